Background: an optimization exercise with open tools, aiming at small area. Do not read the settings as production practice. Where RTL was checked, it was by simulation tests only, not by an equivalence proof against the original. The runs stand in the order in which they began. Some may have run side by side, so a run need not build on the results above it, and the first need not be the original design. Not every run is shown, and edits may drop behaviour that the tests do not exercise. No functional check of the RTL was part of runs 2 to 5. Power and IR drop assume default switching activity.

==> flow/design.v <==
`timescale 1ns/1ps
package icb_pkg;
    localparam int ADDR_W         = 32;
    localparam int BUS_W          = 32;
    localparam int BYTES_PER_BEAT = BUS_W / 8;
    typedef struct packed {
        logic              valid;
        logic [ADDR_W-1:0] addr;
        logic [7:0]        len;
    } icb_cmd_t;
    typedef struct packed {
        logic             valid;
        logic [BUS_W-1:0] rdata;
    } icb_rsp_t;
endpackage
`timescale 1ns/1ps
package ia_pkg;
    localparam int REG_W = 32;
    typedef logic signed [15:0] elem_t;    
    typedef struct packed {
        logic [REG_W-1:0]        k;           
        logic [REG_W-1:0]        n;           
        logic [REG_W-1:0]        m;           
        logic [REG_W-1:0]        base;        
        logic [REG_W-1:0]        stride;      
        logic signed [REG_W-1:0] zp;          
        logic                    use_16bits;  
    } ia_cfg_t;
    typedef struct packed {
        logic [REG_W-1:0] row_tiles;   
        logic [REG_W-1:0] col_tiles;   
        logic [REG_W-1:0] loops;       
        logic [REG_W-1:0] last_rows;   
    } tile_geom_t;
endpackage
`timescale 1ns/1ps
module ia_loader_top (
    input  logic          clk,
    input  logic          rst_n,
    input  logic          init_cfg,
    input  logic [31:0]   cfg_k,
    input  logic [31:0]   cfg_n,
    input  logic [31:0]   cfg_m,
    input  logic [31:0]   cfg_base,
    input  logic [31:0]   cfg_stride,
    input  logic [31:0]   cfg_zp,
    input  logic          cfg_use_16bits,
    input  logic          cmd_ready,
    input  logic          rsp_valid,
    input  logic [31:0]   rsp_rdata,
    input  logic          send_ia_trigger,
    output logic          cmd_valid,
    output logic [31:0]   cmd_addr,
    output logic [7:0]    cmd_len,
    output logic          rsp_ready,
    output logic [255:0]  ia_out,
    output logic          ia_row_valid,
    output logic          ia_is_init_data,
    output logic          ia_calc_done,
    output logic          ia_sending_done,
    output logic          ia_data_valid,
    output logic          busy
);
    logic        start_q;       
    logic        busy_q;        
    logic        cmd_valid_q;
    logic        kick_q;        
    logic        dv_q;          
    logic        send_q;        
    logic [2:0]  beat_q;        
    logic [3:0]  rc_q;          
    logic [3:0]  cc_q;          
    logic        use16_q;
    logic [16:0] zp_q;          
    logic [31:0] stride_q;
    logic [7:0]  ctm1_q;        
    logic [7:0]  lm1_q;         
    logic [3:0]  olast_q;       
    logic [7:0]  tc_q;          
    logic [7:0]  lp_q;          
    logic [7:0]  tr_q;          
    logic [31:0] rb_q;          
    logic [31:0] addr_q;        
    logic        accept, in_send, hs, cmd_hs;
    logic        last_row_t, last_col, last_loop, last_all;
    logic [3:0]  oeff, tm1;
    logic        last_beat, rc_last, cc_last, tile_loaded, rows_done;
    assign accept     = init_cfg && !busy_q && !start_q;
    assign in_send    = dv_q || send_q;              
    assign hs         = rsp_valid && busy_q;
    assign cmd_hs     = cmd_valid_q && cmd_ready;
    assign last_row_t = tr_q == 8'd0;
    assign last_col   = tc_q == ctm1_q;
    assign last_loop  = lp_q == 8'd0;
    assign last_all   = last_row_t && last_loop && last_col;
    assign oeff       = last_row_t ? olast_q : 4'd0;
    assign tm1        = ~oeff;                       
    assign last_beat  = beat_q == {use16_q, 2'b11};
    assign rc_last    = rc_q == tm1;
    assign cc_last    = cc_q == tm1;
    assign tile_loaded = hs && last_beat && rc_last;
    assign rows_done  = send_q && rc_last;
    always_ff @(posedge clk or negedge rst_n) begin
        if (!rst_n) begin
            start_q     <= 1'b0;
            busy_q      <= 1'b0;
            cmd_valid_q <= 1'b0;
            kick_q      <= 1'b0;
            dv_q        <= 1'b0;
            send_q      <= 1'b0;
            beat_q      <= '0;
            rc_q        <= '0;
            cc_q        <= '0;
        end else begin
            start_q <= accept;
            kick_q  <= rows_done && !last_all;
            if (start_q)
                busy_q <= 1'b1;
            else if (rows_done && last_all)
                busy_q <= 1'b0;
            if (start_q || kick_q)
                cmd_valid_q <= 1'b1;
            else if (cmd_hs && cc_last)
                cmd_valid_q <= 1'b0;
            if (cmd_hs)
                cc_q <= cc_last ? 4'd0 : cc_q + 4'd1;
            if (hs)
                beat_q <= last_beat ? 3'd0 : beat_q + 3'd1;
            if ((hs && last_beat) || send_q)
                rc_q <= rc_last ? 4'd0 : rc_q + 4'd1;
            if (tile_loaded)
                dv_q <= 1'b1;
            else if (send_ia_trigger)
                dv_q <= 1'b0;
            send_q <= (send_ia_trigger && dv_q) || (send_q && !rc_last);
        end
    end
    logic        zp_fits;
    logic [16:0] zp_c;
    logic [12:0] k_m1, n_m1, m_m1;
    logic [8:0]  tc_off;
    logic [27:0] step, row_sum;
    assign zp_fits = cfg_zp[31:16] == {16{cfg_zp[16]}};
    assign zp_c    = zp_fits ? cfg_zp[16:0] : (cfg_zp[31] ? 17'h10000 : 17'h0ffff);
    assign k_m1    = cfg_k[12:0] - 13'd1;
    assign n_m1    = cfg_n[12:0] - 13'd1;
    assign m_m1    = cfg_m[12:0] - 13'd1;
    assign tc_off  = use16_q ? {tc_q, 1'b0} : {1'b0, tc_q};
    assign step    = in_send ? stride_q[27:0] : {19'd0, tc_off};
    assign row_sum = rb_q[31:4] + step;
    always_ff @(posedge clk) begin
        if (accept) begin
            use16_q  <= cfg_use_16bits;
            zp_q     <= zp_c;
            stride_q <= cfg_stride;
            ctm1_q   <= n_m1[11:4];
            lm1_q    <= m_m1[11:4];
            olast_q  <= 4'd0 - cfg_k[3:0];
            tc_q     <= 8'd0;
            lp_q     <= m_m1[11:4];
            tr_q     <= k_m1[11:4];
        end else if (rows_done) begin
            tc_q <= last_col ? 8'd0 : tc_q + 8'd1;
            if (last_col) begin
                lp_q <= last_loop ? lm1_q : lp_q - 8'd1;
                if (last_loop)
                    tr_q <= tr_q - 8'd1;
            end
        end
    end
    always_ff @(posedge clk) begin
        if (accept)
            rb_q <= cfg_base;
        else if (rows_done && last_col && last_loop)
            rb_q[31:4] <= row_sum;
        if (accept)
            addr_q <= cfg_base;
        else if (kick_q)
            addr_q <= {row_sum, rb_q[3:0]};
        else if (cmd_hs)
            addr_q <= addr_q + stride_q;
    end
    function automatic logic [15:0] sat16(input logic [17:0] s);
        if (s[17:15] == 3'b000 || s[17:15] == 3'b111)
            sat16 = s[15:0];
        else
            sat16 = s[17] ? 16'h8000 : 16'h7fff;
    endfunction
    logic [15:0] v0, v1;
    logic [17:0] zp18;
    logic [15:0] s0, s1, s2, s3;
    logic [15:0] wl [4];
    assign v0   = use16_q ? rsp_rdata[15:0]  : {{8{rsp_rdata[7]}},  rsp_rdata[7:0]};
    assign v1   = use16_q ? rsp_rdata[31:16] : {{8{rsp_rdata[15]}}, rsp_rdata[15:8]};
    assign zp18 = {zp_q[16], zp_q};
    assign s0   = sat16({{2{v0[15]}}, v0} + zp18);
    assign s1   = sat16({{2{v1[15]}}, v1} + zp18);
    assign s2   = sat16({{10{rsp_rdata[23]}}, rsp_rdata[23:16]} + zp18);
    assign s3   = sat16({{10{rsp_rdata[31]}}, rsp_rdata[31:24]} + zp18);
    assign wl[0] = s0;
    assign wl[1] = s1;
    assign wl[2] = use16_q ? s0 : s2;
    assign wl[3] = use16_q ? s1 : s3;
    logic [15:0][255:0] st_q;
    logic [15:0]        col_en;
    logic [3:0]         ent;           
    assign ent = 4'b0001 << oeff[3:2];
    genvar c, r;
    generate
        for (c = 0; c < 16; c++) begin : g_col
            assign col_en[c] = send_q ||
                               (hs && (use16_q ? beat_q == 3'(c >> 1)
                                               : beat_q[1:0] == 2'(c >> 2)));
            for (r = 0; r < 16; r++) begin : g_row
                always_ff @(posedge clk) begin
                    if (col_en[c]) begin
                        if (r == 15)
                            st_q[r][16*c +: 16] <= wl[c % 4];
                        else if (r % 4 == 3)
                            st_q[r][16*c +: 16] <= ent[(15 - r) / 4] ? wl[c % 4]
                                                                     : st_q[r+1][16*c +: 16];
                        else
                            st_q[r][16*c +: 16] <= st_q[r+1][16*c +: 16];
                    end
                end
            end
        end
    endgenerate
    always_comb begin
        case (oeff[1:0])
            2'd0:    ia_out = st_q[0];
            2'd1:    ia_out = st_q[1];
            2'd2:    ia_out = st_q[2];
            default: ia_out = st_q[3];
        endcase
    end
    assign cmd_valid       = cmd_valid_q;
    assign cmd_addr        = addr_q;
    assign cmd_len         = {5'd0, use16_q, 2'b11};
    assign rsp_ready       = busy_q;
    assign ia_row_valid    = send_q;
    assign ia_is_init_data = send_q && tc_q == 8'd0;
    assign ia_calc_done    = send_q && last_col;
    assign ia_sending_done = rows_done;
    assign ia_data_valid   = dv_q;
    assign busy            = busy_q;
endmodule
==> flow/run.sh <==
#!/bin/bash
# synth_recipe.tcl (not shown) runs the flow's synth.tcl, then flattens the netlist and writes it again
# the make line also repeats each setting of config.mk as NAME=value (left out here)
make -C /OpenROAD-flow-scripts/flow DESIGN_CONFIG=/design/flow/config.mk WORK_HOME=/design/flow/orfs CLKGATE_MAP_FILE= SYNTH_SCRIPT=/design/flow/synth_recipe.tcl finish
==> flow/config.mk <==
export PLATFORM = sky130hd
export DESIGN_NAME = ia_loader_top
export DESIGN_NICKNAME = ia_loader_top
export VERILOG_FILES = /design/flow/design.v
export SDC_FILE = /design/flow/constraint.sdc
export NUM_CORES = 4
export LEC_CHECK = 0
export CAP_MARGIN = 20
export CORE_MARGIN = 2
export CORE_UTILIZATION = 40
export SLEW_MARGIN = 20
==> flow/constraint.sdc <==
create_clock -name core_clock -period 12.0 [get_ports {clk}]
set_input_delay 2.4000 -clock core_clock [delete_from_list [all_inputs] [get_ports {clk}]]
set_output_delay 2.4000 -clock core_clock [all_outputs]
set_load 0.01 [all_outputs]
==> flow_summary.json, run 1 <==
{
  "ant_nets": 0,
  "wl_mm": 385,
  "synth_edf_count": 4246,
  "p_leak_nw": 60.9,
  "cts.clk_slew.worst_paths_ns": 0.06,
  "grt_usage_pct": 18.8,
  "io_buffers": 467,
  "clock_latency_ns": 0.97,
  "place_congestion": 0.853,
  "io_pins": 535,
  "final_util_pct": 46.4,
  "synth_area_leader_cell": "edfxtp_1",
  "firstDrtPassIters": 8,
  "ys_seq_area_share_pct": 81.2,
  "hold_viol": 0,
  "tightest_slew_ns": 1.24,
  "criticalPathCategory": "reg2out",
  "numClockSinks": 4271,
  "grt_remaining_overflow": 0,
  "skew_ns": 0.0583,
  "fmaxAchievable_mhz": 117,
  "cts_max_path_buffers": 4,
  "seqPwrFrac_pct": 55.7,
  "synth.most_common_cell": "edfxtp_1",
  "drv_cap": 0,
  "avgSynthCellArea_sq_um": 17.7,
  "slew_viol_final": 0,
  "run_status": "no timing/DRC/antenna violations",
  "fin_cells": 15100,
  "synth_ff_type": "edfxtp_1",
  "path_max_fanout": 46,
  "yosysTopAreaCellShare_pct": 80.8,
  "die_h_um": 632,
  "required_ns": 9.60,
  "p_sw_share_pct": 27.6,
  "drc": 0,
  "power.share.clock_pct": 28.1,
  "rows": 230,
  "cts_root_buf": "clkbuf_16",
  "rsz0062_at_grt": "no",
  "cts_tree": "built",
  "final.setup.tns_ns": 0,
  "cts_setup_buffers": 0,
  "start_kind": "flip-flop",
  "ir_drop_uv": 200,
  "dp.final_hpwl_mm": 243,
  "grt_pass1_vias": 78700,
  "ys_warn_count": 2,
  "netlist_instances": 8929,
  "power_mw": 44.9,
  "synth_commonest_cells": "edfxtp_1 (4,246), a21oi_1 (457), a21o_1 (421)",
  "initial_core_util_pct": 40.2,
  "drt_iter0_markers": 8531,
  "drive_gt1_share_pct": 11.2,
  "grt_max_degree": 177,
  "grt_pass1_wl_mm": 554,
  "endpoint_kind": "output port",
  "die_x_um": 632,
  "async_flop_share_pct": 0.398,
  "setup_violations": 0,
  "via_per_inst": 5.37,
  "dr_total_vias": 81200,
  "p_per_area_nw_per_um2": 247,
  "min_period_ns": 8.53,
  "combPwrFrac_pct": 16.2,
  "synth_seq_cells": 4271,
  "core_area_sq_um": 393000,
  "htree_num_levels": 5,
  "maxSlewHeadroom_pct": 17.4,
  "cts_resized": 0,
  "switchingPower_mw": 12.4,
  "die_area_sq_um": 399000,
  "hold_buffers": 0,
  "yosysUniqueCellTypes": 102,
  "arrival_ns": 6.13,
  "mappedNetlistArea_sq_um": 158000,
  "syn_to_final_growth_pct": 15.5,
  "place_inst": 14400,
  "fin_nets": 9934,
  "wl_per_cell_um": 25.5,
  "hold_path_class": "reg2reg",
  "antenna_found_initial": 32,
  "period_share_pct": 71.1,
  "synth.area.top_cells": "edfxtp_1 (81%), a21o_1 (2.0%), a21oi_1 (1.5%), o21ai_0 (1.2%), mux2_2 (1.2%)",
  "intPower_mw": 32.5,
  "numCtsBuffers": 413
}
worst max-delay path, cell delays in order, from the launching register on:
cell and delay, ns:
edfxtp_1 0.46, or4_1 0.59, nor3_2 0.13, buf_4 0.48, and2_4 0.77, buf_4 0.72, buf_4 0.68, a22oi_1 0.14
o21ai_0 0.40, clkdlybuf4s50_1 0.70
placed cells by master, fill, tap and decap left out, types with 22 or more instances in the layout:
| cell type | n |
|---|---|
| clkbuf_16 | 417 |
| clkinv_2 | 69 |
| clkbuf_1 | 84 |
| clkdlybuf4s50_1 | 467 |
| nor3_2 | 32 |
| clkinvlp_4 | 23 |
| nor3_1 | 56 |
| buf_4 | 147 |
| a21o_1 | 421 |
| nand4_1 | 24 |
| nor2_1 | 353 |
| bufinv_16 | 32 |
| buf_12 | 23 |
| xnor2_1 | 69 |
| mux2_2 | 167 |
| nand3_1 | 207 |
| a22oi_1 | 131 |
| o21ai_0 | 365 |
| nor2b_1 | 158 |
| a211oi_2 | 57 |
| a221oi_1 | 135 |
| nand2_1 | 387 |
| a211oi_1 | 39 |
| edfxtp_1 | 4246 |
| o21a_1 | 213 |
| o211ai_1 | 22 |
| ha_1 | 141 |
| a21oi_1 | 456 |
| nand2b_1 | 169 |
| xor2_1 | 67 |
| a31oi_1 | 156 |
| clkinv_1 | 97 |
| inv_1 | 86 |
final cells by class:
| cell class | instances | area [sq um] |
|---|---|---|
| multi-input combinational | 4139 | 27800 |
| fill | 33100 | 210000 |
| antenna | 12 | 30.0 |
| clock buffer | 502 | 10800 |
| clock inverter | 251 | 2340 |
| tap | 5220 | 6530 |
| inverter | 90 | 344 |
| timing repair buffer | 641 | 6310 |
| sequential | 4271 | 128000 |
power by group through the flow:
stage               logic [mW]  clock network (mW)  registers, mW
detailed placement        7.43                   0           25.3
floorplan                 4.18                   0           27.4
global placement          7.22                   0           25.0
CTS                       7.45                12.9           25.0
global route              7.97                13.5           25.4
finish                    7.29                12.6           25.0
registers in the layout, indices dropped and copies added (netlist names), 3 cells and up:
name      count
rb_q         32
olast_q       4
rc_q          4
stride_q     32
tr_q          8
lp_q          8
addr_q       32
zp_q         17
st_q       4096
lm1_q         8
beat_q        3
ctm1_q        8
tc_q          8
cc_q          4
layer usage:
layer  global-route usage [%]  wire length (um)  vias to the layer above
met4                     5.49             11500                       16
met5                        0                96                        -
met1                     26.7            169000                    41800
met3                     2.67             23000                      535
li1                         -                 -                    36200
met2                     30.1            181000                     2694
metrics by stage:
step / worst slack, ns / hold WS [ns] / instance area, sq um
global route: 3.26 / 0.381 / 182000
floorplan: -4.77 / 0.400 / 158000
detailed placement: 3.42 / 0.405 / 169000
finish: 3.47 / 0.379 / 182000
global placement: 3.42 / 0.400 / 169000
CTS: 3.32 / 0.377 / 182000
kinds of logic after synthesis:
group	Yosys count	synth area share, %
muxes	188	1.33
AOI/OAI and AO/OA	2161	9.43
and+or+nand+nor	1496	4.67
buffers and inverters	524	1.37
adders and majority gates	147	1.19
DFF	4271	81.2
other	2	0.00476
xor gates and xnor gates	140	0.778
worst paths after layout:
path	cells past startpoint	end	slack (ns)	from
worst max register to register	14	st_q[958]	5.08	use16_q
max in group asynchronous	1	beat_q[1]	9.53	rst_n
min in group asynchronous	1	cmd_valid_q	1.94	rst_n
worst min-delay path	0	st_q[1176]	0.38	st_q[1432]
worst min register to register	0	st_q[1176]	0.38	st_q[1432]
worst max-delay path	9	ia_out[142]	3.47	tr_q[3]
==> inputs of run 2 (changes only) <==
--- a/flow/design.v
+++ b/flow/design.v
@@ -67,6 +67,7 @@
     logic        kick_q;        
     logic        dv_q;          
     logic        send_q;        
+    logic        sh_q;          
     logic [2:0]  beat_q;        
     logic [3:0]  rc_q;          
     logic [3:0]  cc_q;          
@@ -81,12 +82,21 @@
     logic [7:0]  tr_q;          
     logic [31:0] rb_q;          
     logic [31:0] addr_q;        
-    logic        accept, in_send, hs, cmd_hs;
+    function automatic logic [32:0] rca(input logic [31:0] a, input logic [31:0] b,
+                                        input logic ci);
+        logic c;
+        c = ci;
+        for (int i = 0; i < 32; i++) begin
+            rca[i] = a[i] ^ b[i] ^ c;
+            c      = (a[i] & b[i]) | (c & (a[i] ^ b[i]));
+        end
+        rca[32] = c;
+    endfunction
+    logic        accept, hs, cmd_hs;
     logic        last_row_t, last_col, last_loop, last_all;
     logic [3:0]  oeff, tm1;
     logic        last_beat, rc_last, cc_last, tile_loaded, rows_done;
     assign accept     = init_cfg && !busy_q && !start_q;
-    assign in_send    = dv_q || send_q;              
     assign hs         = rsp_valid && busy_q;
     assign cmd_hs     = cmd_valid_q && cmd_ready;
     assign last_row_t = tr_q == 8'd0;
@@ -108,6 +118,7 @@
             kick_q      <= 1'b0;
             dv_q        <= 1'b0;
             send_q      <= 1'b0;
+            sh_q        <= 1'b0;
             beat_q      <= '0;
             rc_q        <= '0;
             cc_q        <= '0;
@@ -123,48 +134,56 @@
             else if (cmd_hs && cc_last)
                 cmd_valid_q <= 1'b0;
             if (cmd_hs)
-                cc_q <= cc_last ? 4'd0 : cc_q + 4'd1;
+                cc_q <= cc_last ? 4'd0 : 4'(rca(32'(cc_q), 32'd0, 1'b1));
             if (hs)
-                beat_q <= last_beat ? 3'd0 : beat_q + 3'd1;
+                beat_q <= last_beat ? 3'd0 : 3'(rca(32'(beat_q), 32'd0, 1'b1));
             if ((hs && last_beat) || send_q)
-                rc_q <= rc_last ? 4'd0 : rc_q + 4'd1;
+                rc_q <= rc_last ? 4'd0 : 4'(rca(32'(rc_q), 32'd0, 1'b1));
             if (tile_loaded)
                 dv_q <= 1'b1;
             else if (send_ia_trigger)
                 dv_q <= 1'b0;
             send_q <= (send_ia_trigger && dv_q) || (send_q && !rc_last);
+            sh_q   <= tile_loaded && oeff[0];
         end
     end
     logic        zp_fits;
     logic [16:0] zp_c;
-    logic [12:0] k_m1, n_m1, m_m1;
+    logic [7:0]  k_t, n_t, m_t;
     logic [8:0]  tc_off;
-    logic [27:0] step, row_sum;
+    logic [27:0] kick_sum, row_back;
+    logic [20:0] lo_sum;
+    logic [11:0] hi_sum0, hi_sum1;
+    logic [31:0] addr_next;
     assign zp_fits = cfg_zp[31:16] == {16{cfg_zp[16]}};
     assign zp_c    = zp_fits ? cfg_zp[16:0] : (cfg_zp[31] ? 17'h10000 : 17'h0ffff);
-    assign k_m1    = cfg_k[12:0] - 13'd1;
-    assign n_m1    = cfg_n[12:0] - 13'd1;
-    assign m_m1    = cfg_m[12:0] - 13'd1;
+    assign k_t     = 8'(rca(32'(cfg_k[11:4]), 32'hff, |cfg_k[3:0]));
+    assign n_t     = 8'(rca(32'(cfg_n[11:4]), 32'hff, |cfg_n[3:0]));
+    assign m_t     = 8'(rca(32'(cfg_m[11:4]), 32'hff, |cfg_m[3:0]));
     assign tc_off  = use16_q ? {tc_q, 1'b0} : {1'b0, tc_q};
-    assign step    = in_send ? stride_q[27:0] : {19'd0, tc_off};
-    assign row_sum = rb_q[31:4] + step;
+    assign kick_sum = 28'(rca(32'(rb_q[31:4]), 32'(tc_off), 1'b0));
+    assign row_back = 28'(rca(32'(addr_q[31:4]), {4'd0, 19'h7ffff, ~tc_off}, 1'b1));
+    assign lo_sum    = 21'(rca(32'(addr_q[19:0]), 32'(stride_q[19:0]), 1'b0));
+    assign hi_sum0   = 12'(rca(32'(addr_q[31:20]), 32'(stride_q[31:20]), 1'b0));
+    assign hi_sum1   = 12'(rca(32'(hi_sum0), 32'd0, 1'b1));
+    assign addr_next = {lo_sum[20] ? hi_sum1 : hi_sum0, lo_sum[19:0]};
     always_ff @(posedge clk) begin
         if (accept) begin
             use16_q  <= cfg_use_16bits;
             zp_q     <= zp_c;
             stride_q <= cfg_stride;
-            ctm1_q   <= n_m1[11:4];
-            lm1_q    <= m_m1[11:4];
-            olast_q  <= 4'd0 - cfg_k[3:0];
+            ctm1_q   <= n_t;
+            lm1_q    <= m_t;
+            olast_q  <= 4'(rca(32'(~cfg_k[3:0]), 32'd0, 1'b1));
             tc_q     <= 8'd0;
-            lp_q     <= m_m1[11:4];
-            tr_q     <= k_m1[11:4];
+            lp_q     <= m_t;
+            tr_q     <= k_t;
         end else if (rows_done) begin
-            tc_q <= last_col ? 8'd0 : tc_q + 8'd1;
+            tc_q <= last_col ? 8'd0 : 8'(rca(32'(tc_q), 32'd0, 1'b1));
             if (last_col) begin
-                lp_q <= last_loop ? lm1_q : lp_q - 8'd1;
+                lp_q <= last_loop ? lm1_q : 8'(rca(32'(lp_q), 32'hff, 1'b0));
                 if (last_loop)
-                    tr_q <= tr_q - 8'd1;
+                    tr_q <= 8'(rca(32'(tr_q), 32'hff, 1'b0));
             end
         end
     end
@@ -172,13 +191,13 @@
         if (accept)
             rb_q <= cfg_base;
         else if (rows_done && last_col && last_loop)
-            rb_q[31:4] <= row_sum;
+            rb_q[31:4] <= row_back;
         if (accept)
             addr_q <= cfg_base;
         else if (kick_q)
-            addr_q <= {row_sum, rb_q[3:0]};
+            addr_q <= {kick_sum, rb_q[3:0]};
         else if (cmd_hs)
-            addr_q <= addr_q + stride_q;
+            addr_q <= addr_next;
     end
     function automatic logic [15:0] sat16(input logic [17:0] s);
         if (s[17:15] == 3'b000 || s[17:15] == 3'b111)
@@ -187,28 +206,26 @@
             sat16 = s[17] ? 16'h8000 : 16'h7fff;
     endfunction
     logic [15:0] v0, v1;
-    logic [17:0] zp18;
     logic [15:0] s0, s1, s2, s3;
     logic [15:0] wl [4];
     assign v0   = use16_q ? rsp_rdata[15:0]  : {{8{rsp_rdata[7]}},  rsp_rdata[7:0]};
     assign v1   = use16_q ? rsp_rdata[31:16] : {{8{rsp_rdata[15]}}, rsp_rdata[15:8]};
-    assign zp18 = {zp_q[16], zp_q};
-    assign s0   = sat16({{2{v0[15]}}, v0} + zp18);
-    assign s1   = sat16({{2{v1[15]}}, v1} + zp18);
-    assign s2   = sat16({{10{rsp_rdata[23]}}, rsp_rdata[23:16]} + zp18);
-    assign s3   = sat16({{10{rsp_rdata[31]}}, rsp_rdata[31:24]} + zp18);
+    assign s0   = sat16(18'(rca(32'($signed(v0)), 32'($signed(zp_q)), 1'b0)));
+    assign s1   = sat16(18'(rca(32'($signed(v1)), 32'($signed(zp_q)), 1'b0)));
+    assign s2   = sat16(18'(rca(32'($signed(rsp_rdata[23:16])), 32'($signed(zp_q)), 1'b0)));
+    assign s3   = sat16(18'(rca(32'($signed(rsp_rdata[31:24])), 32'($signed(zp_q)), 1'b0)));
     assign wl[0] = s0;
     assign wl[1] = s1;
     assign wl[2] = use16_q ? s0 : s2;
     assign wl[3] = use16_q ? s1 : s3;
     logic [15:0][255:0] st_q;
     logic [15:0]        col_en;
-    logic [3:0]         ent;           
-    assign ent = 4'b0001 << oeff[3:2];
+    logic               ent7;          
+    assign ent7 = oeff[3];
     genvar c, r;
     generate
         for (c = 0; c < 16; c++) begin : g_col
-            assign col_en[c] = send_q ||
+            assign col_en[c] = send_q || sh_q ||
                                (hs && (use16_q ? beat_q == 3'(c >> 1)
                                                : beat_q[1:0] == 2'(c >> 2)));
             for (r = 0; r < 16; r++) begin : g_row
@@ -216,9 +233,8 @@
                     if (col_en[c]) begin
                         if (r == 15)
                             st_q[r][16*c +: 16] <= wl[c % 4];
-                        else if (r % 4 == 3)
-                            st_q[r][16*c +: 16] <= ent[(15 - r) / 4] ? wl[c % 4]
-                                                                     : st_q[r+1][16*c +: 16];
+                        else if (r == 7)
+                            st_q[r][16*c +: 16] <= ent7 ? wl[c % 4] : st_q[r+1][16*c +: 16];
                         else
                             st_q[r][16*c +: 16] <= st_q[r+1][16*c +: 16];
                     end
@@ -227,11 +243,11 @@
         end
     endgenerate
     always_comb begin
-        case (oeff[1:0])
+        case (oeff[2:1])
             2'd0:    ia_out = st_q[0];
-            2'd1:    ia_out = st_q[1];
-            2'd2:    ia_out = st_q[2];
-            default: ia_out = st_q[3];
+            2'd1:    ia_out = st_q[2];
+            2'd2:    ia_out = st_q[4];
+            default: ia_out = st_q[6];
         endcase
     end
     assign cmd_valid       = cmd_valid_q;
--- a/flow/config.mk
+++ b/flow/config.mk
@@ -7,5 +7,9 @@
 export LEC_CHECK = 0
 export CAP_MARGIN = 20
 export CORE_MARGIN = 2
-export CORE_UTILIZATION = 40
+export CORE_UTILIZATION = 60
+export CTS_BUF_LIST = sky130_fd_sc_hd__clkbuf_16
+export CTS_CLUSTER_DIAMETER = 100
+export CTS_CLUSTER_SIZE = 30
+export PLACE_DENSITY = 0.7
 export SLEW_MARGIN = 20
==> flow_summary.json, run 2 <==
{
  "hold_viol": 0,
  "slew_viol_final": 0,
  "synth.area.top_cells": "edfxtp_1 (88%), mux2_2 (2.1%), fa_1 (1.5%), a21o_1 (1.3%), a21oi_1 (1.1%)",
  "setup_violations": 0,
  "hold_path_class": "reg2reg",
  "multi_input_comb_area_sq_um": 15900,
  "htree_num_levels": 4,
  "largest_reg_flops": 4096,
  "cts_root_buf": "clkbuf_16",
  "die_h_um": 496,
  "cts_tree": "built",
  "initial_core_util_pct": 60.4,
  "path_max_fanout": 10,
  "hold_buffers": 0,
  "ir_drop_uv": 398,
  "switchingPower_mw": 11.9,
  "place_congestion": 0.938,
  "fin_nets": 7792,
  "cts_setup_buffers": 0,
  "via_per_inst": 5.78,
  "maxSlewHeadroom_pct": 21.3,
  "tightest_slew_ns": 1.18,
  "endpoint_kind": "flip-flop",
  "clock_latency_ns": 0.88,
  "numClockSinks": 4272,
  "io_buffers": 467,
  "synth_area_leader_cell": "edfxtp_1",
  "top_register": "st_q",
  "p_leak_nw": 54.5,
  "setup_ws_ns": 1.01,
  "drc": 0,
  "combPwrFrac_pct": 17.3,
  "r2r-end": "st_q[1955]",
  "final.setup.tns_ns": 0,
  "arrival_ns": 11.60,
  "critical_path.endpoint": "st_q[1955]",
  "final_cell_mix": "edfxtp_1 (4,246), clkdlybuf4s50_1 (467), nor2_1 (342)",
  "p_per_area_nw_per_um2": 281,
  "grt_pass1_vias": 59800,
  "synth.most_common_cell": "edfxtp_1",
  "yosysTopAreaCellShare_pct": 87.6,
  "io_pins": 535,
  "p_sw_share_pct": 26.7,
  "rsz0062_at_grt": "no",
  "power.share.clock_pct": 14.7,
  "final_common_cell": "edfxtp_1",
  "drive_gt1_share_pct": 8.33,
  "r2r_start": "zp_q[0]",
  "ff_latch_area_sq_um": 128000,
  "final_util_pct": 66.1,
  "grt_usage_pct": 21.4,
  "nFillCells": 15200,
  "skew_ns": 0.0508,
  "ff2ff_path_depth": 24,
  "rows": 180,
  "run_status": "no timing/DRC/antenna violations",
  "r2r_setup_slack_ns": 2.49,
  "power_mw": 44.6,
  "synth_seq_cells": 4272,
  "intPower_mw": 32.7,
  "mappedNetlistArea_sq_um": 146000,
  "period_share_pct": 91.6,
  "ant_nets": 0,
  "synth_edf_count": 4246,
  "dp.final_hpwl_mm": 162,
  "grt_pass1_wl_mm": 387,
  "synth_ff_type": "edfxtp_1",
  "cts_max_path_buffers": 3,
  "dr_total_vias": 61100,
  "die_area_sq_um": 247000,
  "cts.clk_slew.worst_paths_ns": 0.11,
  "seqPwrFrac_pct": 68.0,
  "ys_warn_count": 2,
  "grt_remaining_overflow": 0,
  "firstDrtPassIters": 6,
  "whs_ns": 0.395,
  "criticalPathCategory": "in2reg",
  "required_ns": 12.61,
  "drt_iter0_markers": 6622,
  "antenna_found_initial": 33,
  "yosysUniqueCellTypes": 59,
  "numCtsBuffers": 161,
  "drv_cap": 0,
  "die_x_um": 496,
  "crit_start": "rsp_rdata[0]",
  "avgSynthCellArea_sq_um": 21.4,
  "fmaxAchievable_mhz": 91.0,
  "worstHoldPathCells": 0,
  "synth_commonest_cells": "edfxtp_1 (4,246), nor2_1 (342), a21oi_1 (329)",
  "netlist_instances": 6812,
  "min_period_ns": 10.99,
  "syn_to_final_growth_pct": 9.29,
  "ys_seq_area_share_pct": 88.0,
  "async_flop_share_pct": 0.421,
  "start_kind": "primary input",
  "grt_max_degree": 185,
  "cts_resized": 0,
  "wl_mm": 267,
  "place_worst_setup_slack_ns": 0.231,
  "core_area_sq_um": 241000,
  "wl_per_cell_um": 25.3
}
## run 2: cell types whose count changed in the layout (fill, tap and decap cells not counted), sizes merged, moves of 129 or more
cell    previous run  this run
a21o             426       244
a21oi            458       329
a221oi           135         0
a31oi            157         6
clkbuf           503       167
clkinv           188         7
nand2            391       150
nand2b           169         5
nand3            208         4
nor2b            160         8
o21a             214         4
o21ai            390        99
o22ai              9       263
## run 2: kinds of logic after synthesis
group | synth area share [%]
adder cells (fa/ha/maj) | 2.42
flip-flops | 88.0
buffers and inverters | 1.18
multiplexers | 2.35
AND/OR/NAND/NOR | 1.68
AO/OA/AOI/OAI | 4.19
XOR/XNOR | 0.144
other | 0.00516
## run 2: layout make-up
| type | count | area share [%] |
|---|---|---|
| flip-flops and latches | 4272 | 80.6 |
| clock inverters | 23 | 0.135 |
| inverters | 172 | 0.415 |
| diodes | 9 | 0.0142 |
| repair buffers | 605 | 3.79 |
| multi-input cells | 2133 | 9.97 |
| clock buffers | 167 | 2.63 |
| well taps | 3185 | 2.51 |
## run 2: stage by stage
| step | instance area, sq um | instances |
|---|---|---|
| 3_5_place_dp | 155000 | 10400 |
| 3_3_place_gp | 155000 | 10400 |
| 4_1_cts | 159000 | 10600 |
| 6_report | 159000 | 10600 |
| 5_1_grt | 159000 | 10600 |
| 2_1_floorplan | 146000 | 6817 |
## run 2: power by group through the flow
stage / Combinational [mW] / Clock [mW] / Sequential (mW)
after global placement: 7.67 / 0 / 30.1
after floorplan: 4.36 / 0 / 32.8
after CTS: 7.93 / 6.76 / 30.4
after detailed placement: 7.89 / 0 / 30.7
after global routing: 8.53 / 7.20 / 31.0
final: 7.74 / 6.56 / 30.3
## run 2: metal layers
layer | global-route usage (%) | part of all wire (%)
met1 | 32.6 | 45
met2 | 31.9 | 46
met3 | 4.66 | 7.0
met4 | 6.22 | 2.7
met5 | 0.483 | 0.088
## run 2: worst min-delay path by stage
stage	slack (ns)	end	from
floorplan	0.40	st_q[0]	st_q[256]
global placement	0.40	st_q[2141]	st_q[2397]
detailed placement	0.40	st_q[1040]	st_q[1296]
CTS	0.41	st_q[3404]	st_q[3660]
global route	0.41	st_q[692]	st_q[948]
finish	0.40	st_q[3404]	st_q[3660]
## run 2: critical path: stages
cell and delay (ns):
clkdlybuf4s50_1 0.42, ha_1 0.21, fa_1 0.40, fa_1 0.42
fa_1 0.43, fa_1 0.42, fa_1 0.46, fa_1 0.41
fa_1 0.39, fa_1 0.38, fa_1 0.38, fa_1 0.39
fa_1 0.39, fa_1 0.40, fa_1 0.40, fa_1 0.43
fa_1 0.41, fa_1 0.43, inv_2 0.16, nor2_1 0.17
o21ai_0 0.77, a22oi_1 0.25, buf_4 0.22, and3_1 0.28
a21o_1 0.18
==> inputs of run 3 (changes only) <==
--- a/flow/design.v
+++ b/flow/design.v
@@ -80,7 +80,6 @@
     logic [7:0]  tc_q;          
     logic [7:0]  lp_q;          
     logic [7:0]  tr_q;          
-    logic [31:0] rb_q;          
     logic [31:0] addr_q;        
     function automatic logic [32:0] rca(input logic [31:0] a, input logic [31:0] b,
                                         input logic ci);
@@ -150,8 +149,10 @@
     logic        zp_fits;
     logic [16:0] zp_c;
     logic [7:0]  k_t, n_t, m_t;
-    logic [8:0]  tc_off;
-    logic [27:0] kick_sum, row_back;
+    logic        back, first_t;
+    logic [8:0]  ct_off;
+    logic [31:0] stride_x, tile_b;
+    logic [27:0] tile_sum;
     logic [20:0] lo_sum;
     logic [11:0] hi_sum0, hi_sum1;
     logic [31:0] addr_next;
@@ -160,13 +161,16 @@
     assign k_t     = 8'(rca(32'(cfg_k[11:4]), 32'hff, |cfg_k[3:0]));
     assign n_t     = 8'(rca(32'(cfg_n[11:4]), 32'hff, |cfg_n[3:0]));
     assign m_t     = 8'(rca(32'(cfg_m[11:4]), 32'hff, |cfg_m[3:0]));
-    assign tc_off  = use16_q ? {tc_q, 1'b0} : {1'b0, tc_q};
-    assign kick_sum = 28'(rca(32'(rb_q[31:4]), 32'(tc_off), 1'b0));
-    assign row_back = 28'(rca(32'(addr_q[31:4]), {4'd0, 19'h7ffff, ~tc_off}, 1'b1));
-    assign lo_sum    = 21'(rca(32'(addr_q[19:0]), 32'(stride_q[19:0]), 1'b0));
-    assign hi_sum0   = 12'(rca(32'(addr_q[31:20]), 32'(stride_q[31:20]), 1'b0));
+    assign back      = send_q && !(last_col && last_loop);
+    assign stride_x  = stride_q ^ {32{back}};
+    assign lo_sum    = 21'(rca(32'(addr_q[19:0]), 32'(stride_x[19:0]), back));
+    assign hi_sum0   = 12'(rca(32'(addr_q[31:20]), 32'(stride_x[31:20]), 1'b0));
     assign hi_sum1   = 12'(rca(32'(hi_sum0), 32'd0, 1'b1));
     assign addr_next = {lo_sum[20] ? hi_sum1 : hi_sum0, lo_sum[19:0]};
+    assign first_t   = tc_q == 8'd0;
+    assign ct_off    = use16_q ? {ctm1_q, 1'b0} : {1'b0, ctm1_q};
+    assign tile_b    = first_t ? ~(32'(ct_off)) : {30'd0, use16_q, !use16_q};
+    assign tile_sum  = 28'(rca(32'(addr_q[31:4]), tile_b, first_t));
     always_ff @(posedge clk) begin
         if (accept) begin
             use16_q  <= cfg_use_16bits;
@@ -189,14 +193,10 @@
     end
     always_ff @(posedge clk) begin
         if (accept)
-            rb_q <= cfg_base;
-        else if (rows_done && last_col && last_loop)
-            rb_q[31:4] <= row_back;
-        if (accept)
             addr_q <= cfg_base;
         else if (kick_q)
-            addr_q <= {kick_sum, rb_q[3:0]};
-        else if (cmd_hs)
+            addr_q[31:4] <= tile_sum;
+        else if (cmd_hs || back)
             addr_q <= addr_next;
     end
     function automatic logic [15:0] sat16(input logic [17:0] s);
@@ -255,7 +255,7 @@
     assign cmd_len         = {5'd0, use16_q, 2'b11};
     assign rsp_ready       = busy_q;
     assign ia_row_valid    = send_q;
-    assign ia_is_init_data = send_q && tc_q == 8'd0;
+    assign ia_is_init_data = send_q && first_t;
     assign ia_calc_done    = send_q && last_col;
     assign ia_sending_done = rows_done;
     assign ia_data_valid   = dv_q;
==> flow/config.mk (replaced) <==
export PLATFORM = sky130hd
export DESIGN_NAME = ia_loader_top
export DESIGN_NICKNAME = ia_loader_top
export VERILOG_FILES = /design/flow/design.v
export SDC_FILE = /design/flow/constraint.sdc
export NUM_CORES = 4
export LEC_CHECK = 0
export ABC_AREA = 1
export CAP_MARGIN = 20
export CORE_MARGIN = 2
export CORE_UTILIZATION = 70
export CTS_BUF_LIST = sky130_fd_sc_hd__clkbuf_16
export CTS_CLUSTER_DIAMETER = 60
export CTS_CLUSTER_SIZE = 24
export PLACE_DENSITY = 0.78
export SLEW_MARGIN = 20
==> flow_summary.json, run 3 <==
{
  "drc": 0,
  "synth_commonest_cells": "edfxtp_1 (4,214), nand2_1 (1,853), nand4_1 (270)",
  "wl_per_cell_um": 26.6,
  "clock_latency_ns": 0.90,
  "core_area_sq_um": 203000,
  "drive_gt1_share_pct": 5.79,
  "die_x_um": 456,
  "cts.clk_slew.worst_paths_ns": 0.09,
  "slew_viol_final": 0,
  "die_area_sq_um": 208000,
  "avgSynthCellArea_sq_um": 19.6,
  "cts_root_buf": "clkbuf_16",
  "ant_nets": 0,
  "finish.instance_area_sq_um": 158000,
  "yosysTopAreaCellShare_pct": 88.6,
  "place_congestion": 0.867,
  "die_h_um": 456,
  "rows": 165,
  "largestRegisters": "st_q x4096, addr_q x32, stride_q x32",
  "largest_reg_flops": 4096,
  "synth_area_leader_cell": "edfxtp_1",
  "numClockSinks": 4240,
  "cts_max_path_buffers": 3,
  "synth_edf_count": 4214,
  "crit_path_top_delay_cell": "fa_2",
  "firstDrtPassIters": 6,
  "cts_tree": "built",
  "tightest_slew_ns": 1.28,
  "cts_setup_buffers": 0,
  "fmaxAchievable_mhz": 86.3,
  "ir_drop_uv": 271,
  "synth_seq_cells": 4240,
  "wl_mm": 283,
  "endpoint_kind": "flip-flop",
  "ys_seq_area_share_pct": 89.0,
  "via_per_inst": 6.02,
  "p_leak_nw": 54.4,
  "maxSlewHeadroom_pct": 14.8,
  "skew_ns": 0.0361,
  "grt_remaining_overflow": 0,
  "setup_violations": 0,
  "min_period_ns": 11.59,
  "initial_core_util_pct": 70.6,
  "grt_pass1_vias": 65500,
  "start_kind": "flip-flop",
  "io_buffers": 467,
  "whs_ns": 0.400,
  "async_flop_share_pct": 0.425,
  "dr_total_vias": 64200,
  "drv_cap": 0,
  "yosysUniqueCellTypes": 42,
  "antenna_found_initial": 31,
  "mappedNetlistArea_sq_um": 143000,
  "synth.most_common_cell": "edfxtp_1",
  "criticalPathCategory": "reg2reg",
  "final_cell_mix": "edfxtp_1 (4,214), nand2_1 (1,851), clkdlybuf4s50_1 (466)",
  "required_ns": 12.64,
  "synth.area.top_cells": "edfxtp_1 (89%), nand2_1 (4.9%), fa_1 (1.7%), nand4_1 (1.2%), ha_1 (0.60%)",
  "dp.final_hpwl_mm": 160,
  "rsz0062_at_grt": "no",
  "ys_warn_count": 2,
  "fin_nets": 8307,
  "hold_path_class": "reg2reg",
  "io_pins": 535,
  "top_register": "st_q",
  "final_common_cell": "edfxtp_1",
  "grt_max_degree": 188,
  "grt_pass1_wl_mm": 416,
  "drt_iter0_markers": 7606,
  "arrival_ns": 12.24,
  "hold_viol": 0,
  "netlist_instances": 7280,
  "syn_to_final_growth_pct": 10.3,
  "synth_ff_type": "edfxtp_1",
  "p_per_area_nw_per_um2": 275,
  "max_stage_delay_ns": 0.42,
  "run_status": "no timing/DRC/antenna violations",
  "grt_usage_pct": 27.3,
  "htree_num_levels": 4,
  "period_share_pct": 96.6,
  "numCtsBuffers": 212,
  "cpMostUsedCell": "fa_2",
  "postPlaceCellArea_sq_um": 151000,
  "path_max_fanout": 5,
  "power_mw": 43.3,
  "hold_buffers": 0
}
run 3: cell count changes in the layout (fill, tap and decap cells not counted), sizes merged, moves of 33 or more:
| cell | change |
|---|---|
| nor2 | -300 |
| a21oi | -286 |
| o22ai | -263 |
| ha | -39 |
| clkbuf | +46 |
| nand3 | +34 |
| mux2i | -33 |
| nand4 | +260 |
| mux2 | -268 |
| a21o | -243 |
| nand2 | +1711 |
run 3: cell families (layout without fill, tap and decap cells):
kind of cell / count (synthesis) / count (layout) / share of synthesized area, %
buffers and inverters: 377 / 1060 / 1.13
other: 2 / 19 / 0.00526
flip-flops: 4240 / 4240 / 89.0
multiplexers: 7 / 7 / 0.0490
adder cells (fa/ha/maj): 188 / 188 / 2.28
AND/OR/NAND/NOR: 2227 / 2227 / 6.45
XOR/XNOR: 49 / 49 / 0.300
AO/OA/AOI/OAI: 190 / 190 / 0.800
run 3: metrics by stage:
| stage | util (%) | setup WS [ns] | instances | setup TNS, ns |
|---|---|---|---|---|
| after global routing | 77.8 | 0.0200 | 10600 | 0 |
| after global placement | 74.7 | -0.434 | 10300 | -0.519 |
| after detailed placement | 74.7 | -0.474 | 10300 | -0.631 |
| final | 77.8 | 0.407 | 10700 | 0 |
| after CTS | 77.8 | 0.0371 | 10600 | 0 |
| after floorplan | - | -4.77 | 7285 | - |
run 3: report_power, final:
part,leakage (nW),switching (mW),internal (mW),total (mW)
Clock,3.11,4.46,3.43,7.89
Sequential,40.9,2.46,26.0,28.4
Combinational,10.4,4.99,1.98,6.98
Total,54.4,11.9,31.4,43.3
run 3: worst paths after layout:
path                            startpoint          end  slack (ns)  cells after the start
worst min register to register  st_q[2695]   st_q[2439]        0.40                      0
worst max-delay path               tc_q[0]   addr_q[31]        0.41                     42
worst min-delay path            st_q[2695]   st_q[2439]        0.40                      0
max in group asynchronous            rst_n      start_q       10.14                      1
min in group asynchronous            rst_n  cmd_valid_q        1.49                      1
worst max register to register     tc_q[0]   addr_q[31]        0.41                     42
run 3: layout make-up:
cell class	instances	area, sq um
antenna	12	30.0
fill	9831	44900
tap	2672	3340
multi-input combinational	2668	14300
sequential	4240	127000
inverter	177	682
clock inverter	81	967
clock buffer	213	5330
timing repair buffer	589	5820
run 3: worst max-delay path, delay by kind of cell (launching register included):
kind,cells,cell delay [ns]
buffers and inverters,5,0.28
adder cells (fa/ha/maj),28,9.78
AO/OA/AOI/OAI,4,0.48
XOR/XNOR,1,0.17
AND/OR/NAND/NOR,4,0.29
flip-flops,1,0.35
run 3: per-layer routing:
metal	part of all wire, %	global-route usage [%]	vias to the layer above
li1	-	-	28100
met2	50	44.8	2881
met4	3.6	9.87	30
met1	40	38.3	32700
met5	0.070	0	-
met3	6.6	3.82	409
run 3: timing repair:
action / CTS / global route
pin swaps: 3 / 3
endpoints found under the setup margin: 2 / 2
gates resized for setup: 14 / 10
==> inputs of run 4 (changes only) <==
--- a/flow/config.mk
+++ b/flow/config.mk
@@ -9,8 +9,8 @@
 export CAP_MARGIN = 20
 export CORE_MARGIN = 2
 export CORE_UTILIZATION = 70
-export CTS_BUF_LIST = sky130_fd_sc_hd__clkbuf_16
-export CTS_CLUSTER_DIAMETER = 60
-export CTS_CLUSTER_SIZE = 24
+export CTS_BUF_LIST = sky130_fd_sc_hd__clkbuf_8
+export CTS_CLUSTER_DIAMETER = 50
+export CTS_CLUSTER_SIZE = 16
 export PLACE_DENSITY = 0.78
 export SLEW_MARGIN = 20
==> flow_summary.json, run 4 <==
{
  "cts_tree": "built",
  "hold_path_class": "reg2reg",
  "final.setup.tns_ns": 0,
  "wl_mm": 263,
  "via_per_inst": 5.87,
  "endpoint_kind": "flip-flop",
  "antenna_found_initial": 34,
  "top_register": "st_q",
  "start_kind": "flip-flop",
  "arrival_ns": 12.38,
  "die_h_um": 456,
  "ant_nets": 0,
  "max_stage_delay_ns": 0.42,
  "syn_to_final_growth_pct": 9.76,
  "p_per_area_nw_per_um2": 269,
  "clock_latency_ns": 1.06,
  "synth_edf_count": 4214,
  "synth_area_leader_cell": "edfxtp_1",
  "mappedNetlistArea_sq_um": 143000,
  "htree_num_levels": 5,
  "largestRegisters": "st_q x4096, addr_q x32, stride_q x32",
  "drv_cap": 0,
  "die_area_sq_um": 208000,
  "intPower_mw": 30.8,
  "io_pins": 535,
  "crit_path_top_delay_cell": "fa_2",
  "die_x_um": 456,
  "place_worst_setup_slack_ns": -0.474,
  "grt_remaining_overflow": 0,
  "initial_core_util_pct": 70.6,
  "min_period_ns": 11.60,
  "slew_viol_final": 0,
  "yosysUniqueCellTypes": 42,
  "drive_gt1_share_pct": 7.23,
  "rsz0062_at_grt": "no",
  "postPlaceCellArea_sq_um": 151000,
  "cts_root_buf": "clkbuf_8",
  "switchingPower_mw": 11.3,
  "netlist_instances": 7280,
  "criticalPathCategory": "reg2reg",
  "tightest_slew_ns": 1.17,
  "fin_nets": 8432,
  "synth.most_common_cell": "edfxtp_1",
  "cpMostUsedCell": "fa_2",
  "synth.area.top_cells": "edfxtp_1 (89%), nand2_1 (4.9%), fa_1 (1.7%), nand4_1 (1.2%), ha_1 (0.60%)",
  "grt_usage_pct": 25.3,
  "numCtsBuffers": 337,
  "setup_violations": 0,
  "rows": 165,
  "synth_seq_cells": 4240,
  "core_area_sq_um": 203000,
  "place_congestion": 0.867,
  "required_ns": 12.78,
  "ys_seq_area_share_pct": 89.0,
  "final_common_cell": "edfxtp_1",
  "nFillCells": 9920,
  "p_leak_nw": 54.1,
  "seqPwrFrac_pct": 66.8,
  "drt_iter0_markers": 7185,
  "io_buffers": 467,
  "dp.final_hpwl_mm": 160,
  "place_inst": 10300,
  "avgSynthCellArea_sq_um": 19.6,
  "p_sw_share_pct": 26.9,
  "final_util_pct": 77.4,
  "setup_ws_ns": 0.396,
  "run_status": "no timing/DRC/antenna violations",
  "async_flop_share_pct": 0.425,
  "synth_ff_type": "edfxtp_1",
  "maxSlewHeadroom_pct": 21.9,
  "combPwrFrac_pct": 16.3,
  "cts_max_path_buffers": 4,
  "largest_reg_flops": 4096,
  "power_mw": 42.1,
  "cts.clk_slew.worst_paths_ns": 0.09,
  "skew_ns": 0.0743,
  "numClockSinks": 4240,
  "grt_max_degree": 188,
  "period_share_pct": 96.7,
  "path_max_fanout": 5,
  "synth_commonest_cells": "edfxtp_1 (4,214), nand2_1 (1,853), nand4_1 (270)",
  "dr_total_vias": 63200,
  "fmaxAchievable_mhz": 86.2,
  "whs_ns": 0.391,
  "yosysTopAreaCellShare_pct": 88.6,
  "fin_cells": 10800,
  "final_cell_mix": "edfxtp_1 (4,214), nand2_1 (1,851), clkdlybuf4s50_1 (466)",
  "wl_per_cell_um": 24.5,
  "drc": 0,
  "hold_viol": 0,
  "ys_warn_count": 2,
  "grt_pass1_wl_mm": 389,
  "ir_drop_uv": 258,
  "grt_pass1_vias": 63600,
  "power.share.clock_pct": 16.9,
  "finish.instance_area_sq_um": 157000,
  "firstDrtPassIters": 6
}
## run 4: cell counts after synthesis
No cell type changed its count.
## run 4: metal layers
metal	vias up	global-route usage, %	routed length [um]
li1	28300	-	-
met3	439	3.96	17300
met5	-	0	207
met2	2575	40.1	127000
met4	32	8.71	8910
met1	31900	37.0	110000
## run 4: path summary, 6_finish.rpt
check	endpoint	depth (start not counted)	slack, ns	from
worst max-delay path	addr_q[31]	39	0.40	tc_q[6]
worst min-delay path	st_q[3384]	0	0.39	st_q[3640]
worst max register to register	addr_q[31]	39	0.40	tc_q[6]
worst min register to register	st_q[3384]	0	0.39	st_q[3640]
max in group asynchronous	dv_q	1	10.22	rst_n
min in group asynchronous	start_q	1	1.36	rst_n
## run 4: kinds of logic (layout without fill, tap and decap cells)
kind of cell	Yosys count	after routing	share of synthesized area, %
buf+inv	377	1180	1.13
xor+xnor	49	49	0.300
compound gates	190	190	0.800
simple gates	2227	2227	6.45
fa+ha+maj	188	188	2.28
other cells	2	19	0.00526
mux	7	7	0.0490
flops	4240	4240	89.0
## run 4: what timing repair did
action,CTS,global route
hold buffers,0,0
setup endpoints to repair,2,2
pin swaps,3,3
gates resized for setup,14,10
setup buffers,0,0
## run 4: cell type report
class	instances	area, sq um	share of cell area [%]
sequential	4240	127000	81.1
multi-input combinational	2668	14300	9.14
timing repair buffer	589	5820	3.71
clock buffer	346	4760	3.04
tap	2672	3340	2.13
clock inverter	68	709	0.452
inverter	177	682	0.435
antenna	12	30.0	0.0191
## run 4: power by group through the flow
stage	logic, mW	registers (mW)	clock network [mW]
after detailed placement	6.97	28.4	0
after global placement	6.71	27.9	0
final	6.86	28.2	7.11
after floorplan	3.77	30.3	0
after CTS	6.99	28.2	7.28
after global routing	7.58	28.7	7.72
## run 4: critical path, delay by kind of cell (launching register included)
kind | cells | cell delay (ns)
DFF | 1 | 0.32
adders and majority gates | 27 | 9.55
AOI/OAI and AO/OA | 3 | 0.33
xor gates and xnor gates | 1 | 0.17
and+or+nand+nor | 3 | 0.46
buffers and inverters | 5 | 0.45
==> inputs of run 5 (changes only) <==
==> flow/flow/run.sh (new file) <==
#!/bin/bash
# The standard layout (standard.sh: standard synthesis, floorplan, place,
# CTS, route, finish) with one change: the buffers that buffer_ports puts on
# every input and output port are the smallest buffer cell, buf_1, in place
# of the delay buffer it picks by default. The make output goes to
# standard.log here; ORFS's per-step logs stay under orfs/logs/.
set -uo pipefail
bash standard.sh "BUFFER_PORTS_ARGS=-buffer_cell sky130_fd_sc_hd__buf_1" finish > standard.log 2>&1
status=$?
tail -n 40 standard.log
exit $status
==> flow/standard.sh (new file) <==
#!/bin/bash
# synth_recipe.tcl (not shown) runs the flow's synth.tcl, then flattens the netlist and writes it again
# the make line also repeats each setting of config.mk as NAME=value (left out here)
make -C /OpenROAD-flow-scripts/flow DESIGN_CONFIG=/design/flow/config.mk WORK_HOME=/design/flow/orfs CLKGATE_MAP_FILE= SYNTH_SCRIPT=/design/flow/synth_recipe.tcl "${@:-finish}"
removed: flow/run.sh
==> flow_summary.json, run 5 <==
{
  "syn_to_final_growth_pct": 7.71,
  "synth_seq_cells": 4240,
  "ff_latch_area_sq_um": 127000,
  "power_mw": 41.5,
  "cts_max_path_buffers": 4,
  "drive_gt1_share_pct": 7.15,
  "tightest_slew_ns": 1.43,
  "ys_seq_area_share_pct": 89.0,
  "synth.area.top_cells": "edfxtp_1 (89%), nand2_1 (4.9%), fa_1 (1.7%), nand4_1 (1.2%), ha_1 (0.60%)",
  "skew_ns": 0.0595,
  "ir_drop_uv": 289,
  "arrival_ns": 12.40,
  "max_stage_delay_ns": 0.42,
  "grt_pass1_wl_mm": 385,
  "core_area_sq_um": 203000,
  "die_x_um": 456,
  "combPwrFrac_pct": 15.1,
  "place_congestion": 0.886,
  "slew_viol_final": 0,
  "hold_viol": 0,
  "drv_cap": 0,
  "hold_buffers": 0,
  "cpMostUsedCell": "fa_2",
  "nFillCells": 10400,
  "die_area_sq_um": 208000,
  "power.share.clock_pct": 17.1,
  "synth_commonest_cells": "edfxtp_1 (4,214), nand2_1 (1,853), nand4_1 (270)",
  "drt_iter0_markers": 7232,
  "dr_total_vias": 63300,
  "final_util_pct": 76.0,
  "largestRegisters": "st_q x4096, addr_q x32, stride_q x32",
  "yosysTopAreaCellShare_pct": 88.6,
  "seqPwrFrac_pct": 67.8,
  "cts_setup_buffers": 0,
  "synth_area_leader_cell": "edfxtp_1",
  "grt_max_degree": 207,
  "numCtsBuffers": 338,
  "hold_path_class": "reg2reg",
  "firstDrtPassIters": 6,
  "crit_path_top_delay_cell": "fa_2",
  "fmaxAchievable_mhz": 86.1,
  "dp.final_hpwl_mm": 158,
  "place_worst_setup_slack_ns": -0.355,
  "async_flop_share_pct": 0.425,
  "fin_cells": 10800,
  "largest_reg_flops": 4096,
  "intPower_mw": 30.2,
  "rows": 165,
  "ys_warn_count": 2,
  "clock_latency_ns": 1.08,
  "mappedNetlistArea_sq_um": 143000,
  "wl_mm": 261,
  "io_pins": 535,
  "grt_usage_pct": 25.0,
  "synth.most_common_cell": "edfxtp_1",
  "start_kind": "flip-flop",
  "path_max_fanout": 4,
  "top_register": "st_q",
  "criticalPathCategory": "reg2reg",
  "endpoint_kind": "flip-flop",
  "final_cell_mix": "edfxtp_1 (4,214), nand2_1 (1,852), buf_1 (467)",
  "ant_nets": 0,
  "io_buffers": 467,
  "avgSynthCellArea_sq_um": 19.6,
  "p_sw_share_pct": 27.3,
  "p_per_area_nw_per_um2": 269,
  "die_h_um": 456,
  "grt_remaining_overflow": 0,
  "run_status": "no timing/DRC/antenna violations",
  "period_share_pct": 96.7,
  "setup_violations": 0,
  "wl_per_cell_um": 24.3,
  "numClockSinks": 4240,
  "final.setup.tns_ns": 0,
  "required_ns": 12.79,
  "htree_num_levels": 5,
  "antenna_found_initial": 33,
  "place_inst": 10300,
  "switchingPower_mw": 11.3,
  "cts_root_buf": "clkbuf_8",
  "fin_nets": 8427,
  "multi_input_comb_area_sq_um": 14300,
  "synth_ff_type": "edfxtp_1",
  "min_period_ns": 11.61,
  "drc": 0,
  "final_common_cell": "edfxtp_1",
  "cts_tree": "built",
  "setup_ws_ns": 0.390,
  "grt_pass1_vias": 62900,
  "via_per_inst": 5.88,
  "p_leak_nw": 52.8,
  "maxSlewHeadroom_pct": 4.44,
  "cts.clk_slew.worst_paths_ns": 0.09,
  "synth_edf_count": 4214,
  "netlist_instances": 7280,
  "yosysUniqueCellTypes": 42,
  "initial_core_util_pct": 70.6
}
run 5: repair_timing:
| item | 4_1_cts | 5_1_grt |
|---|---|---|
| endpoints found under the setup margin | 2 | 2 |
| pin swaps | 1 | 4 |
| resized for setup | 8 | 12 |
run 5: metal layers:
layer,vias to the layer above,GRT usage [%],share of wire (%)
li1,28300,-,-
met1,32100,36.6,42
met2,2464,39.3,48
met3,499,4.06,6.2
met4,36,9.14,3.6
met5,-,0,0.088
run 5: power by group through the flow:
stage	logic (mW)	clock network (mW)	registers [mW]
after CTS	6.34	7.26	28.2
final	6.25	7.09	28.1
after detailed placement	6.33	0	28.4
after global placement	6.10	0	27.8
after floorplan	3.77	0	30.3
after global routing	6.94	7.71	28.7
run 5: layout make-up:
| cell class | count | share of cell area [%] |
|---|---|---|
| inverters | 177 | 0.443 |
| clock inverters | 69 | 0.463 |
| well taps | 2672 | 2.17 |
| clock buffers | 345 | 3.09 |
| flip-flops and latches | 4240 | 82.6 |
| diodes | 12 | 0.0195 |
| repair buffers | 583 | 1.91 |
| multi-input cells | 2668 | 9.30 |
run 5: stage by stage:
stage                     hold slack (ns)  area (sq um)
after global placement              0.400        148000
after global routing                0.387        154000
after detailed placement            0.405        148000
after CTS                           0.378        154000
after floorplan                     0.400        143000
final                               0.381        154000
run 5: worst paths after layout:
check / start / end / slack (ns) / cells after the start
max reg2reg: tc_q[0] / addr_q[31] / 0.39 / 42
max: tc_q[0] / addr_q[31] / 0.39 / 42
min reg2reg: st_q[1463] / st_q[1207] / 0.38 / 0
min in group asynchronous: rst_n / start_q / 1.33 / 2
max in group asynchronous: rst_n / rc_q[1] / 10.40 / 2
min: st_q[1463] / st_q[1207] / 0.38 / 0
run 5: critical path, delay by kind of cell, from the launching register on:
kind | cells | cell delay, ns
AND/OR/NAND/NOR | 4 | 0.29
AO/OA/AOI/OAI | 4 | 0.48
XOR/XNOR | 1 | 0.17
buffers and inverters | 5 | 0.30
flip-flops | 1 | 0.34
adder cells (fa/ha/maj) | 28 | 9.79
run 5: logic make-up after synthesis:
| logic type | Yosys count | synth area share (%) |
|---|---|---|
| buffers and inverters | 377 | 1.13 |
| muxes | 7 | 0.0490 |
| AOI/OAI and AO/OA | 190 | 0.800 |
| other | 2 | 0.00526 |
| and+or+nand+nor | 2227 | 6.45 |
| adders and majority gates | 188 | 2.28 |
| DFF | 4240 | 89.0 |
| xor gates and xnor gates | 49 | 0.300 |
==> inputs of run 6 (changes only) <==
--- a/flow/design.v
+++ b/flow/design.v
@@ -210,10 +210,10 @@
     logic [15:0] wl [4];
     assign v0   = use16_q ? rsp_rdata[15:0]  : {{8{rsp_rdata[7]}},  rsp_rdata[7:0]};
     assign v1   = use16_q ? rsp_rdata[31:16] : {{8{rsp_rdata[15]}}, rsp_rdata[15:8]};
-    assign s0   = sat16(18'(rca(32'($signed(v0)), 32'($signed(zp_q)), 1'b0)));
-    assign s1   = sat16(18'(rca(32'($signed(v1)), 32'($signed(zp_q)), 1'b0)));
-    assign s2   = sat16(18'(rca(32'($signed(rsp_rdata[23:16])), 32'($signed(zp_q)), 1'b0)));
-    assign s3   = sat16(18'(rca(32'($signed(rsp_rdata[31:24])), 32'($signed(zp_q)), 1'b0)));
+    assign s0   = sat16(18'(rca({{16{v0[15]}}, v0}, {{15{zp_q[16]}}, zp_q}, 1'b0)));
+    assign s1   = sat16(18'(rca({{16{v1[15]}}, v1}, {{15{zp_q[16]}}, zp_q}, 1'b0)));
+    assign s2   = sat16(18'(rca({{24{rsp_rdata[23]}}, rsp_rdata[23:16]}, {{15{zp_q[16]}}, zp_q}, 1'b0)));
+    assign s3   = sat16(18'(rca({{24{rsp_rdata[31]}}, rsp_rdata[31:24]}, {{15{zp_q[16]}}, zp_q}, 1'b0)));
     assign wl[0] = s0;
     assign wl[1] = s1;
     assign wl[2] = use16_q ? s0 : s2;
==> flow/run.sh (new file) <==
#!/bin/bash
# synth_recipe.tcl (not shown) runs the flow's synth.tcl, then flattens the netlist and writes it again
# the make line also repeats each setting of config.mk as NAME=value (left out here)
make -C /OpenROAD-flow-scripts/flow DESIGN_CONFIG=/design/flow/config.mk WORK_HOME=/design/flow/orfs CLKGATE_MAP_FILE= SYNTH_SCRIPT=/design/flow/synth_recipe.tcl finish
removed: flow/flow/run.sh
removed: flow/standard.sh
==> flow_summary.json, run 6 <==
{
  "run_status": "no timing/DRC/antenna violations",
  "final_common_cell": "edfxtp_1",
  "seqPwrFrac_pct": 66.8,
  "ys_warn_count": 2,
  "final_cell_mix": "edfxtp_1 (4,214), nand2_1 (1,851), clkdlybuf4s50_1 (466)",
  "numCtsBuffers": 337,
  "crit_path_top_delay_cell": "fa_2",
  "cts_root_buf": "clkbuf_8",
  "clock_latency_ns": 1.06,
  "switchingPower_mw": 11.3,
  "synth_xor_area_share_pct": 0.300,
  "grt_remaining_overflow": 0,
  "dr_total_vias": 63200,
  "synth_edf_count": 4214,
  "tightest_slew_ns": 1.17,
  "cts.clk_slew.worst_paths_ns": 0.09,
  "combPwrFrac_pct": 16.3,
  "rsz0062_at_grt": "no",
  "fin_nets": 8432,
  "drv_cap": 0,
  "place_congestion": 0.867,
  "core_area_sq_um": 203000,
  "grt_pass1_vias": 63600,
  "maxSlewHeadroom_pct": 21.9,
  "grt_usage_pct": 25.3,
  "nFillCells": 9920,
  "wl_per_cell_um": 24.5,
  "ff_latch_area_sq_um": 127000,
  "ys_seq_area_share_pct": 89.0,
  "p_sw_share_pct": 26.9,
  "hold_viol": 0,
  "synth_comb_area_leader": "simple AND/OR/NAND/NOR gates",
  "cpMostUsedCell": "fa_2",
  "htree_num_levels": 5,
  "antenna_found_initial": 34,
  "place_worst_setup_slack_ns": -0.474,
  "firstDrtPassIters": 6,
  "wl_mm": 263,
  "fmaxAchievable_mhz": 86.2,
  "max_stage_delay_ns": 0.42,
  "arrival_ns": 12.38,
  "setup_violations": 0,
  "cts_tree": "built",
  "ant_nets": 0,
  "setup_ws_ns": 0.396,
  "synth_ff_type": "edfxtp_1",
  "largestRegisters": "st_q x4096, addr_q x32, stride_q x32",
  "initial_core_util_pct": 70.6,
  "via_per_inst": 5.87,
  "yosysUniqueCellTypes": 42,
  "synth_seq_cells": 4240,
  "async_flop_share_pct": 0.425,
  "slew_viol_final": 0,
  "grt_pass1_wl_mm": 389,
  "numClockSinks": 4240,
  "period_share_pct": 96.7,
  "intPower_mw": 30.8,
  "endpoint_kind": "flip-flop",
  "path_max_fanout": 5,
  "min_period_ns": 11.60,
  "ff2ff_path_depth": 39,
  "final.setup.tns_ns": 0,
  "skew_ns": 0.0743,
  "worstHoldPathCells": 0,
  "die_x_um": 456,
  "avgSynthCellArea_sq_um": 19.6,
  "synthSimpleGateAreaFrac_pct": 6.45,
  "multi_input_comb_area_sq_um": 14300,
  "syn_to_final_growth_pct": 9.76,
  "netlist_instances": 7280,
  "p_per_area_nw_per_um2": 269,
  "die_h_um": 456,
  "synth.area.top_cells": "edfxtp_1 (89%), nand2_1 (4.9%), fa_1 (1.7%), nand4_1 (1.2%), ha_1 (0.60%)",
  "synth_fa_ha_area_share_pct": 2.28,
  "drive_gt1_share_pct": 7.23,
  "mappedNetlistArea_sq_um": 143000,
  "p_leak_nw": 54.1,
  "drc": 0,
  "io_pins": 535,
  "die_area_sq_um": 208000,
  "dp.final_hpwl_mm": 160,
  "synth.most_common_cell": "edfxtp_1",
  "criticalPathCategory": "reg2reg",
  "rows": 165,
  "synth-compound-area-share_pct": 0.800,
  "cts_max_path_buffers": 4,
  "ir_drop_uv": 258,
  "grt_max_degree": 188,
  "synth_area_leader_cell": "edfxtp_1",
  "required_ns": 12.78,
  "drt_iter0_markers": 7185,
  "synth_commonest_cells": "edfxtp_1 (4,214), nand2_1 (1,853), nand4_1 (270)",
  "muxShareOfSynthArea_pct": 0.0490,
  "hold_path_class": "reg2reg",
  "start_kind": "flip-flop",
  "top_register": "st_q",
  "yosysTopAreaCellShare_pct": 88.6,
  "io_buffers": 467,
  "cts_setup_buffers": 0,
  "largest_reg_flops": 4096,
  "power.share.clock_pct": 16.9
}
## run 6: what timing repair did
action                     CTS  global route
hold buffers                 0             0
resized for setup           14            10
pin swaps                    3             3
setup endpoints to repair    2             2
## run 6: worst paths after layout
check	slack [ns]	end	startpoint
worst max-delay path	0.40	addr_q[31]	tc_q[6]
worst max register to register	0.40	addr_q[31]	tc_q[6]
worst min-delay path	0.39	st_q[3384]	st_q[3640]
max in group asynchronous	10.22	dv_q	rst_n
min in group asynchronous	1.36	start_q	rst_n
worst min register to register	0.39	st_q[3384]	st_q[3640]
## run 6: area by class of cell
| class | instances | share of cell area (%) |
|---|---|---|
| multi-input cells | 2668 | 9.14 |
| inverters | 177 | 0.435 |
| well taps | 2672 | 2.13 |
| clock buffers | 346 | 3.04 |
| clock inverters | 68 | 0.452 |
| flip-flops and latches | 4240 | 81.1 |
| repair buffers | 589 | 3.71 |
| diodes | 12 | 0.0191 |
## run 6: cell families after synthesis
logic type,Yosys count
adders and majority gates,188
DFF,4240
AOI/OAI and AO/OA,190
and+or+nand+nor,2227
buffers and inverters,377
xor gates and xnor gates,49
other,2
muxes,7
## run 6: power by group through the flow
| stage | Clock, mW | Sequential, mW | Combinational [mW] |
|---|---|---|---|
| 4_1_cts | 7.28 | 28.2 | 6.99 |
| 6_report | 7.11 | 28.2 | 6.86 |
| 3_3_place_gp | 0 | 27.9 | 6.71 |
| 3_5_place_dp | 0 | 28.4 | 6.97 |
| 5_1_grt | 7.72 | 28.7 | 7.58 |
| 2_1_floorplan | 0 | 30.3 | 3.77 |
## run 6: metrics by stage
stage | util (%) | std cells | hold slack, ns | power, mW | instance area (sq um)
finish | 77.4 | 10800 | 0.391 | 42.1 | 157000
CTS | 77.4 | 10800 | 0.394 | 42.4 | 157000
detailed placement | 74.7 | 10300 | 0.405 | 35.4 | 151000
global route | 77.4 | 10800 | 0.407 | 44.0 | 157000
global placement | 74.7 | 10300 | 0.400 | 34.6 | 151000
floorplan | - | 7285 | 0.400 | 34.0 | 143000
## run 6: per-layer routing
layer | global-route usage (%) | vias to the layer above | share of wire (%)
met1 | 37.0 | 31900 | 42
met5 | 0 | - | 0.079
met4 | 8.71 | 32 | 3.4
met3 | 3.96 | 439 | 6.6
met2 | 40.1 | 2575 | 48
li1 | - | 28300 | -
## run 6: critical path, delay by kind of cell, from the launching register on
family                     cells  cell delay (ns)
AOI/OAI and AO/OA              3             0.33
xor gates and xnor gates       1             0.17
adders and majority gates     27             9.55
buffers and inverters          5             0.45
DFF                            1             0.32
and+or+nand+nor                3             0.46
==> inputs of run 7 (changes only) <==
==> flow/flow/run.sh (new file) <==
#!/bin/bash
# The standard layout (standard.sh: standard synthesis, floorplan, place,
# CTS, route, finish) with two changes: the buffers that buffer_ports puts on
# every input and output port are the smallest buffer cell, buf_1, in place
# of the delay buffer it picks by default; and after global routing,
# repair_timing -recover_power downsizes cells on paths with slack to spare.
# The make output goes to standard.log here; ORFS's per-step logs stay under
# orfs/logs/.
set -uo pipefail
bash standard.sh "BUFFER_PORTS_ARGS=-buffer_cell sky130_fd_sc_hd__buf_1" \
    RECOVER_POWER=100 finish > standard.log 2>&1
status=$?
tail -n 40 standard.log
exit $status
==> flow/standard.sh (new file) <==
#!/bin/bash
# synth_recipe.tcl (not shown) runs the flow's synth.tcl, then flattens the netlist and writes it again
# the make line also repeats each setting of config.mk as NAME=value (left out here)
make -C /OpenROAD-flow-scripts/flow DESIGN_CONFIG=/design/flow/config.mk WORK_HOME=/design/flow/orfs CLKGATE_MAP_FILE= SYNTH_SCRIPT=/design/flow/synth_recipe.tcl "${@:-finish}"
removed: flow/run.sh
==> flow_summary.json, run 7 <==
{
  "switchingPower_mw": 11.3,
  "hold_start": "st_q[1527]",
  "seqPwrFrac_pct": 68.5,
  "postPlaceCellArea_sq_um": 148000,
  "drv_cap": 37,
  "top_register": "st_q",
  "combPwrFrac_pct": 14.6,
  "mappedNetlistArea_sq_um": 143000,
  "final.setup.tns_ns": 0,
  "arrival_ns": 12.40,
  "powerClk_mw": 7.09,
  "io_buffers": 467,
  "p_per_area_nw_per_um2": 274,
  "hold_path_class": "reg2reg",
  "netlist_instances": 7280,
  "fin_nets": 8427,
  "synth_seq_cells": 4240,
  "htree_num_levels": 5,
  "criticalPathCategory": "reg2reg",
  "wl_mm": 262,
  "die_x_um": 456,
  "p_leak_nw": 52.4,
  "crit_path_top_delay_cell": "fa_2",
  "ys_warn_count": 2,
  "ys_seq_area_share_pct": 89.0,
  "core_area_sq_um": 203000,
  "die_area_sq_um": 208000,
  "run_status": "complete, but fails checks",
  "skew_ns": 0.0620,
  "ir_drop_uv": 317,
  "antenna_found_initial": 33,
  "place_inst": 10300,
  "ant_nets": 0,
  "yosysUniqueCellTypes": 42,
  "so.violations": "max-capacitance violations, max-slew violations",
  "drive_gt1_share_pct": 6.32,
  "ff2ff_path_depth": 42,
  "yosysTopAreaCellShare_pct": 88.6,
  "drt_iter0_markers": 7139,
  "powerSeq_mw": 28.8,
  "synth_area_leader_cell": "edfxtp_1",
  "r2r_start": "tc_q[0]",
  "min_to": "st_q[1271]",
  "wl_per_cell_um": 24.3,
  "setup_violations": 0,
  "largestRegisters": "st_q x4096, addr_q x32, stride_q x32",
  "synth.most_common_cell": "edfxtp_1",
  "cts_tree": "built",
  "crit_family": "adder cells",
  "r2r_setup_slack_ns": 0.39,
  "dr_total_vias": 63300,
  "grt_pass1_wl_mm": 385,
  "required_ns": 12.79,
  "syn_to_final_growth_pct": 7.32,
  "cts.clk_slew.worst_paths_ns": 0.09,
  "worstHoldPathCells": 0,
  "fin_cells": 10800,
  "r2r-end": "addr_q[31]",
  "finish.instance_area_sq_um": 153000,
  "cts_max_path_buffers": 4,
  "final_common_cell": "edfxtp_1",
  "synth.area.top_cells": "edfxtp_1 (89%), nand2_1 (4.9%), fa_1 (1.7%), nand4_1 (1.2%), ha_1 (0.60%)",
  "grt_usage_pct": 25.0,
  "cts_setup_buffers": 0,
  "power_mw": 42.0,
  "fmaxAchievable_mhz": 86.2,
  "cpMostUsedCell": "fa_2",
  "io_pins": 535,
  "tightest_slew_ns": 9.83,
  "cp_num_cells": 42,
  "hold_viol": 0,
  "avgSynthCellArea_sq_um": 19.6,
  "power.share.clock_pct": 16.9,
  "maxSlewHeadroom_pct": -555,
  "period_share_pct": 96.7,
  "rows": 165,
  "drc": 0,
  "numClockSinks": 4240,
  "pg_comb_mw": 6.12,
  "clock_latency_ns": 1.08,
  "crit_start": "tc_q[0]",
  "final_cell_mix": "edfxtp_1 (4,214), nand2_1 (1,856), buf_1 (455)",
  "numCtsBuffers": 338,
  "path_max_fanout": 4,
  "grt_pass1_vias": 62900,
  "endpoint_kind": "flip-flop",
  "min_period_ns": 11.61,
  "async_flop_share_pct": 0.425,
  "grt_remaining_overflow": 0,
  "critical_path.endpoint": "addr_q[31]",
  "synth_commonest_cells": "edfxtp_1 (4,214), nand2_1 (1,853), nand4_1 (270)",
  "initial_core_util_pct": 70.6,
  "die_h_um": 456,
  "maxPowerGroup": "registers",
  "place_congestion": 0.886,
  "synth_edf_count": 4214,
  "firstDrtPassIters": 6,
  "cts_root_buf": "clkbuf_8",
  "synth_ff_type": "edfxtp_1",
  "crit_buf_inv": 5,
  "dp.final_hpwl_mm": 158,
  "max_stage_delay_ns": 0.42,
  "p_sw_share_pct": 26.9,
  "slew_viol_final": 3562,
  "grt_max_degree": 207,
  "largest_reg_flops": 4096,
  "start_kind": "flip-flop",
  "intPower_mw": 30.7,
  "via_per_inst": 5.88
}
run 7: cell counts after synthesis:
Identical to the previous run, type by type.
run 7: layout make-up:
cell class	instances	area (sq um)
Sequential cell	4240	127000
Fill cell	10500	49200
Multi-Input combinational cell	2668	14200
Clock buffer	345	4750
Tap cell	2672	3340
Timing Repair Buffer	583	2480
Clock inverter	69	712
Inverter	177	676
Antenna cell	15	37.5
run 7: power by group through the flow:
| stage | clock (mW) | sequential, mW | combinational (mW) |
|---|---|---|---|
| 2_1_floorplan | 0 | 30.3 | 3.77 |
| 3_3_place_gp | 0 | 27.8 | 6.10 |
| 3_5_place_dp | 0 | 28.4 | 6.33 |
| 4_1_cts | 7.26 | 28.2 | 6.34 |
run 7: worst max-delay path by stage:
stage,from,end,slack (ns),cells past startpoint
after CTS,tc_q[1],addr_q[31],0.01,42
after global placement,tc_q[0],addr_q[31],-0.41,42
after floorplan,rsp_valid,st_q[1216],-4.77,4
after detailed placement,tc_q[0],addr_q[31],-0.36,42
run 7: per-stage QoR:
stage / worst slack, ns / utilization (%) / hold WS [ns]
after floorplan: -4.77 / - / 0.400
after global placement: -0.410 / 73.2 / 0.400
after detailed placement: -0.355 / 73.2 / 0.405
after CTS: 0.0136 / 75.9 / 0.378
after global routing: -0.000879 / 75.7 / 0.387
final: 0.393 / 75.7 / 0.381
run 7: logic make-up (layout without fill, tap and decap cells):
family | Yosys count | after routing | synth area share, %
AOI/OAI and AO/OA | 190 | 190 | 0.800
xor gates and xnor gates | 49 | 49 | 0.300
adders and majority gates | 188 | 188 | 2.28
buffers and inverters | 377 | 1174 | 1.13
DFF | 4240 | 4240 | 89.0
muxes | 7 | 7 | 0.0490
other | 2 | 22 | 0.00526
and+or+nand+nor | 2227 | 2227 | 6.45
run 7: timing repair:
action,CTS,global route
gates resized for setup,8,12
hold buffers,0,0
pin swaps,1,4
setup endpoints to repair,2,2
run 7: routing by layer:
metal	track usage (%)	wire length [um]
met1	36.6	110000
met2	39.3	126000
met3	4.06	16600
met4	9.14	9290
met5	0	199
==> inputs of run 8 (changes only) <==
--- a/flow/config.mk
+++ b/flow/config.mk
@@ -8,9 +8,9 @@
 export ABC_AREA = 1
 export CAP_MARGIN = 20
 export CORE_MARGIN = 2
-export CORE_UTILIZATION = 70
+export CORE_UTILIZATION = 80
 export CTS_BUF_LIST = sky130_fd_sc_hd__clkbuf_8
 export CTS_CLUSTER_DIAMETER = 50
 export CTS_CLUSTER_SIZE = 16
-export PLACE_DENSITY = 0.78
+export PLACE_DENSITY = 0.88
 export SLEW_MARGIN = 20
==> flow_summary.json, run 8 <==
{
  "die_h_um": 427,
  "die_x_um": 427,
  "synth.most_common_cell": "edfxtp_1",
  "initial_core_util_pct": 80.3,
  "place_congestion": 0.885,
  "synth_commonest_cells": "edfxtp_1 (4,214), nand2_1 (1,853), nand4_1 (270)",
  "synth_seq_cells": 4240,
  "async_flop_share_pct": 0.425,
  "yosysTopAreaCellShare_pct": 88.6,
  "synth.area.top_cells": "edfxtp_1 (89%), nand2_1 (4.9%), fa_1 (1.7%), nand4_1 (1.2%), ha_1 (0.60%)",
  "yosysUniqueCellTypes": 42,
  "avgSynthCellArea_sq_um": 19.6,
  "mappedNetlistArea_sq_um": 143000,
  "failed_stage": "detailed placement",
  "io_buffers": 467,
  "rows": 155,
  "synth_edf_count": 4214,
  "synth_ff_type": "edfxtp_1",
  "ys_seq_area_share_pct": 89.0,
  "netlist_instances": 7280,
  "io_pins": 535,
  "first-error": "[ERROR DPL-0033] detailed placement checks failed during check placement.",
  "synth_area_leader_cell": "edfxtp_1",
  "run_status": "stopped before the end",
  "ys_warn_count": 2,
  "dp.final_hpwl_mm": 202
}
-- run 8: cell counts after synthesis --
No cell type changed its count.
-- run 8: power groups by stage --
stage	logic (mW)	clock network, mW	registers [mW]
after floorplan	3.77	0	30.3
after global placement	6.05	0	27.8
-- run 8: kinds of logic after synthesis --
kind of cell               after synthesis  share of synthesized area [%]
buffers and inverters                  377                           1.13
xor gates and xnor gates                49                          0.300
muxes                                    7                         0.0490
DFF                                   4240                           89.0
adders and majority gates              188                           2.28
other                                    2                        0.00526
and+or+nand+nor                       2227                           6.45
AOI/OAI and AO/OA                      190                          0.800
-- run 8: worst min-delay path by stage --
stage / startpoint / end / cells after the start
after global placement: st_q[3853] / st_q[3597] / 0
after floorplan: st_q[256] / st_q[0] / 0
-- run 8: through the flow --
stage	worst slack (ns)	power, mW	hold slack, ns	cell area (sq um)	std cells
3_3_place_gp	-0.389	33.8	0.400	148000	10000
2_1_floorplan	-4.77	34.0	0.400	143000	7285
==> inputs of run 9 (changes only) <==
==> flow/flow/run.sh (replaced) <==
#!/bin/bash
# The standard layout (standard.sh: standard synthesis, floorplan, place,
# CTS, route, finish) with one change: the buffers that buffer_ports puts on
# every input and output port are the smallest buffer cell, buf_1, in place
# of the delay buffer it picks by default. The make output goes to
# standard.log here; ORFS's per-step logs stay under orfs/logs/.
set -uo pipefail
bash standard.sh "BUFFER_PORTS_ARGS=-buffer_cell sky130_fd_sc_hd__buf_1" finish > standard.log 2>&1
status=$?
tail -n 40 standard.log
exit $status
--- a/flow/config.mk
+++ b/flow/config.mk
@@ -8,9 +8,9 @@
 export ABC_AREA = 1
 export CAP_MARGIN = 20
 export CORE_MARGIN = 2
-export CORE_UTILIZATION = 80
+export CORE_UTILIZATION = 70
 export CTS_BUF_LIST = sky130_fd_sc_hd__clkbuf_8
 export CTS_CLUSTER_DIAMETER = 50
 export CTS_CLUSTER_SIZE = 16
-export PLACE_DENSITY = 0.88
+export PLACE_DENSITY = 0.78
 export SLEW_MARGIN = 20
==> flow_summary.json, run 9 <==
{
  "run_status": "no timing/DRC/antenna violations",
  "hold_start": "st_q[1463]",
  "use_met1_pct": 36.6,
  "min_to": "st_q[1207]",
  "via_per_inst": 5.88,
  "synth.most_common_cell": "edfxtp_1",
  "use_met2_pct": 39.3,
  "p_leak_nw": 52.8,
  "grtUsageMet3_pct": 4.06,
  "crit_family": "adder cells",
  "clock_latency_ns": 1.08,
  "wl_per_cell_um": 24.3,
  "synth_edf_count": 4214,
  "final_common_cell": "edfxtp_1",
  "fmaxAchievable_mhz": 86.1,
  "cts_setup_buffers": 0,
  "htree_num_levels": 5,
  "max_stage_delay_ns": 0.42,
  "p_per_area_nw_per_um2": 269,
  "ff2ff_path_depth": 42,
  "synth_seq_cells": 4240,
  "mappedNetlistArea_sq_um": 143000,
  "drv_cap": 0,
  "netlist_instances": 7280,
  "r2r-end": "addr_q[31]",
  "endpoint_kind": "flip-flop",
  "ys_warn_count": 2,
  "grt_pass1_vias": 62900,
  "synth_area_leader_cell": "edfxtp_1",
  "crit_path_top_delay_cell": "fa_2",
  "place_inst": 10300,
  "setup_violations": 0,
  "core_area_sq_um": 203000,
  "ys_seq_area_share_pct": 89.0,
  "largestRegisters": "st_q x4096, addr_q x32, stride_q x32",
  "io_buffers": 467,
  "crit_buf_inv": 5,
  "tightest_slew_ns": 1.43,
  "final.setup.tns_ns": 0,
  "worstHoldPathCells": 0,
  "nFillCells": 10400,
  "top_register": "st_q",
  "criticalPathCategory": "reg2reg",
  "synth.area.top_cells": "edfxtp_1 (89%), nand2_1 (4.9%), fa_1 (1.7%), nand4_1 (1.2%), ha_1 (0.60%)",
  "fin_nets": 8427,
  "maxSlewHeadroom_pct": 4.44,
  "die_x_um": 456,
  "grt_usage_pct": 25.0,
  "r2r_setup_slack_ns": 0.39,
  "firstDrtPassIters": 6,
  "grt_max_degree": 207,
  "slew_viol_final": 0,
  "cp_num_cells": 42,
  "numClockSinks": 4240,
  "grt-busiest-layer": "met2",
  "required_ns": 12.79,
  "rows": 165,
  "power_mw": 41.5,
  "ff_latch_area_sq_um": 127000,
  "syn_to_final_growth_pct": 7.71,
  "drc": 0,
  "die_h_um": 456,
  "drive_gt1_share_pct": 7.15,
  "dr_total_vias": 63300,
  "cts_root_buf": "clkbuf_8",
  "yosysUniqueCellTypes": 42,
  "skew_ns": 0.0595,
  "largest_reg_flops": 4096,
  "ant_nets": 0,
  "grt_pass1_wl_mm": 385,
  "start_kind": "flip-flop",
  "r2r_start": "tc_q[0]",
  "ir_drop_uv": 289,
  "path_max_fanout": 4,
  "yosysTopAreaCellShare_pct": 88.6,
  "hold_viol": 0,
  "cpMostUsedCell": "fa_2",
  "multi_input_comb_area_sq_um": 14300,
  "initial_core_util_pct": 70.6,
  "dp.final_hpwl_mm": 158,
  "min_period_ns": 11.61,
  "final_cell_mix": "edfxtp_1 (4,214), nand2_1 (1,852), buf_1 (467)",
  "die_area_sq_um": 208000,
  "arrival_ns": 12.40,
  "wl_mm": 261,
  "async_flop_share_pct": 0.425,
  "place_congestion": 0.886,
  "cts_max_path_buffers": 4,
  "hold_path_class": "reg2reg",
  "synth_commonest_cells": "edfxtp_1 (4,214), nand2_1 (1,853), nand4_1 (270)",
  "final_util_pct": 76.0,
  "cts_tree": "built",
  "numCtsBuffers": 338,
  "grt_remaining_overflow": 0,
  "period_share_pct": 96.7,
  "io_pins": 535,
  "drt_iter0_markers": 7232,
  "avgSynthCellArea_sq_um": 19.6,
  "cts.clk_slew.worst_paths_ns": 0.09,
  "fin_cells": 10800,
  "synth_ff_type": "edfxtp_1",
  "antenna_found_initial": 33
}
[run 9: per-layer routing]
metal	share of wire, %	up-vias
li1	-	28300
met5	0.088	-
met4	3.6	36
met2	48	2464
met1	42	32100
met3	6.2	499
[run 9: worst max-delay path by stage]
stage,start,to,slack (ns)
after global placement,tc_q[0],addr_q[31],-0.41
after detailed placement,tc_q[0],addr_q[31],-0.36
after CTS,tc_q[1],addr_q[31],0.01
after floorplan,rsp_valid,st_q[1216],-4.77
final,tc_q[0],addr_q[31],0.39
after global routing,tc_q[0],addr_q[31],-0.001
[run 9: worst register-to-register path, delay by kind of cell (launching register included)]
kind	cells	cell delay, ns
AND/OR/NAND/NOR	4	0.29
AO/OA/AOI/OAI	4	0.48
XOR/XNOR	1	0.17
adder cells (fa/ha/maj)	28	9.79
flip-flops	1	0.34
buffers and inverters	5	0.30
[run 9: area by class of cell]
class	instances	share of cell area, %
clock buffer	345	3.09
timing repair buffer	583	1.91
multi-input combinational	2668	9.30
inverter	177	0.443
sequential	4240	82.6
tap	2672	2.17
clock inverter	69	0.463
antenna	12	0.0195
[run 9: where the power goes]
part | leakage [nW] | internal, mW | total, mW | switching (mW)
sequential | 40.9 | 25.9 | 28.1 | 2.23
combinational | 9.12 | 1.41 | 6.25 | 4.84
clock | 2.80 | 2.85 | 7.09 | 4.24
total | 52.8 | 30.2 | 41.5 | 11.3
[run 9: stage by stage]
| step | instance area, sq um | hold WS, ns | setup WS [ns] |
|---|---|---|---|
| 6_report | 154000 | 0.381 | 0.390 |
| 3_5_place_dp | 148000 | 0.405 | -0.355 |
| 5_1_grt | 154000 | 0.387 | -0.00114 |
| 4_1_cts | 154000 | 0.378 | 0.0136 |
| 3_3_place_gp | 148000 | 0.400 | -0.410 |
| 2_1_floorplan | 143000 | 0.400 | -4.77 |
[run 9: cell families after synthesis]
family                     count (synthesis)  share of synthesized area, %
AOI/OAI and AO/OA                        190                         0.800
DFF                                     4240                          89.0
muxes                                      7                        0.0490
buffers and inverters                    377                          1.13
xor gates and xnor gates                  49                         0.300
other                                      2                       0.00526
adders and majority gates                188                          2.28
and+or+nand+nor                         2227                          6.45
[run 9: timing repair]
| item | in CTS | in global routing |
|---|---|---|
| setup endpoints to repair | 2 | 2 |
| pin swaps | 1 | 4 |
| resized for setup | 8 | 12 |
| hold buffers | 0 | 0 |
==> inputs of run 10 (changes only) <==
==> flow/config.mk (replaced) <==
export PLATFORM = sky130hd
export DESIGN_NAME = ia_loader_top
export DESIGN_NICKNAME = ia_loader_top
export VERILOG_FILES = /design/flow/design.v
export SDC_FILE = /design/flow/constraint.sdc
export NUM_CORES = 4
export LEC_CHECK = 0
export ABC_AREA = 1
export CAP_MARGIN = 10
export CORE_MARGIN = 2
export CORE_UTILIZATION = 74
export CTS_BUF_LIST = sky130_fd_sc_hd__clkbuf_8
export CTS_CLUSTER_DIAMETER = 60
export CTS_CLUSTER_SIZE = 18
export PLACE_DENSITY = 0.8
export SLEW_MARGIN = 10
==> flow_summary.json, run 10 <==
{
  "yosysTopAreaCellShare_pct": 88.6,
  "initial_core_util_pct": 74.4,
  "setup_violations": 0,
  "ys_warn_count": 2,
  "cp_num_cells": 43,
  "p_per_area_nw_per_um2": 268,
  "drt_iter0_markers": 7026,
  "dp.final_hpwl_mm": 161,
  "htree_num_levels": 5,
  "netlist_instances": 7280,
  "multi_input_comb_area_sq_um": 14300,
  "cts_setup_buffers": 0,
  "antenna_found_initial": 23,
  "finish.instance_area_sq_um": 153000,
  "run_status": "no timing/DRC/antenna violations",
  "required_ns": 12.83,
  "ant_nets": 0,
  "period_share_pct": 97.3,
  "maxSlewHeadroom_pct": 16.0,
  "avgSynthCellArea_sq_um": 19.6,
  "tightest_slew_ns": 1.26,
  "r2r-end": "addr_q[31]",
  "final_common_cell": "edfxtp_1",
  "endpoint_kind": "flip-flop",
  "start_kind": "flip-flop",
  "cts_root_buf": "clkbuf_8",
  "synth_edf_count": 4214,
  "via_per_inst": 6.02,
  "wl_mm": 263,
  "top_register": "st_q",
  "path_max_fanout": 6,
  "critical_path.endpoint": "addr_q[31]",
  "syn_to_final_growth_pct": 6.83,
  "drv_cap": 0,
  "criticalPathCategory": "reg2reg",
  "synth.area.top_cells": "edfxtp_1 (89%), nand2_1 (4.9%), fa_1 (1.7%), nand4_1 (1.2%), ha_1 (0.60%)",
  "synth.most_common_cell": "edfxtp_1",
  "core_area_sq_um": 192000,
  "drc": 0,
  "hold_viol": 0,
  "io_buffers": 467,
  "final_util_pct": 79.4,
  "wl_per_cell_um": 25.0,
  "cpMostUsedCell": "fa_2",
  "grt_remaining_overflow": 0,
  "grt_pass1_wl_mm": 388,
  "fmaxAchievable_mhz": 85.6,
  "r2r_start": "tc_q[1]",
  "fin_nets": 8383,
  "yosysUniqueCellTypes": 42,
  "slew_viol_final": 0,
  "skew_ns": 0.0681,
  "min_period_ns": 11.68,
  "die_area_sq_um": 197000,
  "max_stage_delay_ns": 0.40,
  "synth_ff_type": "edfxtp_1",
  "ff2ff_path_depth": 43,
  "arrival_ns": 12.50,
  "crit_buf_inv": 6,
  "largest_reg_flops": 4096,
  "drive_gt1_share_pct": 6.25,
  "crit_family": "adder cells",
  "postPlaceCellArea_sq_um": 148000,
  "grt_pass1_vias": 63900,
  "hold_path_class": "reg2reg",
  "fin_cells": 10500,
  "synth_seq_cells": 4240,
  "ff_latch_area_sq_um": 127000,
  "place_congestion": 0.872,
  "numCtsBuffers": 293,
  "crit_start": "tc_q[1]",
  "numClockSinks": 4240,
  "firstDrtPassIters": 6,
  "power_mw": 40.9,
  "clock_latency_ns": 1.09,
  "cts_max_path_buffers": 4,
  "nFillCells": 8976,
  "async_flop_share_pct": 0.425,
  "mappedNetlistArea_sq_um": 143000,
  "r2r_setup_slack_ns": 0.32,
  "ys_seq_area_share_pct": 89.0,
  "grt_max_degree": 193,
  "cts_tree": "built",
  "die_h_um": 443,
  "place_inst": 10200,
  "synth_commonest_cells": "edfxtp_1 (4,214), nand2_1 (1,853), nand4_1 (270)",
  "cts.clk_slew.worst_paths_ns": 0.12,
  "largestRegisters": "st_q x4096, addr_q x32, stride_q x32",
  "dr_total_vias": 63400,
  "rsz0062_at_grt": "no",
  "grt_usage_pct": 26.8,
  "rows": 161,
  "final_cell_mix": "edfxtp_1 (4,214), nand2_1 (1,852), buf_1 (467)",
  "ir_drop_uv": 274,
  "io_pins": 535,
  "synth_area_leader_cell": "edfxtp_1",
  "p_leak_nw": 52.3,
  "crit_path_top_delay_cell": "fa_1",
  "die_x_um": 443,
  "whs_ns": 0.383
}
-- run 10: metrics by stage --
stage                     TNS (ns)  setup slack (ns)
after floorplan                  -             -4.77
after global placement      -0.648            -0.499
after detailed placement    -0.723            -0.520
after CTS                        0            0.0176
after global routing             0            0.0341
final                            0             0.324
-- run 10: timing repair --
action	in CTS	in global routing
pin swaps	0	2
setup endpoints to repair	2	2
hold buffers	0	0
endpoints found under the hold margin	0	0
resized for setup	10	9
-- run 10: where the power goes --
part,switching (mW),internal (mW),total (mW)
Clock,4.03,2.37,6.40
Sequential,2.30,25.9,28.2
Combinational,4.88,1.39,6.27
Total,11.2,29.7,40.9
-- run 10: final cells by class --
| class | instances | share of cell area, % |
|---|---|---|
| Tap cell | 2526 | 2.07 |
| Sequential cell | 4240 | 83.3 |
| Inverter | 177 | 0.446 |
| Clock buffer | 302 | 2.72 |
| Clock inverter | 35 | 0.202 |
| Timing Repair Buffer | 584 | 1.87 |
| Antenna cell | 13 | 0.0213 |
| Multi-Input combinational cell | 2668 | 9.37 |
-- run 10: kinds of logic after synthesis --
family          share of synthesized area [%]
buf+inv                                  1.13
compound gates                          0.800
mux                                    0.0490
fa+ha+maj                                2.28
other cells                           0.00526
flops                                    89.0
xor+xnor                                0.300
simple gates                             6.45
-- run 10: worst min-delay path by stage --
stage	start	to	slack, ns	depth (start not counted)
5_1_grt	st_q[419]	st_q[163]	0.38	0
3_5_place_dp	st_q[1304]	st_q[1048]	0.40	0
4_1_cts	st_q[419]	st_q[163]	0.38	0
2_1_floorplan	st_q[256]	st_q[0]	0.40	0
3_3_place_gp	st_q[2568]	st_q[2312]	0.40	0
6_report	st_q[2881]	st_q[2625]	0.38	0
-- run 10: metal layers --
layer  track usage, %  wire [um]  vias to the layer above
li1                 -          -                    28100
met1             38.9     107000                    32000
met5                0        140                        -
met4             9.47       9300                       22
met2             43.1     128000                     2807
met3             4.09      18200                      455

[separate check: timing with driven ports]
The flow's constraints put no driver on any port. The routed layouts listed below were extracted and timed again, unchanged, in two steps.
Step 1 sets driving cells, clkbuf_16 on the clock port and buf_2 on the other inputs (assumed; they add their load-dependent delay and slew).
Step 2 also shifts input and output timing later by t, the mid clock arrival at the registers, as if the neighbouring blocks saw the same clock.
Three values: no drivers, after step 1, after step 2; two values: the first two.
run | t, ns | setup slack, ns | worst data-port slew with drivers (ns)
run 1 | 1.046 | 3.467 / 3.355 / 3.395 | 0.19
run 2 | 0.945 | 1.013 / 1.086 / 0.141 | 0.17
run 3 | 0.978 | 0.407 / 0.407 / 0.407 | 0.19
run 4 | 1.115 | 0.396 / 0.396 / 0.396 | 0.21
run 5 | 1.133 | 0.390 / 0.390 / 0.390 | 0.22
run 6 | 1.115 | 0.396 / 0.396 / 0.396 | 0.21
run 7 | 1.135 | 0.393 / 0.393 / -0.627 | 0.22
run 9 | 1.133 | 0.390 / 0.390 / 0.390 | 0.22
run 10 | 1.131 | 0.324 / 0.324 / 0.324 | 0.19
The setup slack of run 7, which loses most, moves by 0.000 ns with the drivers and by -1.020 ns with both steps.
